From an optimization exercise on the open Yosys and OpenROAD flow, aimed at small area; shortcuts taken in it are not production practice. Function was checked by simulation only, so behaviour that the tests miss may differ from the original. Order is by start time. A run may have started before the one above it ended, and the first run may already hold edits. The series may have gaps, and a smaller design here may also do less where the tests do not look. Power and IR drop assume default switching activity.

$ cat flow/config.mk
export PLATFORM = sky130hd
export DESIGN_NAME = dcache_top
export DESIGN_NICKNAME = dcache_top
export VERILOG_FILES = /design/flow/design.v
export SDC_FILE = /design/flow/constraint.sdc
export NUM_CORES = 4
export LEC_CHECK = 0
export CAP_MARGIN = 20
export CORE_MARGIN = 2
export CORE_UTILIZATION = 35
export PLACE_DENSITY = 0.5
export SLEW_MARGIN = 20
$ cat flow/constraint.sdc
create_clock -name core_clock -period 16.0 [get_ports {clock}]
set_input_delay 3.2000 -clock core_clock [delete_from_list [all_inputs] [get_ports {clock}]]
set_output_delay 3.2000 -clock core_clock [all_outputs]
set_load 0.01 [all_outputs]
$ cat flow/design.v
`timescale 1ns/1ps
module dcache_lookup #(
    parameter int NUM_SETS = 4,
    parameter int NUM_WAYS = 2,
    localparam int SET_W = $clog2(NUM_SETS),
    localparam int TAG_W = 32 - 3 - SET_W,
    localparam int WAY_W = (NUM_WAYS > 1) ? $clog2(NUM_WAYS) : 1
) (
    input  logic                      access_valid,
    input  logic                      access_write,
    input  logic [1:0]                access_size,
    input  logic [31:0]               access_addr,
    input  logic [31:0]               access_wdata,
    input  logic [NUM_WAYS*TAG_W-1:0] set_tag,
    input  logic [NUM_WAYS-1:0]       set_valid,
    input  logic [NUM_WAYS-1:0]       set_busy,
    input  logic [NUM_WAYS-1:0]       set_dirty,
    input  logic [NUM_WAYS*8-1:0]     set_age,
    input  logic [NUM_WAYS*64-1:0]    set_block,
    input  logic                      queue_space,
    output logic                      hit,
    output logic [31:0]               rdata,
    output logic                      upd_touch,
    output logic                      upd_write,
    output logic                      upd_reserve,
    output logic [WAY_W-1:0]          upd_way,
    output logic [TAG_W-1:0]          upd_tag,
    output logic [63:0]               upd_block,
    output logic                      push_store_valid,
    output logic [31:0]               push_store_addr,
    output logic [63:0]               push_store_block,
    output logic                      push_load_valid,
    output logic [31:0]               push_load_addr
);
    logic [SET_W-1:0] acc_set;
    logic [TAG_W-1:0] acc_tag;
    logic hit_found;
    logic [WAY_W-1:0] hit_way;
    logic in_flight;
    logic empty_found;
    logic [WAY_W-1:0] empty_way;
    logic old_found;
    logic [WAY_W-1:0] old_way;
    logic [7:0] old_age;
    logic [WAY_W-1:0] victim_way;
    logic victim_valid;
    logic victim_dirty;
    logic [TAG_W-1:0] victim_tag;
    logic [63:0] victim_block;
    logic [63:0] hit_block;
    logic [63:0] merged;
    logic start_miss;
    assign acc_set = access_addr[3 +: SET_W];
    assign acc_tag = access_addr[3 + SET_W +: TAG_W];
    always_comb begin
        hit_found = 1'b0;
        hit_way = '0;
        in_flight = 1'b0;
        empty_found = 1'b0;
        empty_way = '0;
        old_found = 1'b0;
        old_way = '0;
        old_age = '0;
        for (int w = 0; w < NUM_WAYS; w++) begin
            if (set_tag[w*TAG_W +: TAG_W] == acc_tag) begin
                if (set_valid[w]) begin
                    hit_found = 1'b1;
                    hit_way = WAY_W'(w);
                end
                if (set_busy[w]) begin
                    in_flight = 1'b1;
                end
            end
            if (!set_valid[w] && !set_busy[w] && !empty_found) begin
                empty_found = 1'b1;
                empty_way = WAY_W'(w);
            end
            if (set_valid[w] && (!old_found || set_age[w*8 +: 8] > old_age)) begin
                old_found = 1'b1;
                old_way = WAY_W'(w);
                old_age = set_age[w*8 +: 8];
            end
        end
    end
    assign victim_way = empty_found ? empty_way : old_way;
    always_comb begin
        hit_block = '0;
        victim_valid = 1'b0;
        victim_dirty = 1'b0;
        victim_tag = '0;
        victim_block = '0;
        for (int w = 0; w < NUM_WAYS; w++) begin
            if (hit_way == WAY_W'(w)) begin
                hit_block = set_block[w*64 +: 64];
            end
            if (victim_way == WAY_W'(w)) begin
                victim_valid = set_valid[w];
                victim_dirty = set_dirty[w];
                victim_tag = set_tag[w*TAG_W +: TAG_W];
                victim_block = set_block[w*64 +: 64];
            end
        end
    end
    assign hit = access_valid && hit_found;
    assign start_miss = access_valid && !hit_found && !in_flight
                        && (empty_found || old_found) && queue_space;
    assign rdata = access_addr[2] ? hit_block[63:32] : hit_block[31:0];
    always_comb begin
        merged = hit_block;
        case (access_size)
            2'd0: merged[{access_addr[2:0], 3'b000} +: 8] = access_wdata[7:0];
            2'd1: merged[{access_addr[2:1], 4'b0000} +: 16] = access_wdata[15:0];
            2'd2: merged[{access_addr[2], 5'b00000} +: 32] = access_wdata;
            default: merged = hit_block;
        endcase
    end
    assign upd_touch = hit;
    assign upd_write = hit && access_write;
    assign upd_reserve = start_miss;
    assign upd_way = hit_found ? hit_way : victim_way;
    assign upd_tag = acc_tag;
    assign upd_block = merged;
    assign push_store_valid = start_miss && victim_valid && victim_dirty;
    assign push_store_addr = {victim_tag, acc_set, 3'b000};
    assign push_store_block = victim_block;
    assign push_load_valid = start_miss;
    assign push_load_addr = {access_addr[31:3], 3'b000};
endmodule
`timescale 1ns/1ps
module dcache_miss_queue #(
    parameter int QUEUE_DEPTH = 4,
    localparam int PTR_W = $clog2(QUEUE_DEPTH),
    localparam int CNT_W = $clog2(QUEUE_DEPTH + 1)
) (
    input  logic        clock,
    input  logic        reset,
    input  logic        push_store_valid,
    input  logic [31:0] push_store_addr,
    input  logic [63:0] push_store_block,
    input  logic        push_load_valid,
    input  logic [31:0] push_load_addr,
    input  logic        mem_accept,
    input  logic [3:0]  mem_accept_tag,
    output logic        mem_req_valid,
    output logic        mem_req_cmd,
    output logic [31:0] mem_req_addr,
    output logic [63:0] mem_req_block,
    output logic        queue_space,
    output logic        issued_load_valid,
    output logic [31:0] issued_load_addr,
    output logic [3:0]  issued_load_tag
);
    localparam int ENTRY_W = 1 + 32 + 64;
    logic [ENTRY_W-1:0] entries [QUEUE_DEPTH];
    logic [ENTRY_W-1:0] head_entry;
    logic [PTR_W-1:0] head;
    logic [PTR_W-1:0] tail;
    logic [PTR_W-1:0] tail_next;
    logic [PTR_W-1:0] tail_next2;
    logic [CNT_W-1:0] count;
    logic [CNT_W-1:0] num_push;
    logic pop;
    function automatic logic [PTR_W-1:0] ptr_inc(input logic [PTR_W-1:0] ptr);
        ptr_inc = (ptr == PTR_W'(QUEUE_DEPTH - 1)) ? '0 : ptr + PTR_W'(1);
    endfunction
    assign head_entry = entries[head];
    assign mem_req_cmd = head_entry[ENTRY_W-1];
    assign mem_req_addr = head_entry[64 +: 32];
    assign mem_req_block = head_entry[63:0];
    assign mem_req_valid = (count != '0);
    assign pop = mem_accept && mem_req_valid;
    assign num_push = CNT_W'(push_store_valid) + CNT_W'(push_load_valid);
    assign queue_space = (count <= CNT_W'(QUEUE_DEPTH - 2));
    assign issued_load_valid = pop && (mem_req_cmd == 1'b0);
    assign issued_load_addr = mem_req_addr;
    assign issued_load_tag = mem_accept_tag;
    assign tail_next = ptr_inc(tail);
    assign tail_next2 = ptr_inc(tail_next);
    always_ff @(posedge clock) begin
        if (reset) begin
            head <= '0;
            tail <= '0;
            count <= '0;
        end else begin
            if (pop) begin
                head <= ptr_inc(head);
            end
            if (push_store_valid && push_load_valid) begin
                tail <= tail_next2;
            end else if (push_store_valid || push_load_valid) begin
                tail <= tail_next;
            end
            count <= count + num_push - CNT_W'(pop);
        end
    end
    always_ff @(posedge clock) begin
        if (push_store_valid) begin
            entries[tail] <= {1'b1, push_store_addr, push_store_block};
            if (push_load_valid) begin
                entries[tail_next] <= {1'b0, push_load_addr, 64'd0};
            end
        end else if (push_load_valid) begin
            entries[tail] <= {1'b0, push_load_addr, 64'd0};
        end
    end
endmodule
`timescale 1ns/1ps
module dcache_line_array #(
    parameter int NUM_SETS = 4,
    parameter int NUM_WAYS = 2,
    localparam int SET_W = $clog2(NUM_SETS),
    localparam int TAG_W = 32 - 3 - SET_W,
    localparam int WAY_W = (NUM_WAYS > 1) ? $clog2(NUM_WAYS) : 1
) (
    input  logic                      clock,
    input  logic                      reset,
    input  logic [31:0]               access_addr,
    input  logic                      upd_touch,
    input  logic                      upd_write,
    input  logic                      upd_reserve,
    input  logic [WAY_W-1:0]          upd_way,
    input  logic [TAG_W-1:0]          upd_tag,
    input  logic [63:0]               upd_block,
    input  logic                      issued_load_valid,
    input  logic [31:0]               issued_load_addr,
    input  logic [3:0]                issued_load_tag,
    input  logic [3:0]                mem_resp_tag,
    input  logic [63:0]               mem_resp_block,
    output logic [NUM_WAYS*TAG_W-1:0] set_tag,
    output logic [NUM_WAYS-1:0]       set_valid,
    output logic [NUM_WAYS-1:0]       set_busy,
    output logic [NUM_WAYS-1:0]       set_dirty,
    output logic [NUM_WAYS*8-1:0]     set_age,
    output logic [NUM_WAYS*64-1:0]    set_block
);
    localparam int NUM_LINES = NUM_SETS * NUM_WAYS;
    localparam logic [1:0] LINE_INVALID = 2'd0;
    localparam logic [1:0] LINE_PENDING = 2'd1;
    localparam logic [1:0] LINE_WAITING = 2'd2;
    localparam logic [1:0] LINE_VALID = 2'd3;
    logic [TAG_W-1:0] line_tag [NUM_LINES];
    logic [1:0] line_state [NUM_LINES];
    logic line_dirty [NUM_LINES];
    logic [7:0] line_age [NUM_LINES];
    logic [3:0] line_mtag [NUM_LINES];
    logic [63:0] line_block [NUM_LINES];
    logic [SET_W-1:0] acc_set;
    logic [SET_W-1:0] load_set;
    logic [TAG_W-1:0] load_tag;
    assign acc_set = access_addr[3 +: SET_W];
    assign load_set = issued_load_addr[3 +: SET_W];
    assign load_tag = issued_load_addr[3 + SET_W +: TAG_W];
    always_comb begin
        set_tag = '0;
        set_valid = '0;
        set_busy = '0;
        set_dirty = '0;
        set_age = '0;
        set_block = '0;
        for (int s = 0; s < NUM_SETS; s++) begin
            if (acc_set == SET_W'(s)) begin
                for (int w = 0; w < NUM_WAYS; w++) begin
                    set_tag[w*TAG_W +: TAG_W] = line_tag[s*NUM_WAYS + w];
                    set_valid[w] = (line_state[s*NUM_WAYS + w] == LINE_VALID);
                    set_busy[w] = (line_state[s*NUM_WAYS + w] == LINE_PENDING)
                                  || (line_state[s*NUM_WAYS + w] == LINE_WAITING);
                    set_dirty[w] = line_dirty[s*NUM_WAYS + w];
                    set_age[w*8 +: 8] = line_age[s*NUM_WAYS + w];
                    set_block[w*64 +: 64] = line_block[s*NUM_WAYS + w];
                end
            end
        end
    end
    for (genvar s = 0; s < NUM_SETS; s++) begin : g_set
        for (genvar w = 0; w < NUM_WAYS; w++) begin : g_way
            localparam int L = s * NUM_WAYS + w;
            logic selected;
            logic [TAG_W-1:0] tag_n;
            logic [1:0] state_n;
            logic dirty_n;
            logic [7:0] age_n;
            logic [3:0] mtag_n;
            logic [63:0] block_n;
            assign selected = (acc_set == SET_W'(s)) && (upd_way == WAY_W'(w));
            always_comb begin
                tag_n = line_tag[L];
                state_n = line_state[L];
                dirty_n = line_dirty[L];
                age_n = line_age[L];
                mtag_n = line_mtag[L];
                block_n = line_block[L];
                if (line_state[L] != LINE_INVALID && line_age[L] != 8'hff) begin
                    age_n = line_age[L] + 8'd1;
                end
                if (line_state[L] == LINE_PENDING && issued_load_valid
                        && load_set == SET_W'(s) && line_tag[L] == load_tag) begin
                    mtag_n = issued_load_tag;
                    state_n = LINE_WAITING;
                end
                if (line_state[L] == LINE_WAITING && mem_resp_tag != 4'd0
                        && line_mtag[L] == mem_resp_tag) begin
                    block_n = mem_resp_block;
                    state_n = LINE_VALID;
                    dirty_n = 1'b0;
                    age_n = '0;
                    mtag_n = 4'd0;
                end
                if (upd_touch && selected) begin
                    age_n = '0;
                    if (upd_write) begin
                        block_n = upd_block;
                        dirty_n = 1'b1;
                    end
                end
                if (upd_reserve && selected) begin
                    tag_n = upd_tag;
                    state_n = LINE_PENDING;
                    dirty_n = 1'b0;
                    age_n = '0;
                    mtag_n = 4'd0;
                end
            end
            always_ff @(posedge clock) begin
                if (reset) begin
                    line_state[L] <= LINE_INVALID;
                    line_dirty[L] <= 1'b0;
                    line_age[L] <= '0;
                    line_mtag[L] <= 4'd0;
                end else begin
                    line_state[L] <= state_n;
                    line_dirty[L] <= dirty_n;
                    line_age[L] <= age_n;
                    line_mtag[L] <= mtag_n;
                end
            end
            always_ff @(posedge clock) begin
                if (!reset) begin
                    line_tag[L] <= tag_n;
                    line_block[L] <= block_n;
                end
            end
        end
    end
endmodule
`timescale 1ns/1ps
module dcache_top #(
    parameter int NUM_SETS = 4,
    parameter int NUM_WAYS = 4,
    parameter int QUEUE_DEPTH = 4
) (
    input  logic        clock,
    input  logic        reset,
    input  logic        access_valid,
    input  logic        access_write,
    input  logic [1:0]  access_size,
    input  logic [31:0] access_addr,
    input  logic [31:0] access_wdata,
    input  logic        mem_accept,
    input  logic [3:0]  mem_accept_tag,
    input  logic [3:0]  mem_resp_tag,
    input  logic [63:0] mem_resp_block,
    output logic        hit,
    output logic [31:0] rdata,
    output logic        mem_req_valid,
    output logic        mem_req_cmd,
    output logic [31:0] mem_req_addr,
    output logic [63:0] mem_req_block
);
    localparam int SET_W = $clog2(NUM_SETS);
    localparam int TAG_W = 32 - 3 - SET_W;
    localparam int WAY_W = (NUM_WAYS > 1) ? $clog2(NUM_WAYS) : 1;
    logic [NUM_WAYS*TAG_W-1:0] set_tag;
    logic [NUM_WAYS-1:0] set_valid;
    logic [NUM_WAYS-1:0] set_busy;
    logic [NUM_WAYS-1:0] set_dirty;
    logic [NUM_WAYS*8-1:0] set_age;
    logic [NUM_WAYS*64-1:0] set_block;
    logic upd_touch;
    logic upd_write;
    logic upd_reserve;
    logic [WAY_W-1:0] upd_way;
    logic [TAG_W-1:0] upd_tag;
    logic [63:0] upd_block;
    logic push_store_valid;
    logic [31:0] push_store_addr;
    logic [63:0] push_store_block;
    logic push_load_valid;
    logic [31:0] push_load_addr;
    logic queue_space;
    logic issued_load_valid;
    logic [31:0] issued_load_addr;
    logic [3:0] issued_load_tag;
    dcache_lookup #(
        .NUM_SETS(NUM_SETS),
        .NUM_WAYS(NUM_WAYS)
    ) lookup (
        .access_valid(access_valid),
        .access_write(access_write),
        .access_size(access_size),
        .access_addr(access_addr),
        .access_wdata(access_wdata),
        .set_tag(set_tag),
        .set_valid(set_valid),
        .set_busy(set_busy),
        .set_dirty(set_dirty),
        .set_age(set_age),
        .set_block(set_block),
        .queue_space(queue_space),
        .hit(hit),
        .rdata(rdata),
        .upd_touch(upd_touch),
        .upd_write(upd_write),
        .upd_reserve(upd_reserve),
        .upd_way(upd_way),
        .upd_tag(upd_tag),
        .upd_block(upd_block),
        .push_store_valid(push_store_valid),
        .push_store_addr(push_store_addr),
        .push_store_block(push_store_block),
        .push_load_valid(push_load_valid),
        .push_load_addr(push_load_addr)
    );
    dcache_miss_queue #(
        .QUEUE_DEPTH(QUEUE_DEPTH)
    ) miss_queue (
        .clock(clock),
        .reset(reset),
        .push_store_valid(push_store_valid),
        .push_store_addr(push_store_addr),
        .push_store_block(push_store_block),
        .push_load_valid(push_load_valid),
        .push_load_addr(push_load_addr),
        .mem_accept(mem_accept),
        .mem_accept_tag(mem_accept_tag),
        .mem_req_valid(mem_req_valid),
        .mem_req_cmd(mem_req_cmd),
        .mem_req_addr(mem_req_addr),
        .mem_req_block(mem_req_block),
        .queue_space(queue_space),
        .issued_load_valid(issued_load_valid),
        .issued_load_addr(issued_load_addr),
        .issued_load_tag(issued_load_tag)
    );
    dcache_line_array #(
        .NUM_SETS(NUM_SETS),
        .NUM_WAYS(NUM_WAYS)
    ) line_array (
        .clock(clock),
        .reset(reset),
        .access_addr(access_addr),
        .upd_touch(upd_touch),
        .upd_write(upd_write),
        .upd_reserve(upd_reserve),
        .upd_way(upd_way),
        .upd_tag(upd_tag),
        .upd_block(upd_block),
        .issued_load_valid(issued_load_valid),
        .issued_load_addr(issued_load_addr),
        .issued_load_tag(issued_load_tag),
        .mem_resp_tag(mem_resp_tag),
        .mem_resp_block(mem_resp_block),
        .set_tag(set_tag),
        .set_valid(set_valid),
        .set_busy(set_busy),
        .set_dirty(set_dirty),
        .set_age(set_age),
        .set_block(set_block)
    );
endmodule
$ cat flow/run.sh
#!/bin/bash
# synth_recipe.tcl (not shown) runs the flow's synth.tcl, then flattens the netlist and writes it again
# the make line also repeats each setting of config.mk as NAME=value (left out here)
make -C /OpenROAD-flow-scripts/flow DESIGN_CONFIG=/design/flow/config.mk WORK_HOME=/design/flow/orfs CLKGATE_MAP_FILE= SYNTH_SCRIPT=/design/flow/synth_recipe.tcl finish
==> summary.md, run 1 <==
| Metric | Value |
|---|---|
| Outcome | `timing/DRC/antenna clean` |
| Vias | `100035` |
| CTS Buf Count | `242` |
| Worst slew pin tran | `1.37 ns` |
| Register area | `57400 sq um` |
| Die W | `591 um` |
| Post-synth top area share | `0.391` |
| Syn Area/Cell | `10.9 sq um` |
| H-tree levels | `4` |
| Largest area contributor in the netlist | `edfxtp_1` |
| Initial antenna violation count | `89` |
| Die area | `350000 sq um` |
| Ys Warns | `9` |
| CP Cell Sequence | `buf_8 -> buf_4 -> buf_12 -> mux4_2 -> xnor2_1 -> nand3_2 -> or4_2 -> nor2_2 -> nor3_1 -> o21ai_0 -> nor2_1 -> a31oi_1 -> clkdlybuf4s50_1` |
| Initial cell density of the core | `0.352` |
| Final-report max-slew violation count | `0` |
| CTS tree | `done` |
| DP Wirelength | `367000 um` |
| Design Area, Final | `136000 sq um` |
| NumNets Final | `11061` |
| RSZ-0062 raised after global routing | `no` |
| Synth Register Bits | `around 2100` |
| Root Driver | `clkbuf_16` |
| Synth Flop Type | `edfxtp_1` |
| Chip Height | `591 um` |
| Ports | `274` |
| GRT overflow | `0` |
| Gates resized, CTS repair | `0` |
| Clk sinks | `2081` |
| CP Launch Type | `input port` |
| Fillers | `32635` |
| First-pass GRT wire length | `767000 um` |
| Share of layout cells above drive strength 1 | `0.134` |
| GRT Resource Usage Total | `0.309` |
| Tcrit/Tclk final | `0.846` |
| Post-route ant nets | `0` |
| Synthesis-to-finish area growth | `12.4%` |
| FF-to-FF Start | `line_array.line_state[12][0]$_SDFFE_PP0P_` |
| Tot Pwr | `16.5 mW` |
| # rows | `215` |
| Slowest Stage Delay on Critical Path | `1.13 ns` |
| Post-DP Area | `127000 sq um` |
| P_leak | `roughly 46 nW` |
| Worst Setup SP | `access_addr[4]` |
| Post-Route WL | `559000 um` |
| Most common cell in the netlist | `edfxtp_1` |
| Setup slack, reg-to-reg | `5.88 ns` |
| Drc violations | `0` |
| Worst r2r path cells | `32` |
| 1st-iter DRT viols | `~16000` |
| Worst skew pair latency | `1.00 ns` |
| Number of synthesized flops with an enable pin | `1572` |
| Synth Instances | `11064` |
| Post-CTS Hold Buffers | `0` |
| Avg WL per Cell | `around 36 um` |
| Crit path time final | `13.54 ns` |
| Area of the multi-input gates | `58700 sq um` |
| Class of the worst hold path | `reg -> reg` |
| Crit-path max FO | `88` |
| Clock Skew | `~0.1 ns` |
| Maximum root-to-sink buffer count | `4` |
| Slew headroom | `0.0893` |
| Register area share after synthesis | `0.476` |
| Pin count of the biggest net entering global routing | `189` |
| Post-CTS setup buffers | `0` |
| Top post-synthesis cells by area | `edfxtp_1, mux4_2, dfxtp_1` |
| Post-synth cell types | `98` |
| Clock transition at path regs | `around 0.060 ns` |
| Peak VDD IR | `108 uV` |
| WS Path Type | `in -> out` |
| Port Buffers | `270` |
| Crit path required time | `12.80 ns` |
| Setup violators final | `0` |
| DP Worst Slack | `2.31 ns` |
| Ys async rst share | `0` |
| Core area | `343000 sq um` |
| Mapped Area | `between 100000 and 150000 sq um` |
| Count of final hold-check violations | `0` |
| GP Congestion | `a little over 1` |
| Critical path's slowest cell | `or4_2` |
| Pwr dens | `121 nW/um^2` |
| Setup TNS | `0 ns` |
| CP arrival | `10.34 ns` |
| Vias/cell | `6.42` |
| Vias in the first global route | `92968` |
| Post-route setup slack | `2.46 ns` |
| Final core occ | `0.396` |
| Crit path capture type | `output port` |
| Max Cap Viol | `0` |
| Reg-to-Reg End | `miss_queue.entries[0][93]$_DFFE_PP_` |
| Initial DRT Pass Iterations | `9` |
| Crit path to | `rdata[29]` |
| Post-synth top cells | `edfxtp_1, a21oi_1, a211oi_1` |
| Maximum clock frequency | `73.8 MHz` |
[worst min path at each step]
stage,depth (start not counted),endpoint,startpoint,slack (ns)
6_report,2,miss_queue.entries[0][38]$_SDFFE_PP0P_,miss_queue.entries[0][38]$_SDFFE_PP0P_,0.46
3_3_place_gp,2,miss_queue.entries[3][17]$_SDFFE_PP0P_,miss_queue.entries[3][17]$_SDFFE_PP0P_,0.44
2_1_floorplan,2,miss_queue.entries[1][30]$_SDFFE_PP0P_,miss_queue.entries[1][30]$_SDFFE_PP0P_,0.43
5_1_grt,2,miss_queue.entries[2][35]$_SDFFE_PP0P_,miss_queue.entries[2][35]$_SDFFE_PP0P_,0.47
3_5_place_dp,2,miss_queue.entries[2][39]$_SDFFE_PP0P_,miss_queue.entries[2][39]$_SDFFE_PP0P_,0.45
4_1_cts,2,miss_queue.entries[3][39]$_SDFFE_PP0P_,miss_queue.entries[3][39]$_SDFFE_PP0P_,0.46
[area by class of cell]
type / instances / area share
diodes: 35 / 0.000645
clock buffers: 325 / 0.0499
clock inverters: 123 / 0.0102
inverters: 102 / 0.00291
multi-input cells: 7775 / 0.433
flip-flops and latches: 2081 / 0.423
well taps: 4557 / 0.0420
repair buffers: 592 / 0.0387
[registers in the layout, summed over array words and instances (netlist names), named ones only]
name	count
line_array.line_age	128
line_array.line_block	1024
line_array.line_dirty	16
line_array.line_mtag	64
line_array.line_state	32
line_array.line_tag	432
miss_queue.count	3
miss_queue.entries	376
miss_queue.head	2
miss_queue.tail	2
[power by group]
group	switching (mW)	internal (mW)	total, mW	leakage, nW
Combinational	2.66	1.40	4.07	22.9
Sequential	0.235	6.34	6.58	19.2
Clock	2.47	3.36	5.84	3.97
Total	5.37	11.1	16.5	46.0
[critical path: cells and delay by family]
kind | cells | cell delay, ns
and+or+nand+nor | 5 | 2.47
buffers and inverters | 4 | 2.19
AOI/OAI and AO/OA | 2 | 1.12
muxes | 1 | 0.48
xor gates and xnor gates | 1 | 0.25
[cells in the final DEF (no fill, tap or decap), types with 50 or more instances in the layout]
cell type / instances
a31oi_1: 56
buf_4: 309
nand3_1: 381
clkdlybuf4s50_1: 262
a211oi_1: 960
nand2_1: 473
xor2_1: 385
nor3_1: 114
a21oi_1: 1235
clkbuf_1: 54
dfxtp_1: 507
clkbuf_16: 253
mux2_2: 93
nor2b_1: 761
edfxtp_1: 1572
ha_1: 123
and2_1: 248
and3_1: 62
nand4_1: 147
xnor2_1: 333
mux4_2: 502
o22a_1: 50
mux2i_1: 240
inv_1: 94
nor4_1: 104
o21ai_0: 397
nor2_1: 528
[layer usage]
layer	global-route usage	vias to the layer above	share of wire
met3	0.104	1219	0.13
li1	-	41396	-
met5	0	-	0.0016
met1	0.425	50673	0.41
met4	0.128	62	0.048
met2	0.443	6685	0.42
[cells by family (layout without fill, tap and decap cells)]
group | after synthesis | after routing | synth area share
other | 1 | 38 | 0.0000311
AO/OA/AOI/OAI | 3096 | 3096 | 0.164
XOR/XNOR | 718 | 718 | 0.0521
buffers and inverters | 1210 | 1142 | 0.0424
AND/OR/NAND/NOR | 2989 | 2989 | 0.130
flip-flops | 2081 | 2081 | 0.476
multiplexers | 845 | 845 | 0.123
adder cells (fa/ha/maj) | 124 | 124 | 0.0129
[metrics by stage]
stage,instances,hold WS (ns)
finish,15590,0.455
CTS,15552,0.457
floorplan,11066,0.431
detailed placement,15104,0.448
global route,15571,0.468
global placement,15103,0.439
==> run 2, diff against run 1 <==
==> flow/design.v (replaced) <==
`timescale 1ns/1ps
module dcache_top #(
    parameter int NUM_SETS = 4,
    parameter int NUM_WAYS = 4,
    parameter int QUEUE_DEPTH = 4
) (
    input  logic        clock,
    input  logic        reset,
    input  logic        access_valid,
    input  logic        access_write,
    input  logic [1:0]  access_size,
    input  logic [31:0] access_addr,
    input  logic [31:0] access_wdata,
    input  logic        mem_accept,
    input  logic [3:0]  mem_accept_tag,
    input  logic [3:0]  mem_resp_tag,
    input  logic [63:0] mem_resp_block,
    output logic        hit,
    output logic [31:0] rdata,
    output logic        mem_req_valid,
    output logic        mem_req_cmd,
    output logic [31:0] mem_req_addr,
    output logic [63:0] mem_req_block
);
    logic [26:0] tag_q [16];
    logic [63:0] data_q [16];
    logic [7:0]  age_q [16];
    logic [5:0]  lw_q [4];
    logic [15:0] v_q;
    logic [15:0] b_q;
    logic [15:0] d_q;
    logic [3:0]  mline_q [1:15];    
    logic [2:0]  cnt_q;
    logic [1:0]  hd_q;
    logic [1:0]  tl_q;
    logic [15:0] qidx_q;          
    logic [3:0]  qcmd_q;
    logic [26:0] stag_q [2];
    logic        swp_q;
    logic        srp_q;
    logic [1:0]  acc_set;
    logic [26:0] acc_tag;
    logic [3:0]  sdec;
    assign acc_set = access_addr[4:3];
    assign acc_tag = access_addr[31:5];
    assign sdec = 4'b0001 << acc_set;
    logic [26:0] st [4];
    logic [3:0]  sv, sb, sd;
    logic [3:0]  eq, hv, inf, emp, fe, old, vic;
    for (genvar w = 0; w < 4; w++) begin : g_view
        assign st[w] = ({27{sdec[0]}} & tag_q[w]) | ({27{sdec[1]}} & tag_q[4 + w])
                     | ({27{sdec[2]}} & tag_q[8 + w]) | ({27{sdec[3]}} & tag_q[12 + w]);
        assign sv[w] = |(sdec & {v_q[12 + w], v_q[8 + w], v_q[4 + w], v_q[w]});
        assign sb[w] = |(sdec & {b_q[12 + w], b_q[8 + w], b_q[4 + w], b_q[w]});
        assign sd[w] = |(sdec & {d_q[12 + w], d_q[8 + w], d_q[4 + w], d_q[w]});
        assign eq[w] = (st[w] == acc_tag);
        assign hv[w] = sv[w] & eq[w];
        assign inf[w] = sb[w] & eq[w];
        assign emp[w] = ~sv[w] & ~sb[w];
    end
    logic hit_any, in_flight, empty_found, has_victim, queue_space, start_miss, push_store;
    assign hit_any = |hv;
    assign in_flight = |inf;
    assign empty_found = |emp;
    assign has_victim = ~&sb;
    assign hit = access_valid & hit_any;
    assign fe[0] = emp[0];
    assign fe[1] = emp[1] & ~emp[0];
    assign fe[2] = emp[2] & ~emp[1] & ~emp[0];
    assign fe[3] = emp[3] & ~emp[2] & ~emp[1] & ~emp[0];
    logic [5:0] slw;
    assign slw = ({6{sdec[0]}} & lw_q[0]) | ({6{sdec[1]}} & lw_q[1])
               | ({6{sdec[2]}} & lw_q[2]) | ({6{sdec[3]}} & lw_q[3]);
    logic ge01, ge02, ge03, ge12, ge13, ge23;
    assign {ge23, ge13, ge12, ge03, ge02, ge01} = slw;
    assign old[0] = sv[0] & (~sv[1] | ge01) & (~sv[2] | ge02) & (~sv[3] | ge03);
    assign old[1] = sv[1] & (~sv[0] | ~ge01) & (~sv[2] | ge12) & (~sv[3] | ge13);
    assign old[2] = sv[2] & (~sv[0] | ~ge02) & (~sv[1] | ~ge12) & (~sv[3] | ge23);
    assign old[3] = sv[3] & (~sv[0] | ~ge03) & (~sv[1] | ~ge13) & (~sv[2] | ~ge23);
    assign vic = empty_found ? fe : old;
    assign queue_space = ~cnt_q[2] & ~(cnt_q[1] & cnt_q[0]);
    assign start_miss = access_valid & ~hit_any & ~in_flight & has_victim & queue_space;
    assign push_store = start_miss & ~empty_found & |(old & sd);
    logic [1:0] vway;
    assign vway = {vic[3] | vic[2], vic[3] | vic[1]};
    logic [26:0] vtag;
    assign vtag = ({27{old[0]}} & st[0]) | ({27{old[1]}} & st[1])
                | ({27{old[2]}} & st[2]) | ({27{old[3]}} & st[3]);
    logic [7:0] wsel;
    assign wsel = 8'b0000_0001 << {acc_set, access_addr[2]};
    logic [31:0] wrd [4];
    for (genvar w = 0; w < 4; w++) begin : g_rd
        always_comb begin
            wrd[w] = '0;
            for (int k = 0; k < 8; k++) begin
                wrd[w] = wrd[w] | ({32{wsel[k]}} & data_q[(k >> 1) * 4 + w][(k & 1) * 32 +: 32]);
            end
        end
    end
    assign rdata = ({32{hv[0]}} & wrd[0]) | ({32{hv[1]}} & wrd[1])
                 | ({32{hv[2]}} & wrd[2]) | ({32{hv[3]}} & wrd[3]);
    logic [7:0] be;
    always_comb begin
        case (access_size)
            2'd0: be = 8'b0000_0001 << access_addr[2:0];
            2'd1: be = 8'b0000_0011 << {access_addr[2:1], 1'b0};
            2'd2: be = 8'b0000_1111 << {access_addr[2], 2'b00};
            default: be = 8'b0000_0000;
        endcase
    end
    logic [63:0] wlane;
    for (genvar b = 0; b < 8; b++) begin : g_lane
        always_comb begin
            case (access_size)
                2'd0: wlane[b*8 +: 8] = access_wdata[7:0];
                2'd1: wlane[b*8 +: 8] = access_wdata[(b & 1) * 8 +: 8];
                default: wlane[b*8 +: 8] = access_wdata[(b & 3) * 8 +: 8];
            endcase
        end
    end
    logic        resp_any;
    logic [3:0]  rline;
    logic [15:0] clr, z;
    logic [15:0] rdec;
    assign resp_any = |mem_resp_tag;
    always_comb begin
        rline = 4'd0;
        for (int t = 1; t < 16; t++) begin
            rline = rline | ({4{mem_resp_tag == 4'(t)}} & mline_q[t]);
        end
    end
    assign rdec = resp_any ? (16'h0001 << rline) : 16'h0000;
    for (genvar L = 0; L < 16; L++) begin : g_line
        logic touch, wr, res, rfl;
        logic [7:0] wb;
        assign touch = hit & sdec[L / 4] & hv[L % 4];
        assign wr = touch & access_write;
        assign res = start_miss & sdec[L / 4] & vic[L % 4];
        assign rfl = rdec[L];
        assign wb = {8{wr}} & be;
        logic fb;
        assign fb = age_q[L][7] ^ age_q[L][5] ^ age_q[L][4] ^ age_q[L][3];
        assign z[L] = ~|age_q[L][6:0];    
        assign clr[L] = touch | rfl;
        always_ff @(posedge clock) begin
            if (reset) begin
                v_q[L] <= 1'b0;
                b_q[L] <= 1'b0;
            end else if (res) begin
                v_q[L] <= 1'b0;
                b_q[L] <= 1'b1;
            end else if (rfl) begin
                v_q[L] <= 1'b1;
                b_q[L] <= 1'b0;
            end
        end
        always_ff @(posedge clock) begin
            if (rfl) d_q[L] <= 1'b0;
            else if (wr) d_q[L] <= 1'b1;
            if (clr[L]) age_q[L] <= 8'h01;
            else age_q[L] <= {age_q[L][6:0], fb & ~z[L]};
            if (res) tag_q[L] <= acc_tag;
        end
        for (genvar b = 0; b < 8; b++) begin : g_byte
            logic hold;
            assign hold = ~(rfl | wb[b]);
            always_ff @(posedge clock) begin
                data_q[L][b*8 +: 8] <= ({8{rfl}} & mem_resp_block[b*8 +: 8])
                                     | ({8{wb[b]}} & wlane[b*8 +: 8])
                                     | ({8{hold}} & data_q[L][b*8 +: 8]);
            end
        end
    end
    for (genvar S = 0; S < 4; S++) begin : g_order
        for (genvar p = 0; p < 6; p++) begin : g_pair
            localparam int LO = (p < 3) ? 0 : (p < 5) ? 1 : 2;
            localparam int HI = (p < 3) ? p + 1 : (p < 5) ? p - 1 : 3;
            always_ff @(posedge clock) begin
                lw_q[S][p] <= clr[S*4 + HI]
                            | (~clr[S*4 + LO] & (lw_q[S][p] | z[S*4 + LO]));
            end
        end
    end
    logic [3:0] hidx;
    logic       hcmd;
    logic       pop;
    logic [3:0] nidx;
    assign hidx = qidx_q[{hd_q, 2'b00} +: 4];
    assign hcmd = qcmd_q[hd_q];
    assign mem_req_valid = (cnt_q != 3'd0);
    assign pop = mem_accept & mem_req_valid;
    assign nidx = {acc_set, vway};
    always_ff @(posedge clock) begin
        if (reset) begin
            cnt_q <= 3'd0;
            hd_q <= 2'd0;
            tl_q <= 2'd0;
            swp_q <= 1'b0;
            srp_q <= 1'b0;
        end else begin
            cnt_q <= cnt_q + {2'b00, push_store} + {2'b00, start_miss} - {2'b00, pop};
            if (pop) hd_q <= hd_q + 2'd1;
            tl_q <= tl_q + {1'b0, push_store} + {1'b0, start_miss};
            if (push_store) swp_q <= ~swp_q;
            if (pop && hcmd) srp_q <= ~srp_q;
        end
    end
    for (genvar e = 0; e < 4; e++) begin : g_entry
        logic at_tail, behind_tail;
        assign at_tail = (tl_q == 2'(e));
        assign behind_tail = (tl_q == 2'(e - 1));
        always_ff @(posedge clock) begin
            if (start_miss && (at_tail || (push_store && behind_tail))) begin
                qcmd_q[e] <= push_store && at_tail;
                qidx_q[4*e +: 4] <= nidx;
            end
        end
    end
    always_ff @(posedge clock) begin
        for (int i = 0; i < 2; i++) begin
            if (push_store && swp_q == 1'(i)) stag_q[i] <= vtag;
        end
        for (int t = 1; t < 16; t++) begin
            if (pop && !hcmd && mem_accept_tag == 4'(t)) mline_q[t] <= hidx;
        end
    end
    logic [15:0] hdec;
    assign hdec = 16'h0001 << hidx;
    always_comb begin
        logic [26:0] ltag;
        ltag = '0;
        mem_req_block = '0;
        for (int L = 0; L < 16; L++) begin
            ltag = ltag | ({27{hdec[L]}} & tag_q[L]);
            mem_req_block = mem_req_block | ({64{hdec[L]}} & data_q[L]);
        end
        mem_req_cmd = hcmd;
        mem_req_addr = {hcmd ? stag_q[srp_q] : ltag, hidx[3:2], 3'b000};
    end
endmodule
==> flow/flow/run.sh (new file) <==
#!/bin/bash
# The standard layout (standard.sh) with three changes to how it is made:
# - synthesis maps the logic for area (ABC "dch; map -a", twice) instead of
#   ORFS's delay-oriented script; everything else in synthesis, and so every
#   register, stays as in the standard synthesis;
# - the port buffers use the smallest buffer cell;
# - clock tree synthesis uses clkbuf_8 leaf buffers of at most 12 sinks and
#   adds no dummy loads.
set -euo pipefail
here=$(pwd)
rm -rf "$here/scripts_area"
cp -r "$FLOW_HOME/scripts" "$here/scripts_area"
printf 'strash\ndch -f\nmap -a\nstrash\ndch -f\nmap -a\ntopo\n' > "$here/scripts_area/abc_speed.script"
export BUFFER_PORTS_ARGS="-buffer_cell sky130_fd_sc_hd__buf_1"
export CTS_ARGS="-sink_clustering_enable -repair_clock_nets -buf_list sky130_fd_sc_hd__clkbuf_8 -sink_clustering_size 12 -sink_clustering_max_diameter 100 -dont_use_dummy_load"
SCRIPTS_DIR="$here/scripts_area" bash standard.sh synth > synth.log 2>&1
bash standard.sh > standard.log 2>&1
==> flow/standard.sh (new file) <==
#!/bin/bash
# synth_recipe.tcl (not shown) runs the flow's synth.tcl, then flattens the netlist and writes it again
# the make line also repeats each setting of config.mk as NAME=value (left out here)
make -C /OpenROAD-flow-scripts/flow DESIGN_CONFIG=/design/flow/config.mk WORK_HOME=/design/flow/orfs CLKGATE_MAP_FILE= SYNTH_SCRIPT=/design/flow/synth_recipe.tcl "${@:-finish}"
--- a/flow/config.mk
+++ b/flow/config.mk
@@ -7,6 +7,9 @@
 export LEC_CHECK = 0
 export CAP_MARGIN = 20
 export CORE_MARGIN = 2
-export CORE_UTILIZATION = 35
-export PLACE_DENSITY = 0.5
+export CORE_UTILIZATION = 40
+export CTS_BUF_LIST = sky130_fd_sc_hd__clkbuf_8
+export CTS_CLUSTER_DIAMETER = 100
+export CTS_CLUSTER_SIZE = 30
+export PLACE_DENSITY = 0.55
 export SLEW_MARGIN = 20
removed: flow/run.sh
==> run 2 against run 1 <==
Against the previous run:
- hold slack got worse by 0.11 ns
- final area decreased by 35%
- via count decreased by 12%
- register-to-register slack improved by 2.0 ns
- clock power decreased by 56%
- flip-flop and latch count decreased by 314
- routed wire length decreased by 15%
- sequential power increased by 6.5%
- critical endpoint is now rdata[10]
- highest routed layer unchanged
==> summary.md, run 2 <==
| Metric | Value |
|---|---|
| Pin count of the biggest net entering global routing | `106` |
| Number of synthesized flops with an enable pin | `around 570` |
| Initial DRT Pass Iterations | `12` |
| FF-to-FF Start | `tag_q[9][0]$_DFFE_PP_` |
| Slowest Stage Delay on Critical Path | `1.27 ns` |
| Count of final hold-check violations | `0` |
| Post-synth top area share | `0.304` |
| First-pass GRT wire length | `646000 um` |
| Initial cell density of the core | `0.402` |
| Power Internal | `between 9 and 10 mW` |
| Hold EP | `age_q[9][3]$_SDFF_PN0_` |
| Buffer and inverter count on the worst path | `7` |
| CP Cell Sequence | `buf_1 -> clkinv_1 -> nor2_4 -> buf_12 -> clkinv_1 -> o21ai_0 -> a221oi_1 -> a22oi_1 -> o211ai_1 -> a2111oi_0 -> nand4_1 -> nor2_1 -> nand2_1 -> nor2_4 -> buf_4 -> clkinv_1 -> o2111ai_1 -> buf_1` |
| Largest register by flop count | `data_q` |
| Root Driver | `clkbuf_8` |
| DP Wirelength | `roughly 280000 um` |
| Top post-synthesis cells by area | `dfxtp_1, edfxtp_1, o221ai_1` |
| Post-route ant nets | `0` |
| Final-report max-slew violation count | `0` |
| Most common library cell in the layout ignoring fill and taps | `nand2_1` |
| Vias/cell | `7.41` |
| Post-synth top cells | `nand2_1, clkinv_1, dfxtp_1` |
| Ys async rst share | `0` |
| Crit-path max FO | `105` |
| Synth Flop Type | `dfxtp_1` |
| Register area share after synthesis | `0.519` |
| Worst skew pair latency | `about 1.1 ns` |
| Clock Skew | `0.163 ns` |
| Max FFs per register | `1024` |
| Sequential share of power | `0.440` |
| Crit path capture type | `output port` |
| Synthesis-to-finish area growth | `11.7%` |
| Post-CTS setup buffers | `0` |
| Met2 usage | `0.622` |
| Setup violators final | `0` |
| GRT Resource Usage Total | `0.452` |
| CP arrival | `11.17 ns` |
| Tcrit/Tclk final | `0.898` |
| Post-Place Cells | `approximately 12000` |
| Net Switching | `6.88 mW` |
| Most common cell in the netlist | `nand2_1` |
| CP Launch Type | `input port` |
| Worst r2r path cells | `17` |
| Gr busiest metal | `met2` |
| Vias in the first global route | `80197` |
| Ys Warns | `9` |
| NumNets Final | `9342` |
| Setup slack, reg-to-reg | `7.85 ns` |
| CTS tree | `done` |
| # rows | `~160` |
| Peak VDD IR | `112 uV` |
| Post-synth cell types | `45` |
| HP Start | `age_q[9][2]$_SDFF_PN0_` |
| Synth Register Bits | `1767` |
| Fillers | `between 15000 and 20000` |
| Critical path's slowest cell | `clkinv_1` |
| 1st-iter DRT viols | `17373` |
| WS Path Type | `in -> out` |
| Clk pwr share | `0.161` |
| Syn Area/Cell | `a little over 9 sq um` |
| Worst slew pin tran | `1.28 ns` |
| Initial antenna violation count | `52` |
| Most frequent cells in the layout | `nand2_1, clkinv_1, dfxtp_1` |
| Reg-to-Reg End | `data_q[9][8]$_DFF_P_` |
| GR Util met3 | `0.191` |
| H-tree levels | `4` |
| Delay-heaviest family, CP | `buffers and inverters` |
| Die area | `201000 sq um` |
| Pwr dens | `180 nW/um^2` |
| Maximum root-to-sink buffer count | `3` |
| Gates resized, CTS repair | `0` |
| Class of the worst hold path | `reg -> reg` |
| Mapped Area | `79100 sq um` |
| Share of layout cells above drive strength 1 | `0.0600` |
| Port Buffers | `270` |
| Met1 Resource Use GR | `0.543` |
| Setup TNS | `0 ns` |
| Drc violations | `0` |
| Crit path time final | `roughly 14 ns` |
| Core area | `197000 sq um` |
| Hold-critical path depth | `2` |
| Clk sinks | `1767` |
| GP Congestion | `1.03` |
| Post-CTS Hold Buffers | `0` |
| Crit-path most repeated cell | `clkinv_1` |
| Avg WL per Cell | `approximately 40 um` |
| Max Cap Viol | `0` |
| Sw frac | `0.432` |
| Ports | `274` |
| Post-Route WL | `477000 um` |
| Synth Instances | `8541` |
| Chip Height | `roughly 450 um` |
| Slew headroom | `0.146` |
| Vias | `88096` |
| Clock transition at path regs | `0.08 ns` |
| Largest area contributor in the netlist | `dfxtp_1` |
| Maximum clock frequency | `69.6 MHz` |
| GRT overflow | `0` |
| CTS Buf Count | `165` |
| Crit path required time | `12.80 ns` |
| Comb power frac | `0.399` |
| Layout Cells excl Fill | `11889` |
| Outcome | `timing/DRC/antenna clean` |
| Die W | `449 um` |
| RSZ-0062 raised after global routing | `no` |
| Biggest regs | `data_q x1024, tag_q x432, age_q x96` |
| P_leak | `28.4 nW` |
[run 2: changes by cell type in the layout (fill, tap and decap cells not counted), sizes merged, moves of 327 or more]
cell / before / now
dfxtp: 509 / 1201
a21oi: 1253 / 91
edfxtp: 1572 / 566
nand2: 480 / 1659
a211oi: 963 / 20
o221ai: 4 / 993
mux4: 502 / 0
nor2b: 761 / 0
o22ai: 34 / 695
xor2: 385 / 58
clkinv: 93 / 1251
[run 2: worst max path at each step]
stage	startpoint	end	depth (start not counted)
floorplan	access_addr[3]	rdata[10]	8
global placement	access_addr[3]	rdata[8]	18
detailed placement	access_addr[3]	rdata[8]	18
CTS	access_addr[3]	rdata[8]	18
global route	access_addr[3]	rdata[10]	18
finish	access_addr[3]	rdata[10]	18
[run 2: tightest hold or removal path: cells and delay by family (launching register included)]
kind | cells | cell delay [ns]
buffers and inverters | 1 | 0.05
AND/OR/NAND/NOR | 1 | 0.04
flip-flops | 1 | 0.31
[run 2: layout make-up]
| cell class | count | area, sq um | area share |
|---|---|---|---|
| well taps | 2640 | 3300 | 0.0374 |
| multi-input cells | 5494 | 34000 | 0.385 |
| clock buffers | 165 | 2270 | 0.0257 |
| flip-flops and latches | 1767 | 41000 | 0.465 |
| repair buffers | 490 | 2750 | 0.0311 |
| inverters | 1277 | 4840 | 0.0548 |
| diodes | 56 | 140 | 0.00159 |
[run 2: per-stage QoR]
step	worst slack, ns	instance area, sq um	utilization	hold WS, ns	power [mW]
after global placement	2.48	85900	0.436	0.405	13.0
final	1.63	88300	0.449	0.342	15.9
after detailed placement	2.44	85900	0.436	0.412	13.1
after floorplan	0.331	79100	-	0.402	10.4
after global routing	1.54	88200	0.448	0.361	16.4
after CTS	2.38	88100	0.448	0.351	15.5
[run 2: cell families after synthesis]
kind of cell	synth area share
flops	0.519
fa+ha+maj	0.000918
mux	0.000253
simple gates	0.124
other cells	0.0000474
xor+xnor	0.00798
compound gates	0.287
buf+inv	0.0611
[run 2: routing by layer]
layer	share of wire	up-vias	wire length, um
li1	-	34345	-
met1	0.35	41821	165000
met2	0.39	9011	188000
met3	0.16	2869	74500
met4	0.10	50	48900
met5	0.00098	-	468
[run 2: power by group through the flow]
stage	logic, mW	registers [mW]	clock network, mW
global route	6.56	7.12	2.69
detailed placement	5.99	7.06	0
floorplan	3.53	6.84	0
global placement	5.91	7.05	0
CTS	6.01	6.97	2.53
finish	6.35	7.01	2.57
==> run 3, diff against run 2 <==
==> flow/run.sh (new file) <==
#!/bin/bash
# synth_recipe.tcl (not shown) runs the flow's synth.tcl, then flattens the netlist and writes it again
# the make line also repeats each setting of config.mk as NAME=value (left out here)
make -C /OpenROAD-flow-scripts/flow DESIGN_CONFIG=/design/flow/config.mk WORK_HOME=/design/flow/orfs CLKGATE_MAP_FILE= SYNTH_SCRIPT=/design/flow/synth_recipe.tcl finish
--- a/flow/config.mk
+++ b/flow/config.mk
@@ -10,6 +10,6 @@
 export CORE_UTILIZATION = 40
 export CTS_BUF_LIST = sky130_fd_sc_hd__clkbuf_8
 export CTS_CLUSTER_DIAMETER = 100
-export CTS_CLUSTER_SIZE = 30
+export CTS_CLUSTER_SIZE = 12
 export PLACE_DENSITY = 0.55
 export SLEW_MARGIN = 20
removed: flow/flow/run.sh
removed: flow/standard.sh
==> run 3 against run 2 <==
Against the previous run:
- flip-flop and latch count did not move
- final area rose by 5.8%
- first-iteration DRC count is 23% lower
- critical endpoint is now rdata[8]
- highest routed layer unchanged
==> summary.md, run 3 <==
| Metric | Value |
|---|---|
| Largest register by flop count | `data_q` |
| Critical path's slowest cell | `buf_4` |
| Syn Area/Cell | `roughly 11 sq um` |
| Gates resized, CTS repair | `0` |
| Setup TNS | `0 ns` |
| Vias in the first global route | `75326` |
| Synth Flop Type | `dfxtp_1` |
| DP Worst Slack | `3.65 ns` |
| 1st-iter DRT viols | `13428` |
| Maximum root-to-sink buffer count | `3` |
| Ports | `approximately 270` |
| Initial cell density of the core | `0.402` |
| Slew headroom | `0.158` |
| Synthesis-to-finish area growth | `9.77%` |
| Share of layout cells above drive strength 1 | `0.105` |
| Layout Cells excl Fill | `10836` |
| First-pass GRT wire length | `591000 um` |
| Crit-path most repeated cell | `buf_4` |
| WS Path Type | `in -> out` |
| Design Area, Final | `93400 sq um` |
| Mapped Area | `85100 sq um` |
| Most common cell in the netlist | `dfxtp_1` |
| Class of the worst hold path | `reg -> reg` |
| Crit path to | `rdata[8]` |
| Post-synth top area share | `0.282` |
| Avg WL per Cell | `39.7 um` |
| Ys async rst share | `0` |
| Clk sinks | `approximately 1800` |
| Vias | `approximately 80000` |
| RSZ-0062 raised after global routing | `no` |
| Biggest regs | `data_q x1024, tag_q x432, age_q x96` |
| Crit path capture type | `output port` |
| Root Driver | `clkbuf_8` |
| Fillers | `19859` |
| Post-Route WL | `between 400000 and 500000 um` |
| Largest area contributor in the netlist | `dfxtp_1` |
| Most frequent cells in the layout | `dfxtp_1, a22o_1, a21o_1` |
| Die W | `465 um` |
| NumNets Final | `8094` |
| Top post-synthesis cells by area | `dfxtp_1, edfxtp_1, a22o_1` |
| Post-synth cell types | `74` |
| DP Wirelength | `255000 um` |
| Vias/cell | `7.37` |
| Peak VDD IR | `123 uV` |
| Crit-path max FO | `65` |
| Worst Setup SP | `access_addr[3]` |
| Synth Instances | `slightly above 8000` |
| Most common library cell in the layout ignoring fill and taps | `dfxtp_1` |
| GRT overflow | `0` |
| Initial antenna violation count | `33` |
| CTS Buf Count | `165` |
| Setup violators final | `0` |
| Maximum clock frequency | `79.7 MHz` |
| Buffer and inverter count on the worst path | `5` |
| Post-synth top cells | `dfxtp_1, a22o_1, a21o_1` |
| Setup slack, reg-to-reg | `9.88 ns` |
| Post-DP Area | `roughly 90000 sq um` |
| Crit path time final | `roughly 13 ns` |
| Crit path required time | `12.80 ns` |
| Synth Register Bits | `1767` |
| Slowest Stage Delay on Critical Path | `0.83 ns` |
| Delay-heaviest family, CP | `buffers and inverters` |
| FF-to-FF Start | `tag_q[14][16]$_DFFE_PP_` |
| Reg-to-Reg End | `cnt_q[2]$_SDFF_PP0_` |
| CP Launch Type | `input port` |
| Clock transition at path regs | `around 0.080 ns` |
| Port Buffers | `270` |
| Die area | `between 200000 and 250000 sq um` |
| H-tree levels | `4` |
| Outcome | `timing/DRC/antenna clean` |
| CP arrival | `9.35 ns` |
| CP Cell Sequence | `buf_8 -> buf_4 -> mux4_2 -> xnor2_1 -> nand4_1 -> nor4_2 -> nand4_1 -> buf_4 -> buf_4 -> a31oi_1 -> or4_1 -> clkdlybuf4s50_1` |
| Pwr dens | `162 nW/um^2` |
| Count of final hold-check violations | `0` |
| Register area share after synthesis | `0.482` |
| Worst hold slack | `roughly 0.45 ns` |
| Core area | `212000 sq um` |
| Worst slew pin tran | `1.26 ns` |
| Post-CTS setup buffers | `0` |
| Tcrit/Tclk final | `0.784` |
| Final-report max-slew violation count | `0` |
| Post-CTS Hold Buffers | `0` |
| GRT Resource Usage Total | `0.381` |
| # rows | `around 170` |
| Pin count of the biggest net entering global routing | `67` |
| Tot Pwr | `around 15 mW` |
| P_leak | `approximately 37 nW` |
| Clock Skew | `0.0754 ns` |
| Ys Warns | `9` |
| Worst r2r path cells | `17` |
| Number of synthesized flops with an enable pin | `about 570` |
| Crit. path cell count | `12` |
| Max FFs per register | `1024` |
| Worst skew pair latency | `1.05 ns` |
| Initial DRT Pass Iterations | `9` |
| GP Congestion | `around 0.95` |
| Drc violations | `0` |
| Post-Place Cells | `10596` |
| Post-route ant nets | `0` |
| Final core occ | `0.441` |
| CTS tree | `done` |
| Max Cap Viol | `0` |
| Post-route setup slack | `3.45 ns` |
| Chip Height | `approximately 470 um` |
[run 3: worst reg2reg max path: stages (launching register included)]
cell and delay [ns]:
edfxtp_1 0.42, mux4_2 0.52, xnor2_1 0.25, nand4_1 0.23
nor4_2 0.80, nand4_1 0.37, buf_4 0.39, buf_4 0.46
nand4_1 0.55, or2_1 0.16, buf_4 0.42, ha_1 0.20
inv_1 0.04, fa_1 0.38, fa_1 0.42, xnor2_1 0.17
xnor2_1 0.14, nor2_1 0.05
[run 3: kinds of logic (layout without fill, tap and decap cells)]
kind of cell / Yosys count / in the layout / share of synthesized area
buffers and inverters: 1118 / 1038 / 0.0520
flip-flops: 1767 / 1767 / 0.482
AND/OR/NAND/NOR: 1452 / 1452 / 0.0818
multiplexers: 254 / 254 / 0.0518
AO/OA/AOI/OAI: 3336 / 3336 / 0.317
adder cells (fa/ha/maj): 4 / 4 / 0.000852
XOR/XNOR: 138 / 138 / 0.0142
other: 1 / 26 / 0.0000441
[run 3: where the power goes]
group          internal [mW]  switching [mW]  total, mW
Clock                  0.954            1.68       2.63
Sequential              5.99            1.34       7.33
Combinational           2.18            2.96       5.14
[run 3: cell type report]
class / count / area (sq um) / share of cell area
clock buffers: 165 / 2270 / 0.0243
flip-flops and latches: 1767 / 41000 / 0.439
clock inverters: 47 / 305 / 0.00327
repair buffers: 546 / 4970 / 0.0532
inverters: 280 / 1050 / 0.0112
diodes: 23 / 57.6 / 0.000616
multi-input cells: 5187 / 40200 / 0.430
well taps: 2821 / 3530 / 0.0378
[run 3: metal layers]
metal / track usage / up-vias / wire length [um]
met2: 0.530 / 7270 / 173000
met3: 0.141 / 1816 / 63800
li1: - / 31303 / -
met5: 0 / - / 146
met1: 0.500 / 39405 / 163000
met4: 0.231 / 22 / 30500
[run 3: worst min path at each step]
stage / start / end / slack (ns) / depth (start not counted)
6_report: age_q[1][1]$_SDFF_PN0_ / age_q[1][2]$_SDFF_PN0_ / 0.45 / 1
5_1_grt: age_q[9][0]$_SDFF_PN1_ / age_q[9][1]$_SDFF_PN0_ / 0.47 / 1
4_1_cts: age_q[1][1]$_SDFF_PN0_ / age_q[1][2]$_SDFF_PN0_ / 0.45 / 1
3_5_place_dp: age_q[12][2]$_SDFF_PN0_ / age_q[12][3]$_SDFF_PN0_ / 0.44 / 1
3_3_place_gp: age_q[8][2]$_SDFF_PN0_ / age_q[8][3]$_SDFF_PN0_ / 0.43 / 1
2_1_floorplan: age_q[0][6]$_SDFF_PN0_ / age_q[0][7]$_SDFF_PN0_ / 0.42 / 1
==> run 4, diff against run 3 <==
--- a/flow/design.v
+++ b/flow/design.v
@@ -27,12 +27,11 @@
     logic [7:0]  age_q [16];
     logic [5:0]  lw_q [4];
     logic [15:0] v_q;
-    logic [15:0] b_q;
-    logic [15:0] d_q;
+    logic [15:0] s_q;
     logic [3:0]  mline_q [1:15];    
-    logic [2:0]  cnt_q;
-    logic [1:0]  hd_q;
-    logic [1:0]  tl_q;
+    logic [2:0]  hd_q;            
+    logic [2:0]  tl_q;
+    logic [2:0]  cnt;
     logic [15:0] qidx_q;          
     logic [3:0]  qcmd_q;
     logic [26:0] stag_q [2];
@@ -51,12 +50,12 @@
         assign st[w] = ({27{sdec[0]}} & tag_q[w]) | ({27{sdec[1]}} & tag_q[4 + w])
                      | ({27{sdec[2]}} & tag_q[8 + w]) | ({27{sdec[3]}} & tag_q[12 + w]);
         assign sv[w] = |(sdec & {v_q[12 + w], v_q[8 + w], v_q[4 + w], v_q[w]});
-        assign sb[w] = |(sdec & {b_q[12 + w], b_q[8 + w], b_q[4 + w], b_q[w]});
-        assign sd[w] = |(sdec & {d_q[12 + w], d_q[8 + w], d_q[4 + w], d_q[w]});
+        assign sd[w] = |(sdec & {s_q[12 + w], s_q[8 + w], s_q[4 + w], s_q[w]});
+        assign sb[w] = ~sv[w] & sd[w];
         assign eq[w] = (st[w] == acc_tag);
         assign hv[w] = sv[w] & eq[w];
         assign inf[w] = sb[w] & eq[w];
-        assign emp[w] = ~sv[w] & ~sb[w];
+        assign emp[w] = ~sv[w] & ~sd[w];
     end
     logic hit_any, in_flight, empty_found, has_victim, queue_space, start_miss, push_store;
     assign hit_any = |hv;
@@ -78,7 +77,8 @@
     assign old[2] = sv[2] & (~sv[0] | ~ge02) & (~sv[1] | ~ge12) & (~sv[3] | ge23);
     assign old[3] = sv[3] & (~sv[0] | ~ge03) & (~sv[1] | ~ge13) & (~sv[2] | ~ge23);
     assign vic = empty_found ? fe : old;
-    assign queue_space = ~cnt_q[2] & ~(cnt_q[1] & cnt_q[0]);
+    assign cnt = tl_q - hd_q;
+    assign queue_space = ~cnt[2] & ~(cnt[1] & cnt[0]);
     assign start_miss = access_valid & ~hit_any & ~in_flight & has_victim & queue_space;
     assign push_store = start_miss & ~empty_found & |(old & sd);
     logic [1:0] vway;
@@ -145,28 +145,30 @@
         always_ff @(posedge clock) begin
             if (reset) begin
                 v_q[L] <= 1'b0;
-                b_q[L] <= 1'b0;
+                s_q[L] <= 1'b0;
             end else if (res) begin
                 v_q[L] <= 1'b0;
-                b_q[L] <= 1'b1;
+                s_q[L] <= 1'b1;
             end else if (rfl) begin
                 v_q[L] <= 1'b1;
-                b_q[L] <= 1'b0;
+                s_q[L] <= 1'b0;
+            end else if (wr) begin
+                s_q[L] <= 1'b1;
             end
         end
         always_ff @(posedge clock) begin
-            if (rfl) d_q[L] <= 1'b0;
-            else if (wr) d_q[L] <= 1'b1;
             if (clr[L]) age_q[L] <= 8'h01;
             else age_q[L] <= {age_q[L][6:0], fb & ~z[L]};
             if (res) tag_q[L] <= acc_tag;
         end
         for (genvar b = 0; b < 8; b++) begin : g_byte
             logic hold;
-            assign hold = ~(rfl | wb[b]);
+            logic wbx;
+            assign wbx = wb[b] & ~rfl;
+            assign hold = ~rfl & ~wbx;
             always_ff @(posedge clock) begin
                 data_q[L][b*8 +: 8] <= ({8{rfl}} & mem_resp_block[b*8 +: 8])
-                                     | ({8{wb[b]}} & wlane[b*8 +: 8])
+                                     | ({8{wbx}} & wlane[b*8 +: 8])
                                      | ({8{hold}} & data_q[L][b*8 +: 8]);
             end
         end
@@ -185,30 +187,28 @@
     logic       hcmd;
     logic       pop;
     logic [3:0] nidx;
-    assign hidx = qidx_q[{hd_q, 2'b00} +: 4];
-    assign hcmd = qcmd_q[hd_q];
-    assign mem_req_valid = (cnt_q != 3'd0);
+    assign hidx = qidx_q[{hd_q[1:0], 2'b00} +: 4];
+    assign hcmd = qcmd_q[hd_q[1:0]];
+    assign mem_req_valid = (hd_q != tl_q);
     assign pop = mem_accept & mem_req_valid;
     assign nidx = {acc_set, vway};
     always_ff @(posedge clock) begin
         if (reset) begin
-            cnt_q <= 3'd0;
-            hd_q <= 2'd0;
-            tl_q <= 2'd0;
+            hd_q <= 3'd0;
+            tl_q <= 3'd0;
             swp_q <= 1'b0;
             srp_q <= 1'b0;
         end else begin
-            cnt_q <= cnt_q + {2'b00, push_store} + {2'b00, start_miss} - {2'b00, pop};
-            if (pop) hd_q <= hd_q + 2'd1;
-            tl_q <= tl_q + {1'b0, push_store} + {1'b0, start_miss};
+            if (pop) hd_q <= hd_q + 3'd1;
+            tl_q <= tl_q + {2'b00, push_store} + {2'b00, start_miss};
             if (push_store) swp_q <= ~swp_q;
             if (pop && hcmd) srp_q <= ~srp_q;
         end
     end
     for (genvar e = 0; e < 4; e++) begin : g_entry
         logic at_tail, behind_tail;
-        assign at_tail = (tl_q == 2'(e));
-        assign behind_tail = (tl_q == 2'(e - 1));
+        assign at_tail = (tl_q[1:0] == 2'(e));
+        assign behind_tail = (tl_q[1:0] == 2'(e - 1));
         always_ff @(posedge clock) begin
             if (start_miss && (at_tail || (push_store && behind_tail))) begin
                 qcmd_q[e] <= push_store && at_tail;
==> flow/flow/run.sh (new file) <==
#!/bin/bash
# The standard layout (standard.sh) with three changes to how it is made:
# - synthesis maps the logic for area (ABC "dch; map -a", twice) instead of
#   ORFS's delay-oriented script; everything else in synthesis, and so every
#   register, stays as in the standard synthesis;
# - the port buffers use the smallest buffer cell;
# - clock tree synthesis uses clkbuf_8 leaf buffers of at most 12 sinks and
#   adds no dummy loads.
set -euo pipefail
here=$(pwd)
rm -rf "$here/scripts_area"
cp -r "$FLOW_HOME/scripts" "$here/scripts_area"
printf 'strash\ndch -f\nmap -a\nstrash\ndch -f\nmap -a\ntopo\n' > "$here/scripts_area/abc_speed.script"
export BUFFER_PORTS_ARGS="-buffer_cell sky130_fd_sc_hd__buf_1"
export CTS_ARGS="-sink_clustering_enable -repair_clock_nets -buf_list sky130_fd_sc_hd__clkbuf_8 -sink_clustering_size 12 -sink_clustering_max_diameter 100 -dont_use_dummy_load"
SCRIPTS_DIR="$here/scripts_area" bash standard.sh synth > synth.log 2>&1
bash standard.sh > standard.log 2>&1
==> flow/standard.sh (new file) <==
#!/bin/bash
# synth_recipe.tcl (not shown) runs the flow's synth.tcl, then flattens the netlist and writes it again
# the make line also repeats each setting of config.mk as NAME=value (left out here)
make -C /OpenROAD-flow-scripts/flow DESIGN_CONFIG=/design/flow/config.mk WORK_HOME=/design/flow/orfs CLKGATE_MAP_FILE= SYNTH_SCRIPT=/design/flow/synth_recipe.tcl "${@:-finish}"
--- a/flow/config.mk
+++ b/flow/config.mk
@@ -10,6 +10,6 @@
 export CORE_UTILIZATION = 40
 export CTS_BUF_LIST = sky130_fd_sc_hd__clkbuf_8
 export CTS_CLUSTER_DIAMETER = 100
-export CTS_CLUSTER_SIZE = 12
+export CTS_CLUSTER_SIZE = 30
 export PLACE_DENSITY = 0.55
 export SLEW_MARGIN = 20
removed: flow/run.sh
==> run 4 against run 3 <==
Against the previous run:
- synthesized cell count is essentially flat
- global-route usage grew 7.6 points
- flip-flop and latch count shrank 17
- area after synthesis shrank 8.9%
- clock power shrank 4%
- total power grew 9.7%
- setup slack lost 0.80 ns
- clock skew grew 0.092 ns
- routed wire length grew 10%
- register-to-register slack lost 2.1 ns
- hold slack lost 0.082 ns
- still clean
- critical path depth grew 5
==> summary.md, run 4 <==
| Metric | Value |
|---|---|
| Biggest regs | `data_q x1024, tag_q x432, age_q x96` |
| Port Buffers | `270` |
| Avg WL per Cell | `41.6 um` |
| # rows | `161` |
| CTS tree | `done` |
| Crit path required time | `between 10 and 15 ns` |
| Most common cell in the netlist | `nand2_1` |
| Outcome | `timing/DRC/antenna clean` |
| Power Internal | `9.12 mW` |
| Vias | `around 87000` |
| Initial DRT Pass Iterations | `13` |
| NumNets Final | `8939` |
| Count of final hold-check violations | `0` |
| Final core occ | `0.454` |
| Net Switching | `7.45 mW` |
| 1st-iter DRT viols | `roughly 18000` |
| Clock transition at path regs | `0.07 ns` |
| Ports | `approximately 270` |
| Final-report max-slew violation count | `0` |
| Fillers | `18675` |
| GRT Resource Usage Total | `0.457` |
| Vias/cell | `7.64` |
| Post-route setup slack | `2.65 ns` |
| Maximum root-to-sink buffer count | `3` |
| Number of synthesized flops with an enable pin | `566` |
| Most frequent cells in the layout | `nand2_1, dfxtp_1, a22oi_1` |
| Top post-synthesis cells by area | `dfxtp_1, edfxtp_1, o221ai_1` |
| Syn Area/Cell | `just under 10 sq um` |
| Ys async rst share | `0` |
| Core area | `193000 sq um` |
| Post-CTS Hold Buffers | `0` |
| Chip Height | `444 um` |
| Clk pwr share | `0.153` |
| Max Cap Viol | `0` |
| Largest area contributor in the netlist | `dfxtp_1` |
| Peak VDD IR | `between 150 and 200 uV` |
| Setup violators final | `0` |
| Max FFs per register | `1024` |
| Share of layout cells above drive strength 1 | `0.0814` |
| Die area | `198000 sq um` |
| Root Driver | `clkbuf_8` |
| Drc violations | `0` |
| Mapped Area | `77600 sq um` |
| Comb power frac | `0.384` |
| Layout Cells excl Fill | `11367` |
| Post-CTS setup buffers | `0` |
| Worst skew pair latency | `approximately 1.1 ns` |
| Largest register by flop count | `data_q` |
| WS Path Type | `in -> out` |
| HP Start | `age_q[13][2]$_SDFF_PN0_` |
| Pwr dens | `190 nW/um^2` |
| P_leak | `29.2 nW` |
| Synth Register Bits | `1750` |
| Maximum clock frequency | `~75 MHz` |
| Clock Skew | `~0.17 ns` |
| Gates resized, CTS repair | `0` |
| RSZ-0062 raised after global routing | `no` |
| Worst slew pin tran | `between 1 and 1.5 ns` |
| Initial cell density of the core | `0.403` |
| Tcrit/Tclk final | `0.834` |
| Post-Route WL | `473000 um` |
| H-tree levels | `4` |
| CTS Buf Count | `around 160` |
| Slew headroom | `0.0590` |
| Post-synth cell types | `49` |
| Post-route ant nets | `0` |
| Worst Setup SP | `access_addr[4]` |
| DP Wirelength | `a little under 300000 um` |
| Die W | `~440 um` |
| DP Worst Slack | `approximately 3.4 ns` |
| Sequential share of power | `0.463` |
| First-pass GRT wire length | `approximately 640000 um` |
| Crit path time final | `~13 ns` |
| CP Launch Type | `input port` |
| GP Congestion | `1.05` |
| Initial antenna violation count | `49` |
| Crit path capture type | `output port` |
| Synthesis-to-finish area growth | `12.6%` |
| Class of the worst hold path | `reg -> reg` |
| Worst hold slack | `0.372 ns` |
| GRT overflow | `0` |
| Most common library cell in the layout ignoring fill and taps | `nand2_1` |
| Post-synth top cells | `nand2_1, dfxtp_1, a22oi_1` |
| Post-synth top area share | `0.305` |
| Crit-path max FO | `48` |
| Sw frac | `0.450` |
| Clk sinks | `around 1800` |
| Register area share after synthesis | `0.525` |
| Post-Place Cells | `11146` |
| CP arrival | `10.15 ns` |
| Synth Flop Type | `dfxtp_1` |
| Synth Instances | `8072` |
| Vias in the first global route | `79441` |
| Ys Warns | `9` |
| Pin count of the biggest net entering global routing | `102` |
| FF-to-FF Start | `tag_q[0][6]$_DFFE_PP_` |
run 4: changes by cell type after synthesis, moves of 138 or more:
cell | previous run | this run
a22o_1 | 1162 | 0
nand2_1 | 429 | 1372
a21o_1 | 761 | 0
clkinv_1 | 1 | 747
o221ai_1 | 231 | 850
clkbuf_1 | 590 | 0
a22oi_1 | 351 | 925
o21ai_0 | 77 | 523
inv_1 | 279 | 0
o22ai_1 | 4 | 185
a21oi_1 | 84 | 250
mux4_2 | 147 | 0
buf_1 | 138 | 0
run 4: path summary, 6_finish.rpt:
kind                             endpoint  slack (ns)  cells past startpoint
setup / recovery                rdata[27]        2.65                     17
hold / removal    age_q[13][3]$_SDFF_PN0_        0.37                      2
setup reg to reg   data_q[10][45]$_DFF_P_        7.74                     17
hold reg to reg   age_q[13][3]$_SDFF_PN0_        0.37                      2
run 4: routing by layer:
metal	vias to the layer above	global-route usage	share of wire
li1	33509	-	-
met5	-	0.00904	0.0012
met2	8936	0.637	0.40
met4	52	0.379	0.11
met3	2795	0.205	0.16
met1	41528	0.535	0.34
run 4: cell families (layout without fill, tap and decap cells):
family | Yosys count | in the layout | share of synthesized area
multiplexers | 2 | 2 | 0.000258
other | 1 | 56 | 0.0000483
AO/OA/AOI/OAI | 3289 | 3289 | 0.312
buffers and inverters | 752 | 1466 | 0.0366
flip-flops | 1750 | 1750 | 0.525
AND/OR/NAND/NOR | 2202 | 2202 | 0.117
XOR/XNOR | 70 | 70 | 0.00790
adder cells (fa/ha/maj) | 6 | 6 | 0.00116
run 4: final cells by class:
cell class / instances / area, sq um / area share
flip-flops and latches: 1750 / 40700 / 0.466
multi-input cells: 5572 / 35000 / 0.401
repair buffers: 555 / 3250 / 0.0371
well taps: 2526 / 3160 / 0.0362
inverters: 747 / 2820 / 0.0323
clock buffers: 164 / 2260 / 0.0258
diodes: 53 / 133 / 0.00152
run 4: metrics by stage:
| step | area [sq um] | total power, mW | TNS [ns] |
|---|---|---|---|
| after global routing | 87300 | 17.0 | 0 |
| after global placement | 84900 | 13.5 | 0 |
| after detailed placement | 84900 | 13.6 | 0 |
| final | 87400 | 16.6 | 0 |
| after CTS | 87200 | 16.1 | 0 |
| after floorplan | 77600 | 10.5 | -0.0279 |
run 4: critical path, cell delays in order:
cell and delay, ns:
buf_1 0.38, clkinv_1 0.28, nor2_4 0.73, buf_4 0.60, a22oi_1 0.21, o221ai_1 0.18, o22ai_1 0.11, a211oi_1 0.21
o2111ai_1 0.21, nor4_1 0.54, nand3_1 0.37, nor2_4 0.15, buf_4 0.73, clkinv_1 0.94, buf_4 0.52, o2111ai_1 0.44
buf_1 0.19
run 4: power by group through the flow:
stage	registers (mW)	logic (mW)	clock network, mW
after global routing	7.74	6.60	2.65
after detailed placement	7.62	5.99	0
after floorplan	7.05	3.49	0
after global placement	7.62	5.90	0
after CTS	7.54	6.01	2.50
final	7.68	6.37	2.53
==> run 5, diff against run 4 <==
==> flow/run.sh (new file) <==
#!/bin/bash
# synth_recipe.tcl (not shown) runs the flow's synth.tcl, then flattens the netlist and writes it again
# the make line also repeats each setting of config.mk as NAME=value (left out here)
make -C /OpenROAD-flow-scripts/flow DESIGN_CONFIG=/design/flow/config.mk WORK_HOME=/design/flow/orfs CLKGATE_MAP_FILE= SYNTH_SCRIPT=/design/flow/synth_recipe.tcl finish
--- a/flow/config.mk
+++ b/flow/config.mk
@@ -10,6 +10,6 @@
 export CORE_UTILIZATION = 40
 export CTS_BUF_LIST = sky130_fd_sc_hd__clkbuf_8
 export CTS_CLUSTER_DIAMETER = 100
-export CTS_CLUSTER_SIZE = 30
+export CTS_CLUSTER_SIZE = 12
 export PLACE_DENSITY = 0.55
 export SLEW_MARGIN = 20
removed: flow/flow/run.sh
removed: flow/standard.sh
==> run 5 against run 4 <==
Against the previous run:
- non-clock buffer count shrank 109
- clock-buffer cell count grew 2
- die area grew 12%
==> summary.md, run 5 <==
| Metric | Value |
|---|---|
| Max Cap Viol | `0` |
| Final-report max-slew violation count | `0` |
| Die area | `about 220000 sq um` |
| Design Area, Final | `approximately 94000 sq um` |
| RSZ-0062 raised after global routing | `no` |
| Syn Area/Cell | `10.0 sq um` |
| Post-synth top cells | `dfxtp_1, nand2_1, mux2i_1` |
| Pin count of the biggest net entering global routing | `about 130` |
| Mapped Area | `around 87000 sq um` |
| First-pass GRT wire length | `555000 um` |
| Crit path required time | `around 13 ns` |
| Synth Register Bits | `about 1800` |
| Post-CTS Hold Buffers | `0` |
| H-tree levels | `4` |
| Drc violations | `0` |
| Clock transition at path regs | `approximately 0.08 ns` |
| Setup violators final | `0` |
| Peak VDD IR | `between 150 and 200 uV` |
| CTS Buf Count | `roughly 160` |
| Port Buffers | `270` |
| Ys async rst share | `0` |
| Worst hold slack | `0.435 ns` |
| Core area | `217000 sq um` |
| Critical path's slowest cell | `o221ai_1` |
| GRT overflow | `0` |
| Clock Skew | `0.0823 ns` |
| Crit path capture type | `output port` |
| Crit path time final | `12.21 ns` |
| Count of final hold-check violations | `0` |
| Slew headroom | `0.120` |
| GRT Resource Usage Total | `0.346` |
| Synth Flop Type | `dfxtp_1` |
| Initial DRT Pass Iterations | `9` |
| Synth Instances | `8669` |
| Initial cell density of the core | `0.401` |
| Largest area contributor in the netlist | `dfxtp_1` |
| Share of layout cells above drive strength 1 | `0.0797` |
| Setup TNS | `0 ns` |
| Post-route ant nets | `0` |
| Layout Cells excl Fill | `11312` |
| Post-Route WL | `400000 um` |
| Root Driver | `clkbuf_8` |
| Post-synth top area share | `0.272` |
| Outcome | `timing/DRC/antenna clean` |
| Maximum root-to-sink buffer count | `3` |
| Pwr dens | `161 nW/um^2` |
| Vias in the first global route | `roughly 72000` |
| Max FFs per register | `approximately 1000` |
| Largest register by flop count | `data_q` |
| Gates resized, CTS repair | `0` |
| P_leak | `approximately 36 nW` |
| Vias/cell | `6.84` |
| CP Launch Type | `input port` |
| # rows | `171` |
| Chip Height | `470 um` |
| Post-route setup slack | `3.79 ns` |
| Top post-synthesis cells by area | `dfxtp_1, edfxtp_1, mux2i_1` |
| CP arrival | `9.01 ns` |
| Worst skew pair latency | `between 1 and 1.5 ns` |
| Avg WL per Cell | `~35 um` |
| DP Worst Slack | `3.99 ns` |
| Ports | `~270` |
| Clk sinks | `1750` |
| Most common library cell in the layout ignoring fill and taps | `nand2_1` |
| Vias | `between 70000 and 80000` |
| Worst slew pin tran | `1.32 ns` |
| Initial antenna violation count | `34` |
| Maximum clock frequency | `approximately 82 MHz` |
| Post-Place Cells | `11075` |
| Post-DP Area | `91500 sq um` |
| Biggest regs | `data_q x1024, tag_q x432, age_q x96` |
| Register area share after synthesis | `0.468` |
| DP Wirelength | `around 230000 um` |
| Crit-path max FO | `110` |
| Slowest Stage Delay on Critical Path | `0.84 ns` |
| Number of synthesized flops with an enable pin | `566` |
| GP Congestion | `0.920` |
| Ys Warns | `9` |
| Most frequent cells in the layout | `nand2_1, dfxtp_1, mux2i_1` |
| NumNets Final | `around 8500` |
| Die W | `470 um` |
| WS Path Type | `in -> out` |
| 1st-iter DRT viols | `12476` |
| Tcrit/Tclk final | `0.763` |
| Synthesis-to-finish area growth | `8.26%` |
| CTS tree | `done` |
| CP Cell Sequence | `buf_8 -> buf_12 -> mux4_2 -> xnor2_1 -> nand4_1 -> nor4_4 -> buf_4 -> nand4_1 -> buf_4 -> o221ai_1 -> clkdlybuf4s50_1` |
| Post-synth cell types | `74` |
| Class of the worst hold path | `reg -> reg` |
| Post-CTS setup buffers | `0` |
run 5: cell count changes after synthesis, sizes merged, moves of 137 or more:
| cell | before | now |
|---|---|---|
| clkbuf | 0 | 695 |
| mux4 | 0 | 139 |
| o22ai | 185 | 6 |
| nor2 | 384 | 211 |
| nand2 | 1372 | 1195 |
| clkinv | 747 | 0 |
| o221ai | 850 | 13 |
| mux2i | 2 | 1123 |
| buf | 5 | 198 |
| a22oi | 925 | 379 |
| o21ai | 523 | 1078 |
| a22o | 36 | 399 |
| a21oi | 250 | 113 |
run 5: logic make-up after synthesis:
logic type,Yosys count,synth area share
adders and majority gates,6,0.00104
and+or+nand+nor,1963,0.104
other,1,0.0000431
AOI/OAI and AO/OA,2606,0.202
DFF,1750,0.468
xor gates and xnor gates,142,0.0143
muxes,1300,0.170
buffers and inverters,901,0.0410
run 5: where the power goes:
part | total (mW) | switching [mW] | leakage (nW) | internal [mW]
clock network | 2.59 | 1.64 | 1.42 | 0.952
registers | 7.20 | 1.23 | 15.0 | 5.97
logic | 5.34 | 3.19 | 19.7 | 2.15
run 5: area by class of cell:
| class | count | area (sq um) |
|---|---|---|
| sequential | 1750 | 40700 |
| timing repair buffer | 446 | 4150 |
| inverter | 8 | 30.0 |
| tap | 2854 | 3570 |
| antenna | 23 | 57.6 |
| fill | 20446 | 123000 |
| multi-input combinational | 6020 | 43100 |
| clock inverter | 45 | 260 |
| clock buffer | 166 | 2280 |
run 5: stage by stage:
stage,utilization,power [mW]
3_3_place_gp,0.422,12.3
6_report,0.435,15.1
4_1_cts,0.434,15.0
2_1_floorplan,-,9.81
3_5_place_dp,0.422,12.4
5_1_grt,0.435,15.7
run 5: worst paths after layout:
path / start / to / slack, ns / cells after the start
hold reg to reg: age_q[8][2]$_SDFF_PN0_ / age_q[8][3]$_SDFF_PN0_ / 0.43 / 1
setup / recovery: access_addr[3] / rdata[3] / 3.79 / 11
hold / removal: age_q[8][2]$_SDFF_PN0_ / age_q[8][3]$_SDFF_PN0_ / 0.43 / 1
setup reg to reg: tag_q[7][13]$_DFFE_PP_ / tag_q[0][13]$_DFFE_PP_ / 10.52 / 13
run 5: worst max-delay path, delay by kind of cell:
family                    cells  cell delay (ns)
muxes                         1             0.63
and+or+nand+nor               3             0.92
buffers and inverters         5             2.84
AOI/OAI and AO/OA             1             0.84
xor gates and xnor gates      1             0.18
run 5: layer usage:
metal	share of wire	global-route usage	up-vias
li1	-	-	32073
met4	0.070	0.208	22
met3	0.13	0.0843	1498
met1	0.38	0.458	37663
met5	0.00033	0	-
met2	0.42	0.511	6155

[re-timing with driven ports]
No port has a modelled driver above. Below, the same layouts with a new extraction and two added sets of constraints.
Step 1 sets driving cells, clkbuf_16 on the clock port and buf_2 on the other inputs (assumed; they add their load-dependent delay and slew).
Step 2 times the ports against the registers' clock, not the clock port: input delays grow and output delays shrink by t, the midpoint of the rising clock arrivals with the driver on.
Slacks: no drivers / after step 1 / after step 2; pairs: no drivers / after step 1.
run | shift t [ns] | setup slack, ns | worst setup path after step 2
run 1 | 1.062 | 2.458 / 2.408 / 2.408 | input to output
run 2 | 1.074 | 1.633 / 1.608 / 1.608 | input to output
run 3 | 1.103 | 3.455 / 3.394 / 3.394 | input to output
run 4 | 1.084 | 2.655 / 2.591 / 2.591 | input to output
run 5 | 1.081 | 3.789 / 3.739 / 3.739 | input to output
After both steps setup and hold are still met in every run listed. The setup slack of run 4, which loses most, moves by -0.064 ns with the drivers and by -0.064 ns with both steps.
